Source: an optimization exercise on an open RTL-to-GDS flow (aim: small area). Production flows keep margins and buffers that such runs may drop. Where RTL was checked, it was by simulation tests only, not by an equivalence proof against the original. Runs are listed by start time; runs that overlapped did not see each other's results, and the first one shown may already differ from the original design. Some runs may be left out. An edit can pass the tests and still lose a function that they never use. Only the layout flow was run in runs 1, 2, 5, 6, 8 and 9; the RTL was not checked for function there. Power figures rest on the tool's default switching activity, not on a simulated workload.

==> design/flow/design.v <==
module regfile_scoreboard #(
    parameter int DATA_W   = 32,
    parameter int ADDR_W   = 5,
    parameter int NUM_RD   = 2,
    parameter int ZERO_REG = 1
) (
    input  logic                     clk,
    input  logic                     rst,
    input  logic [NUM_RD*ADDR_W-1:0] raddr,
    input  logic [NUM_RD-1:0]        ren,
    output logic [NUM_RD*DATA_W-1:0] rdata,
    output logic [NUM_RD-1:0]        rbusy,
    output logic                     stall,
    input  logic                     we,
    input  logic [ADDR_W-1:0]        waddr,
    input  logic [DATA_W-1:0]        wdata,
    input  logic                     set_en,
    input  logic [ADDR_W-1:0]        set_addr,
    input  logic                     flush,
    output logic [ADDR_W:0]          busy_cnt
);
    localparam int   DEPTH = 32'd1 << ADDR_W;
    localparam logic ZR    = 1'(ZERO_REG);
    logic [DATA_W-1:0]        regs_q [DEPTH];
    logic [DEPTH-1:0]         busy_q;
    logic [DEPTH-1:0]         busy_d;
    logic [ADDR_W:0]          busy_cnt_q;
    logic [ADDR_W:0]          busy_cnt_d;
    logic                     wr_ok_s;
    logic                     set_ok_s;
    logic [DEPTH-1:0]         one_hot_s;
    logic [DEPTH-1:0]         clr_mask_s;
    logic [DEPTH-1:0]         set_mask_s;
    logic [NUM_RD*DATA_W-1:0] rdata_s;
    logic [NUM_RD-1:0]        rbusy_s;
    function automatic logic [ADDR_W:0] popcount(input logic [DEPTH-1:0] v);
        logic [ADDR_W:0] c;
        c = '0;
        for (int i = 0; i < DEPTH; i++) begin
            c = c + {{ADDR_W{1'b0}}, v[i]};
        end
        popcount = c;
    endfunction
    assign wr_ok_s   = we && !(ZR && (waddr == '0));
    assign set_ok_s  = set_en && !(ZR && (set_addr == '0));
    assign one_hot_s = {{(DEPTH-1){1'b0}}, 1'b1};
    always_comb begin
        clr_mask_s = we       ? (one_hot_s << waddr)    : '0;
        set_mask_s = set_ok_s ? (one_hot_s << set_addr) : '0;
        busy_d     = flush ? '0 : ((busy_q & ~clr_mask_s) | set_mask_s);
        busy_cnt_d = popcount(busy_d);
    end
    always_ff @(posedge clk or posedge rst) begin
        if (rst) begin
            for (int i = 0; i < DEPTH; i++) begin
                regs_q[i] <= '0;
            end
        end else if (wr_ok_s) begin
            regs_q[waddr] <= wdata;
        end else begin
            regs_q[waddr] <= regs_q[waddr];
        end
    end
    always_ff @(posedge clk or posedge rst) begin
        if (rst) begin
            busy_q     <= '0;
            busy_cnt_q <= '0;
        end else begin
            busy_q     <= busy_d;
            busy_cnt_q <= busy_cnt_d;
        end
    end
    always_comb begin
        logic [ADDR_W-1:0] ra;
        logic              zero_hit;
        logic              byp_hit;
        rdata_s = '0;
        rbusy_s = '0;
        for (int k = 0; k < NUM_RD; k++) begin
            ra       = raddr[k*ADDR_W +: ADDR_W];
            zero_hit = ZR && (ra == '0);
            byp_hit  = we && (waddr == ra);
            if (zero_hit) begin
                rdata_s[k*DATA_W +: DATA_W] = '0;
            end else if (byp_hit) begin
                rdata_s[k*DATA_W +: DATA_W] = wdata;
            end else begin
                rdata_s[k*DATA_W +: DATA_W] = regs_q[ra];
            end
            rbusy_s[k] = busy_q[ra] & ~byp_hit & ~zero_hit;
        end
    end
    assign rdata    = rdata_s;
    assign rbusy    = rbusy_s;
    assign stall    = |(ren & rbusy_s);
    assign busy_cnt = busy_cnt_q;
endmodule
==> design/flow/run.sh <==
#!/bin/bash
# synth_recipe.tcl (not shown) runs the flow's synth.tcl, then flattens the netlist and writes it again
# the make line also repeats each setting of config.mk as NAME=value (left out here)
make -C /OpenROAD-flow-scripts/flow DESIGN_CONFIG=/design/flow/config.mk WORK_HOME=/design/flow/orfs CLKGATE_MAP_FILE= SYNTH_SCRIPT=/design/flow/synth_recipe.tcl finish
==> design/flow/config.mk <==
export PLATFORM = sky130hd
export DESIGN_NAME = regfile_scoreboard
export DESIGN_NICKNAME = regfile_scoreboard
export VERILOG_FILES = /design/flow/design.v
export SDC_FILE = /design/flow/constraint.sdc
export NUM_CORES = 8
export LEC_CHECK = 0
export CAP_MARGIN = 20
export CORE_MARGIN = 2
export CORE_UTILIZATION = 30
export PLACE_DENSITY = 0.45
export SLEW_MARGIN = 20
==> design/flow/constraint.sdc <==
create_clock -name core_clock -period 7.0 [get_ports {clk}]
set_input_delay 1.4000 -clock core_clock [delete_from_list [all_inputs] [get_ports {clk}]]
set_output_delay 1.4000 -clock core_clock [all_outputs]
set_load 0.01 [all_outputs]
==> results by group, run 1 <==
CTS
  • Clk latency of the worst-skew pair: 0.86 ns
  • Post-CTS sizing: 0
  • CTS Buf Count: 137
  • Root buf cell: clkbuf_16
  • Postcts setup bufs: 0
  • Hold-fix buffers, CTS: 0
  • H-tree Lvls: 4
  • Clock Sinks: 1062
  • Clock Path Buffers: 3
  • CTS tree: built
  • Worst-path clk slew: 0.06 ns

Route
  • Avg WL per Cell: 50.1 um
  • Routed Antenna Nets: 0
  • Starting DRT DRC Count: 14700
  • Vias: 72300
  • DRC: 0
  • Pre-antenna DRT Iters: 10
  • Vias/cell: 7.24
  • Final WL: 500 mm

Placed design
  • Cells after DPL: 9650
  • Post-DP HPWL: 326 mm
  • # port buffers: 131
  • RePlAce Congestion: 1.04

Setup path
  • Worst-path maximum fanout: 15
  • Worst reg2reg path depth: 18
  • Crit path kind: input port to output pin
  • Critical path arrival: 5.42 ns
  • Flop2flop setup slack: 1.98 ns
  • Startpoint type of the worst setup path: input port
  • RR Endpoint: busy_cnt_q[4]$_DFF_PP0_
  • Worst EP required: 5.60 ns
  • Worst r2r src: busy_q[25]$_DFF_PP0_
  • Worst setup EP type: output pin

Synth
  • Largest cells by area after synthesis: dfrtp_1 (43%), a22oi_1 (9.6%), nand2_1 (6.4%), and3_1 (6.1%), mux2_2 (4.3%)
  • Sequential-to-total area share from yosys stat: 0.430
  • Post-Syn Nets: 7098
  • Yosys warns: 2
  • Main flop type after synthesis: dfrtp_1
  • Cell taking the most area after synthesis: dfrtp_1
  • Mapped Avg Cell Area: 8.82 um2
  • Gate Count Post-Synth: 7008
  • Cell variety after synth: 90
  • Post-synthesis async set-or-reset flop share: 1.00
  • Number of synthesized flops with an enable pin: 0
  • Post-Syn Area: 61800 um2
  • Register bit total from synthesis: 1062
  • Share of the synthesized area in the top cell type: 0.430

STA
  • RSZ-0062 raised after global routing: false
  • Min Hold Slack: 0.375 ns
  • Tcrit/Tclk final: 0.975
  • Final Max Slew Viols: 0
  • Fin crit period: 6.82 ns
  • Relative slew slack: 0.0848
  • Fin Setup TNS: 0 ns
  • Final Hold Viols: 0
  • Worst-Margin Slew: 1.37 ns
  • # setup viols final: 0
  • Setup Skew: 0.0386 ns
  • Achievable Freq: 147 MHz

Die
  • Row count: 166
  • Die height: 458 um
  • DIE WIDTH: 458 um
  • Starting Density: 0.302
  • Io pins: 132
  • Die Footprint: 210000 um2
  • Core area: 205000 um2

Power
  • Comb pwr share: 0.188
  • Int Pwr: 13300 uW
  • Clock Power Share: 0.361
  • Leakage: 0.0331 uW
  • Pwr dens: 283 nW/um2
  • Net Sw Frac: 0.373
  • Net Switching: 7910 uW
  • Peak VDD IR: 0.000292 V
  • Sequential Power Share: 0.451

Job
  • Max-cap violations: 0

Global routing
  • Global route overflow: 0
  • First-pass GRT wire length: 652 mm
  • Initial antenna violation count: 85
  • Maximum number of pins on one net before global-route repair: 139
  • Overall Global Routing Usage: 0.463
  • Vias in the first global route: 66400

Final layout
  • Nets: 7197
  • Fraction of layout cells with a size suffix above 1: 0.179
  • Area growth syn-to-layout: 20.9%
  • Post-layout util: 0.365
  • Final std cells w/o fill: 9988

Worst hold path
  • Hold path startpoint: regs_q[0][3]$_DFFE_PP0P_
  • Min-Delay Path Class: flip-flop to flip-flop
  • Hold Path Stages: 0
  • Hold Path Sink: regs_q[0][3]$_DFFE_PP0P_

Outcome
  • Status: no timing/DRC/antenna violations
-- power groups by stage --
stage               Combinational [uW]  Clock [uW]  Sequential [uW]
global placement                  3760           0             9460
detailed placement                3820           0             9440
global route                      4180        7900             9540
CTS                               3830        7670             9350
floorplan                         2180           0             8470
finish                            3990        7650             9550
-- logic make-up (layout without fill, tap and decap cells) --
| kind of cell | Yosys count | after routing | synth area share |
|---|---|---|---|
| compound gates | 2233 | 2233 | 0.243 |
| fa+ha+maj | 31 | 31 | 0.00919 |
| flops | 1062 | 1062 | 0.430 |
| xor+xnor | 12 | 12 | 0.00170 |
| simple gates | 2544 | 2544 | 0.205 |
| mux | 302 | 302 | 0.0551 |
| other cells | 0 | 85 | 0 |
| buf+inv | 824 | 1031 | 0.0563 |
-- metrics by stage --
step	total power [uW]	cell area [um2]	setup WS, ns
floorplan	10600	61800	-9.05
global placement	13200	69600	-0.178
detailed placement	13300	69700	-0.0639
CTS	20800	74400	0.345
global route	21600	74600	0.295
finish	21200	74700	0.177
-- worst max-delay path, cell delays in order --
cell and delay (ns):
buf_2 0.44, buf_4 0.37, and3b_2 0.61, and3_1 0.38, a2111oi_0 0.80, nand3_1 0.16
nor4_1 0.49, o21ai_0 0.20, clkdlybuf4s50_1 0.51
-- final cells by class --
cell class	count	area [um2]
fillers	21000	130000
multi-input cells	5122	33000
flip-flops and latches	1062	26600
repair buffers	705	6560
clock buffers	200	4010
well taps	2688	3360
clock inverters	47	691
inverters	79	300
diodes	85	213
-- synthesized netlist by cell type (78+ instances only) --
cell type,count
o21ai_0,457
nor2_1,209
nand4_1,186
dfrtp_1,1062
a2111oi_0,180
a22oi_1,793
a21oi_1,101
mux2_2,235
nand3_1,222
clkbuf_1,544
inv_1,78
and3_1,599
o21ai_1,388
nand2_1,1047
buf_2,116
-- sequential cells by signal, summed over array words and instances, names as in the netlist --
register and count:
regs_q 1024, busy_cnt_q 6, busy_q 32
-- worst max-delay path by stage --
| stage | startpoint | end | slack [ns] |
|---|---|---|---|
| floorplan | rst | busy_cnt_q[0]$_DFF_PP0_ | -9.05 |
| finish | raddr[3] | rdata[2] | 0.18 |
| global placement | set_en | busy_cnt_q[4]$_DFF_PP0_ | -0.18 |
| global route | raddr[2] | rdata[19] | 0.29 |
| CTS | raddr[2] | rdata[19] | 0.35 |
| detailed placement | set_en | busy_cnt_q[4]$_DFF_PP0_ | -0.06 |
-- routing by layer --
metal | track usage | vias to the layer above | wire length, um
li1 | - | 26600 | -
met1 | 0.577 | 36100 | 188000
met2 | 0.629 | 7228 | 199000
met3 | 0.193 | 2317 | 68700
met4 | 0.353 | 36 | 44900
met5 | 0.00138 | - | 317
-- layout by cell type (no fill, tap or decap), drive strengths merged, types with 75 or more instances in the layout --
master	count
diode	85
nand3	223
a2111oi	182
inv	84
dfrtp	1062
nor2	214
buf	590
nand2	1047
and3	599
clkdlybuf4s50	115
a21oi	101
nand4	186
o21ai	855
mux2	235
a22oi	793
clkbuf	200
nor4	75
==> run 2: changes to the inputs <==
==> design/flow/design.v (replaced) <==
module rf_hold (
    input  logic q,
    input  logic w,
    input  logic s,
    input  logic sn,
    output logic y
);
    assign y = (q & sn) | (w & s);
endmodule
module rf_aoi222 (
    input  logic a1, a2, b1, b2, c1, c2,
    output logic y
);
    assign y = ~((a1 & a2) | (b1 & b2) | (c1 & c2));
endmodule
module rf_nand2 (
    input  logic a,
    input  logic b,
    output logic y
);
    assign y = ~(a & b);
endmodule
module rf_fa (
    input  logic a,
    input  logic b,
    input  logic c,
    output logic s,
    output logic co
);
    assign s  = a ^ b ^ c;
    assign co = (a & b) | (a & c) | (b & c);
endmodule
module rf_nand #(
    parameter int N = 11
) (
    input  logic [N-1:0] a,
    output logic         y
);
    assign y = ~&a;
endmodule
module regfile_scoreboard #(
    parameter int DATA_W   = 32,
    parameter int ADDR_W   = 5,
    parameter int NUM_RD   = 2,
    parameter int ZERO_REG = 1
) (
    input  logic                     clk,
    input  logic                     rst,
    input  logic [NUM_RD*ADDR_W-1:0] raddr,
    input  logic [NUM_RD-1:0]        ren,
    output logic [NUM_RD*DATA_W-1:0] rdata,
    output logic [NUM_RD-1:0]        rbusy,
    output logic                     stall,
    input  logic                     we,
    input  logic [ADDR_W-1:0]        waddr,
    input  logic [DATA_W-1:0]        wdata,
    input  logic                     set_en,
    input  logic [ADDR_W-1:0]        set_addr,
    input  logic                     flush,
    output logic [ADDR_W:0]          busy_cnt
);
    localparam int DEPTH = 32'd1 << ADDR_W;
    localparam int LO    = (ZERO_REG != 0) ? 1 : 0;
    localparam int NT    = DEPTH + 1 - LO;
    localparam int NG3   = NT / 3;
    localparam int REM   = NT % 3;
    localparam int NG    = NG3 + REM;
    logic [DATA_W-1:0] regs_q [DEPTH];
    logic [DATA_W-1:0] regs_d [DEPTH];
    logic [DEPTH-1:0]  valid_q;
    logic [DEPTH-1:0]  busy_q;
    logic [DEPTH-1:0]  wsel_s;
    logic [DEPTH-1:0]  wsel_n;
    logic [DEPTH-1:0]  ssel_s;
    always_comb begin
        wsel_s = '0;
        ssel_s = '0;
        for (int i = LO; i < DEPTH; i++) begin
            wsel_s[i] = we && (waddr == ADDR_W'(i));
            ssel_s[i] = set_en && (set_addr == ADDR_W'(i));
        end
        wsel_n = ~wsel_s;
    end
    for (genvar i = 0; i < DEPTH; i++) begin : g_word
        if (i < LO) begin : g_zero
            assign regs_q[i] = '0;
            assign regs_d[i] = '0;
        end else begin : g_reg
            for (genvar b = 0; b < DATA_W; b++) begin : g_bit
                rf_hold u_hold (
                    .q (regs_q[i][b]),
                    .w (wdata[b]),
                    .s (wsel_s[i]),
                    .sn(wsel_n[i]),
                    .y (regs_d[i][b])
                );
            end
            always_ff @(posedge clk) begin
                regs_q[i] <= regs_d[i];
            end
        end
    end
    always_ff @(posedge clk or posedge rst) begin
        if (rst) begin
            valid_q <= '0;
            busy_q  <= '0;
        end else begin
            for (int i = LO; i < DEPTH; i++) begin
                valid_q[i] <= valid_q[i] | wsel_s[i];
                busy_q[i]  <= !flush && ((busy_q[i] && !wsel_s[i]) || ssel_s[i]);
            end
        end
    end
    for (genvar k = 0; k < NUM_RD; k++) begin : g_port
        logic [ADDR_W-1:0] ra;
        logic              byp;
        logic [DEPTH-1:0]  dec;
        logic [NT-1:0]     tsel;
        logic [DATA_W-1:0] tdat [NT];
        assign ra  = raddr[k*ADDR_W +: ADDR_W];
        assign byp = we && (waddr == ra) && !((ZERO_REG != 0) && (ra == '0));
        always_comb begin
            for (int i = 0; i < DEPTH; i++) dec[i] = (ra == ADDR_W'(i));
        end
        assign tsel[0] = byp;
        assign tdat[0] = wdata;
        for (genvar i = LO; i < DEPTH; i++) begin : g_term
            assign tsel[i + 1 - LO] = dec[i] & valid_q[i] & ~byp;
            assign tdat[i + 1 - LO] = regs_q[i];
        end
        for (genvar b = 0; b < DATA_W; b++) begin : g_bit
            logic [NG-1:0] n;
            for (genvar g = 0; g < NG3; g++) begin : g_grp
                rf_aoi222 u_aoi (
                    .a1(tsel[3*g]),     .a2(tdat[3*g][b]),
                    .b1(tsel[3*g + 1]), .b2(tdat[3*g + 1][b]),
                    .c1(tsel[3*g + 2]), .c2(tdat[3*g + 2][b]),
                    .y (n[g])
                );
            end
            for (genvar r = 0; r < REM; r++) begin : g_rem
                rf_nand2 u_nand (.a(tsel[3*NG3 + r]), .b(tdat[3*NG3 + r][b]), .y(n[NG3 + r]));
            end
            rf_nand #(.N(NG)) u_or (.a(n), .y(rdata[k*DATA_W + b]));
        end
        assign rbusy[k] = |(dec & busy_q) & ~byp;
    end
    assign stall = |(ren & rbusy);
    if (DEPTH == 32 && LO == 1) begin : g_pc31
        logic [25:0] pc_s;
        logic [25:0] pc_c;
        rf_fa u_pc0 (.a(busy_q[1]), .b(busy_q[2]), .c(busy_q[3]), .s(pc_s[0]), .co(pc_c[0]));
        rf_fa u_pc1 (.a(busy_q[4]), .b(busy_q[5]), .c(busy_q[6]), .s(pc_s[1]), .co(pc_c[1]));
        rf_fa u_pc2 (.a(busy_q[7]), .b(busy_q[8]), .c(busy_q[9]), .s(pc_s[2]), .co(pc_c[2]));
        rf_fa u_pc3 (.a(busy_q[10]), .b(busy_q[11]), .c(busy_q[12]), .s(pc_s[3]), .co(pc_c[3]));
        rf_fa u_pc4 (.a(busy_q[13]), .b(busy_q[14]), .c(busy_q[15]), .s(pc_s[4]), .co(pc_c[4]));
        rf_fa u_pc5 (.a(busy_q[16]), .b(busy_q[17]), .c(busy_q[18]), .s(pc_s[5]), .co(pc_c[5]));
        rf_fa u_pc6 (.a(busy_q[19]), .b(busy_q[20]), .c(busy_q[21]), .s(pc_s[6]), .co(pc_c[6]));
        rf_fa u_pc7 (.a(busy_q[22]), .b(busy_q[23]), .c(busy_q[24]), .s(pc_s[7]), .co(pc_c[7]));
        rf_fa u_pc8 (.a(busy_q[25]), .b(busy_q[26]), .c(busy_q[27]), .s(pc_s[8]), .co(pc_c[8]));
        rf_fa u_pc9 (.a(busy_q[28]), .b(busy_q[29]), .c(busy_q[30]), .s(pc_s[9]), .co(pc_c[9]));
        rf_fa u_pc10 (.a(busy_q[31]), .b(pc_s[0]), .c(pc_s[1]), .s(pc_s[10]), .co(pc_c[10]));
        rf_fa u_pc11 (.a(pc_s[2]), .b(pc_s[3]), .c(pc_s[4]), .s(pc_s[11]), .co(pc_c[11]));
        rf_fa u_pc12 (.a(pc_s[5]), .b(pc_s[6]), .c(pc_s[7]), .s(pc_s[12]), .co(pc_c[12]));
        rf_fa u_pc13 (.a(pc_s[8]), .b(pc_s[9]), .c(pc_s[10]), .s(pc_s[13]), .co(pc_c[13]));
        rf_fa u_pc14 (.a(pc_s[11]), .b(pc_s[12]), .c(pc_s[13]), .s(pc_s[14]), .co(pc_c[14]));
        assign busy_cnt[0] = pc_s[14];
        rf_fa u_pc15 (.a(pc_c[0]), .b(pc_c[1]), .c(pc_c[2]), .s(pc_s[15]), .co(pc_c[15]));
        rf_fa u_pc16 (.a(pc_c[3]), .b(pc_c[4]), .c(pc_c[5]), .s(pc_s[16]), .co(pc_c[16]));
        rf_fa u_pc17 (.a(pc_c[6]), .b(pc_c[7]), .c(pc_c[8]), .s(pc_s[17]), .co(pc_c[17]));
        rf_fa u_pc18 (.a(pc_c[9]), .b(pc_c[10]), .c(pc_c[11]), .s(pc_s[18]), .co(pc_c[18]));
        rf_fa u_pc19 (.a(pc_c[12]), .b(pc_c[13]), .c(pc_c[14]), .s(pc_s[19]), .co(pc_c[19]));
        rf_fa u_pc20 (.a(pc_s[15]), .b(pc_s[16]), .c(pc_s[17]), .s(pc_s[20]), .co(pc_c[20]));
        rf_fa u_pc21 (.a(pc_s[18]), .b(pc_s[19]), .c(pc_s[20]), .s(pc_s[21]), .co(pc_c[21]));
        assign busy_cnt[1] = pc_s[21];
        rf_fa u_pc22 (.a(pc_c[15]), .b(pc_c[16]), .c(pc_c[17]), .s(pc_s[22]), .co(pc_c[22]));
        rf_fa u_pc23 (.a(pc_c[18]), .b(pc_c[19]), .c(pc_c[20]), .s(pc_s[23]), .co(pc_c[23]));
        rf_fa u_pc24 (.a(pc_c[21]), .b(pc_s[22]), .c(pc_s[23]), .s(pc_s[24]), .co(pc_c[24]));
        assign busy_cnt[2] = pc_s[24];
        rf_fa u_pc25 (.a(pc_c[22]), .b(pc_c[23]), .c(pc_c[24]), .s(pc_s[25]), .co(pc_c[25]));
        assign busy_cnt[3] = pc_s[25];
        assign busy_cnt[4] = pc_c[25];
        assign busy_cnt[5] = 1'b0;
    end else begin : g_pcn
        always_comb begin
            busy_cnt = '0;
            for (int i = LO; i < DEPTH; i++) busy_cnt = busy_cnt + {{ADDR_W{1'b0}}, busy_q[i]};
        end
    end
endmodule
--- a/design/flow/config.mk
+++ b/design/flow/config.mk
@@ -8,5 +8,7 @@
 export CAP_MARGIN = 20
 export CORE_MARGIN = 2
-export CORE_UTILIZATION = 30
-export PLACE_DENSITY = 0.45
+export CORE_UTILIZATION = 50
+export PLACE_DENSITY = 0.6
 export SLEW_MARGIN = 20
+export SYNTH_HIERARCHICAL = 1
+export SYNTH_MINIMUM_KEEP_SIZE = 0
==> run 2 against run 1 <==
Against the previous run:
- worst setup slack worse by 0.24 ns
- hold slack gained 0.11 ns
- register-to-register slack improved by 4.1 ns
- synthesized cell count down 49%
- the layout now fails its checks (negative setup slack)
- critical path type unchanged
- critical path depth rose by 2
- flip-flop and latch count shrank 8
==> results by group, run 2 <==
Outcome
  • Status: finished with violations
  • Violated Checks: negative setup slack

Placed design
  • Post-DP HPWL: 124 mm
  • RePlAce Congestion: 1.01
  • # port buffers: 130
  • Dpl ws: 0.0239 ns

Global routing
  • Global route overflow: 0
  • Vias in the first global route: 41900
  • Maximum number of pins on one net before global-route repair: 63
  • First-pass GRT wire length: 298 mm
  • Overall Global Routing Usage: 0.473
  • Initial antenna violation count: 24

STA
  • Fin crit period: 7.06 ns
  • RSZ-0062 raised after global routing: false
  • Relative slew slack: 0.127
  • Final Hold Viols: 0
  • Tcrit/Tclk final: 1.01
  • Achievable Freq: 142 MHz
  • Worst-Margin Slew: 1.31 ns
  • # setup viols final: 3
  • Final Max Slew Viols: 0
  • Worst setup margin: -0.0589 ns
  • Setup Skew: 0 ns

Route
  • Pre-antenna DRT Iters: 17
  • Final WL: 212 mm
  • Vias: 43700
  • Routed Antenna Nets: 0
  • Vias/cell: 8.52
  • DRC: 0
  • Avg WL per Cell: 41.3 um
  • Starting DRT DRC Count: 9882

Die
  • Core area: 82400 um2
  • Row count: 105
  • DIE WIDTH: 293 um
  • Io pins: 132
  • Die Footprint: 85700 um2
  • Starting Density: 0.506
  • Die height: 293 um

Synth
  • Most frequent cells after synthesis: a22o_1 (995), dfxtp_1 (992), a222oi_1 (640), nand4_1 (193), nand2_1 (181)
  • Post-synthesis async set-or-reset flop share: 0.0588
  • Mapped Avg Cell Area: 11.8 um2
  • Yosys warns: 15
  • Cell taking the most area after synthesis: dfxtp_1
  • Sequential-to-total area share from yosys stat: 0.513
  • Share of the synthesized area in the top cell type: 0.476
  • Number of synthesized flops with an enable pin: 0
  • Post-Syn Nets: 3625
  • Main flop type after synthesis: dfxtp_1
  • Register bit total from synthesis: 1054
  • Gate Count Post-Synth: 3540
  • Count leader, synth: a22o_1
  • Largest cells by area after synthesis: dfxtp_1 (48%), a22o_1 (21%), a222oi_1 (15%), dfrtp_1 (3.7%), nand4_1 (2.9%)
  • Cell variety after synth: 64
  • Post-Syn Area: 41700 um2

Final layout
  • # fillers: 6644
  • Top reg by flops: regs_q
  • Post-layout util: 0.606
  • Commonest cells after routing, fill and taps aside: a22o_1 (995), dfxtp_1 (992), a222oi_1 (640)
  • Regs by FF count: regs_q: 992 flops, busy_q: 31 flops, valid_q: 31 flops
  • Nets: 4046
  • Commonest non-fill, non-tap cell in the layout: a22o_1
  • Fraction of layout cells with a size suffix above 1: 0.118
  • Area growth syn-to-layout: 19.7%
  • Largest register FFs: 992

Setup path
  • RR Endpoint: busy_q[18]$_DFF_PP0_
  • Flop2flop setup slack: 6.10 ns
  • Worst path max stage delay: 0.63 ns
  • CP bufs+invs: 2
  • Worst-path maximum fanout: 32
  • CP max-delay cell: and3_2
  • Worst reg2reg path depth: 2
  • Worst EP required: 5.60 ns
  • Delay-heaviest family, CP: simple AND/OR/NAND/NOR gates
  • Critical path arrival: 5.66 ns
  • Most used cell, CP: clkdlybuf4s50_1
  • Startpoint type of the worst setup path: input port
  • Worst setup EP type: output pin
  • Crit path kind: input port to output pin
  • Worst path cell trace: clkdlybuf4s50_1 -> xor2_1 -> nor3_1 -> and3_1 -> a21oi_1 -> and2_1 -> and3_2 -> a222oi_1 -> nand4_1 -> or3_1 -> clkdlybuf4s50_1
  • Worst r2r src: busy_q[18]$_DFF_PP0_

Worst hold path
  • Hold path startpoint: valid_q[10]$_DFF_PP0_
  • Min-Delay Path Class: flip-flop to flip-flop
  • Hold Path Sink: valid_q[10]$_DFF_PP0_
  • Hold Path Stages: 1

CTS
  • Root buf cell: clkbuf_16
  • Clk latency of the worst-skew pair: 0.67 ns
  • Worst-path clk slew: 0.06 ns
  • Clock Sinks: 1054
  • Post-CTS sizing: 0
  • CTS tree: built
  • Postcts setup bufs: 0
  • CTS Buf Count: 108
  • Clock Path Buffers: 3
  • H-tree Lvls: 3
  • Hold-fix buffers, CTS: 0

Power
  • Pwr dens: 324 nW/um2
  • Peak VDD IR: 0.000227 V
  • Leakage: 0.0194 uW

Job
  • Max-cap violations: 0
[run 2: changes by cell type after synthesis, moves of 533 or more]
| cell | previous run | this run |
|---|---|---|
| dfxtp_1 | 0 | 992 |
| a22o_1 | 17 | 995 |
| and3_1 | 599 | 55 |
| clkbuf_1 | 544 | 11 |
| a222oi_1 | 31 | 640 |
| a22oi_1 | 793 | 36 |
| dfrtp_1 | 1062 | 62 |
| nand2_1 | 1047 | 181 |
[run 2: worst max-delay path by stage]
stage / start / to / slack, ns / cells past startpoint
after floorplan: busy_q[1]$_DFF_PP0_ / busy_cnt[3] / 1.47 / 9
after global placement: raddr[1] / rdata[9] / 0.007 / 13
after detailed placement: raddr[1] / rdata[26] / 0.02 / 13
after CTS: raddr[1] / rdata[26] / 0.02 / 13
after global routing: busy_q[1]$_DFF_PP0_ / busy_cnt[3] / 0.005 / 9
final: waddr[2] / rdata[34] / -0.06 / 11
[run 2: worst register-to-register path, cell delays in order (launching register included)]
cell	delay (ns)
dfrtp_1	0.50
a22oi_1	0.21
nor2_1	0.06
[run 2: modules after synthesis (local to each module, per instance), a selection]
module	flip-flops and latches	cell area [um2]	cells inside	times used
regfile_scoreboard	1054	24000	1498	1
rf_fa	0	20.0	1	26
rf_hold	0	8.76	1	992
rf_aoi222	0	10.0	1	640
rf_nand2	0	3.75	1	128
[run 2: per-layer routing]
metal,vias up,routed length [um],track usage
met5,-,143,0
met4,22,18100,0.323
met3,1106,34700,0.173
met2,4505,86500,0.683
met1,21200,72100,0.587
li1,16800,-,-
[run 2: kinds of logic (layout without fill, tap and decap cells)]
| logic type | count (synthesis) | after routing | share of synthesized area |
|---|---|---|---|
| multiplexers | 13 | 13 | 0.00342 |
| flip-flops | 1054 | 1054 | 0.513 |
| AND/OR/NAND/NOR | 655 | 655 | 0.0847 |
| XOR/XNOR | 8 | 8 | 0.00168 |
| adder cells (fa/ha/maj) | 26 | 26 | 0.0125 |
| buffers and inverters | 71 | 579 | 0.00825 |
| AO/OA/AOI/OAI | 1712 | 1712 | 0.376 |
| other | 1 | 9 | 0.0000899 |
[run 2: report_power, final]
group          internal (uW)  total, uW  switching [uW]
combinational           1280       2220             934
clock                   3340       5860            2520
sequential              7180       8120             943
total                  11800      16200            4390
[run 2: per-stage QoR]
stage | instance area (um2) | TNS [ns] | power (uW) | instances | hold slack, ns
floorplan | 41700 | 0 | 9330 | 3540 | 0.440
global placement | 46300 | 0 | 10200 | 4921 | 0.456
detailed placement | 46300 | 0 | 10300 | 4921 | 0.457
CTS | 49900 | 0 | 16000 | 5118 | 0.475
global route | 49900 | 0 | 16600 | 5120 | 0.501
finish | 49900 | -0.0707 | 16200 | 5126 | 0.488
[run 2: layout make-up]
class                           count  area [um2]  share of cell area
Sequential cell                  1054       21400               0.429
Multi-Input combinational cell   2415       20200               0.404
Timing Repair Buffer              348        3310              0.0662
Clock buffer                      170        3270              0.0655
Tap cell                         1070        1340              0.0268
Clock inverter                     27         283             0.00566
Inverter                           34         128             0.00256
Antenna cell                        8        20.0            0.000401
==> run 3: changes to the inputs <==
--- a/design/flow/design.v
+++ b/design/flow/design.v
@@ -112,4 +112,8 @@
         end
     end
+    logic [DEPTH-1:0] rd_ok;
+    logic [DEPTH-1:0] bz_ok;
+    assign rd_ok = valid_q & wsel_n;
+    assign bz_ok = busy_q & wsel_n;
     for (genvar k = 0; k < NUM_RD; k++) begin : g_port
         logic [ADDR_W-1:0] ra;
@@ -126,5 +130,5 @@
         assign tdat[0] = wdata;
         for (genvar i = LO; i < DEPTH; i++) begin : g_term
-            assign tsel[i + 1 - LO] = dec[i] & valid_q[i] & ~byp;
+            assign tsel[i + 1 - LO] = dec[i] & rd_ok[i];
             assign tdat[i + 1 - LO] = regs_q[i];
         end
@@ -144,5 +148,5 @@
             rf_nand #(.N(NG)) u_or (.a(n), .y(rdata[k*DATA_W + b]));
         end
-        assign rbusy[k] = |(dec & busy_q) & ~byp;
+        assign rbusy[k] = |(dec & bz_ok);
     end
     assign stall = |(ren & rbusy);
--- a/design/flow/config.mk
+++ b/design/flow/config.mk
@@ -10,4 +10,5 @@
 export CORE_UTILIZATION = 50
 export PLACE_DENSITY = 0.6
+export SETUP_SLACK_MARGIN = 0.15
 export SLEW_MARGIN = 20
 export SYNTH_HIERARCHICAL = 1
==> run 3 against run 2 <==
Against the previous run:
- the run now finishes clean
- cell area grew 1.9%
- die area about the same
- critical path depth unchanged
- synthesized cell count up 1.3%
- flip-flop and latch count did not move
- clock-buffer cell count decreased by 9
- clock skew unchanged
- wire length fell by 4.7%
- power is 2.6% higher
- critical endpoint is now rdata[13]
==> results by group, run 3 <==
Worst hold path
  • Hold Path Sink: valid_q[14]$_DFF_PP0_
  • Hold Path Stages: 1
  • Min-Delay Path Class: flip-flop to flip-flop
  • Hold path startpoint: valid_q[14]$_DFF_PP0_

Power
  • Sequential Power Share: 0.489
  • Net Sw Frac: 0.269
  • Pwr dens: 326 nW/um2
  • Clock Power Share: 0.376
  • Net Switching: 4480 uW
  • Comb pwr share: 0.135
  • Peak VDD IR: 0.000261 V
  • Int Pwr: 12100 uW
  • Leakage: 0.0196 uW
  • Tot Pwr: 16600 uW

Final layout
  • Top reg by flops: regs_q
  • Area growth syn-to-layout: 22.1%
  • # fillers: 6528
  • Antenna cells: 0
  • Fraction of layout cells with a size suffix above 1: 0.134
  • Largest register FFs: 992
  • Nets: 4134
  • Commonest non-fill, non-tap cell in the layout: a22o_1
  • Commonest cells after routing, fill and taps aside: a22o_1 (993), dfxtp_1 (992), a222oi_1 (640)
  • Regs by FF count: regs_q: 992 flops, busy_q: 31 flops, valid_q: 31 flops
  • Final Cell Area: 50900 um2

Global routing
  • Initial antenna violation count: 8
  • First-pass GRT wire length: 289 mm
  • Vias in the first global route: 42200
  • Overall Global Routing Usage: 0.451
  • Maximum number of pins on one net before global-route repair: 63
  • Global route overflow: 0

Setup path
  • RR Endpoint: busy_q[30]$_DFF_PP0_
  • Crit path kind: input port to output pin
  • Worst setup EP type: output pin
  • Flop2flop setup slack: 5.99 ns
  • Critical path arrival: 5.40 ns
  • Startpoint type of the worst setup path: input port
  • Worst EP required: 5.60 ns
  • Worst r2r src: busy_q[30]$_DFF_PP0_
  • CP max-delay cell: clkdlybuf4s50_1
  • Worst-path maximum fanout: 23
  • Worst path max stage delay: 0.67 ns
  • Worst reg2reg path depth: 2
  • Worst path cell trace: clkdlybuf4s50_1 -> nor4bb_1 -> buf_4 -> nand2_2 -> nand2_1 -> nor3_2 -> buf_12 -> a222oi_1 -> nand4_1 -> or3_1 -> clkdlybuf4s50_1
  • Most used cell, CP: clkdlybuf4s50_1

Placed design
  • Post-DP HPWL: 126 mm
  • # port buffers: 130
  • RePlAce Congestion: 0.990
  • Placed Area: 47000 um2

Die
  • Die height: 293 um
  • DIE WIDTH: 293 um
  • Row count: 105
  • Core area: 82400 um2
  • Die Footprint: 85700 um2
  • Io pins: 132
  • Starting Density: 0.506

CTS
  • CTS tree: built
  • Worst-path clk slew: 0.06 ns
  • CTS Buf Count: 109
  • Hold-fix buffers, CTS: 0
  • Clock Path Buffers: 3
  • Clk latency of the worst-skew pair: 0.69 ns
  • H-tree Lvls: 3
  • Root buf cell: clkbuf_16
  • Clock Sinks: 1054

Synth
  • Count leader, synth: a22o_1
  • Sequential-to-total area share from yosys stat: 0.514
  • Mapped Avg Cell Area: 11.6 um2
  • Most frequent cells after synthesis: a22o_1 (993), dfxtp_1 (992), a222oi_1 (640), nand2_1 (218), nand4_1 (193)
  • Gate Count Post-Synth: 3585
  • Largest cells by area after synthesis: dfxtp_1 (48%), a22o_1 (21%), a222oi_1 (15%), dfrtp_1 (3.7%), nand4_1 (2.9%)
  • Register bit total from synthesis: 1054
  • Post-Syn Area: 41700 um2
  • Post-synthesis async set-or-reset flop share: 0.0588
  • Yosys warns: 15
  • Cell variety after synth: 59
  • Main flop type after synthesis: dfxtp_1
  • Cell taking the most area after synthesis: dfxtp_1
  • Post-Syn Nets: 3670
  • Number of synthesized flops with an enable pin: 0
  • Share of the synthesized area in the top cell type: 0.476

Route
  • Vias/cell: 8.31
  • Avg WL per Cell: 38.6 um
  • Routed Antenna Nets: 0
  • Final WL: 201 mm
  • Vias: 43300
  • Starting DRT DRC Count: 9875
  • DRC: 0
  • Pre-antenna DRT Iters: 14

STA
  • Final Max Slew Viols: 0
  • Worst-Margin Slew: 1.20 ns
  • Achievable Freq: 147 MHz
  • Relative slew slack: 0.197
  • Min Hold Slack: 0.472 ns
  • Setup Skew: 0 ns
  • RSZ-0062 raised after global routing: false
  • Fin crit period: 6.80 ns
  • Final Hold Viols: 0
  • # setup viols final: 0
  • Tcrit/Tclk final: 0.972
  • Fin Setup TNS: 0 ns

Job
  • Max-cap violations: 0

Outcome
  • Status: no timing/DRC/antenna violations
run 3: worst max-delay path, delay by kind of cell:
family | cells | cell delay, ns
simple gates | 6 | 2.04
buf+inv | 4 | 1.65
compound gates | 1 | 0.31
run 3: metrics by stage:
step	worst slack [ns]	utilization	cells
2_1_floorplan	0.290	-	3585
3_3_place_gp	0.332	0.570	5005
3_5_place_dp	0.268	0.570	5007
4_1_cts	0.257	0.618	5214
5_1_grt	0.155	0.618	5215
6_report	0.195	0.618	5215
run 3: power by group through the flow:
stage | logic, uW | registers, uW | clock network (uW)
4_1_cts | 2200 | 8060 | 6250
3_3_place_gp | 2120 | 8080 | 0
6_report | 2250 | 8120 | 6240
5_1_grt | 2360 | 8230 | 6490
2_1_floorplan | 1430 | 7920 | 0
3_5_place_dp | 2190 | 8170 | 0
run 3: cells by family (layout without fill, tap and decap cells):
family          Yosys count  count (layout)  share of synthesized area
compound gates         1738            1738                      0.377
xor+xnor                  8               8                    0.00168
fa+ha+maj                26              26                     0.0125
buf+inv                  79             639                    0.00801
flops                  1054            1054                      0.514
mux                       1               1                   0.000240
other cells               1               1                  0.0000899
simple gates            678             678                     0.0869
run 3: modules after synthesis, one instance, submodules excluded, excerpt:
module              area, um2  times used  flip-flops and latches  cells inside
rf_hold                  8.76         992                       0             1
regfile_scoreboard      24000           1                    1054          1543
rf_fa                    20.0          26                       0             1
rf_aoi222                10.0         640                       0             1
rf_nand2                 3.75         128                       0             1
run 3: how the worst max path moves through the flow:
stage / slack (ns) / startpoint / depth (start not counted) / endpoint
after floorplan: 0.29 / waddr[1] / 10 / rdata[32]
after global placement: 0.33 / we / 12 / rdata[32]
after detailed placement: 0.27 / we / 12 / rdata[32]
after CTS: 0.26 / we / 12 / rdata[32]
after global routing: 0.15 / waddr[2] / 12 / rdata[1]
final: 0.20 / waddr[4] / 11 / rdata[13]
run 3: cell type report:
cell class                      instances  area, um2  share of cell area
Sequential cell                      1054      21400               0.421
Multi-Input combinational cell       2452      20400               0.400
Timing Repair Buffer                  395       3730              0.0733
Clock buffer                          161       3330              0.0654
Tap cell                             1070       1340              0.0263
Clock inverter                         46        568              0.0112
Inverter                               37        139             0.00273
run 3: timing repair:
item                       4_1_cts  5_1_grt
hold endpoints to repair         0        0
pin swaps                        0        1
setup buffers                    0        1
gates resized for setup          1        1
setup endpoints to repair        1        9
run 3: layer usage:
layer / track usage / wire [um]
met1: 0.564 / 70300
met4: 0.330 / 17900
met5: 0 / 34
met2: 0.669 / 84200
met3: 0.124 / 28900
==> run 4: changes to the inputs <==
==> design/flow/flow/run.sh (new file) <==
#!/bin/bash
# Layout flow: the standard ORFS flow (unchanged synthesis, floorplan, power
# grid, placement and routing), with two settings changed through the stage
# variables ORFS reads from the environment:
#   - ports are buffered with a plain buffer instead of the default pick;
#   - clock tree synthesis uses larger sink clusters and no dummy loads.
# All tool output goes to standard_flow.log here and to ORFS's own logs under orfs/logs/.
set -euo pipefail
export BUFFER_PORTS_ARGS="-buffer_cell sky130_fd_sc_hd__buf_1"
export CTS_ARGS="-sink_clustering_enable -repair_clock_nets -dont_use_dummy_load -sink_clustering_size 25 -sink_clustering_max_diameter 70 -buf_list sky130_fd_sc_hd__clkbuf_16"
bash standard.sh > standard_flow.log 2>&1
==> design/flow/standard.sh (new file) <==
#!/bin/bash
# synth_recipe.tcl (not shown) runs the flow's synth.tcl, then flattens the netlist and writes it again
# the make line also repeats each setting of config.mk as NAME=value (left out here)
make -C /OpenROAD-flow-scripts/flow DESIGN_CONFIG=/design/flow/config.mk WORK_HOME=/design/flow/orfs CLKGATE_MAP_FILE= SYNTH_SCRIPT=/design/flow/synth_recipe.tcl "${@:-finish}"
--- a/design/flow/config.mk
+++ b/design/flow/config.mk
@@ -9,6 +9,5 @@
 export CORE_MARGIN = 2
 export CORE_UTILIZATION = 50
-export PLACE_DENSITY = 0.6
-export SETUP_SLACK_MARGIN = 0.15
+export PLACE_DENSITY = 0.62
 export SLEW_MARGIN = 20
 export SYNTH_HIERARCHICAL = 1
removed: design/flow/run.sh
==> run 4 against run 3 <==
Against the previous run:
- hold slack gained 0.0068 ns
- flip-flop and latch count stayed put
- die area unchanged
- core utilization shrank 5.0 points
- final cell count is 4.1% lower
- clock power decreased by 46%
- cell area down 8.1%
- non-clock buffer count down 67
==> results by group, run 4 <==
Outcome
  • Status: no timing/DRC/antenna violations

Synth
  • Post-Syn Area: 41700 um2
  • Count leader, synth: a22o_1
  • Main flop type after synthesis: dfxtp_1
  • Yosys warns: 15
  • Cell variety after synth: 59
  • Cell taking the most area after synthesis: dfxtp_1
  • Largest cells by area after synthesis: dfxtp_1 (48%), a22o_1 (21%), a222oi_1 (15%), dfrtp_1 (3.7%), nand4_1 (2.9%)
  • Most frequent cells after synthesis: a22o_1 (993), dfxtp_1 (992), a222oi_1 (640), nand2_1 (218), nand4_1 (193)
  • Number of synthesized flops with an enable pin: 0
  • Gate Count Post-Synth: 3585
  • Register bit total from synthesis: 1054
  • Sequential-to-total area share from yosys stat: 0.514
  • Mapped Avg Cell Area: 11.6 um2
  • Post-Syn Nets: 3670
  • Post-synthesis async set-or-reset flop share: 0.0588
  • Share of the synthesized area in the top cell type: 0.476

Final layout
  • Nets: 4013
  • Regs by FF count: regs_q: 992 flops, busy_q: 31 flops, valid_q: 31 flops
  • Top reg by flops: regs_q
  • Largest register FFs: 992
  • Final std cells w/o fill: 5002
  • Commonest non-fill, non-tap cell in the layout: a22o_1
  • Commonest cells after routing, fill and taps aside: a22o_1 (993), dfxtp_1 (992), a222oi_1 (640)
  • Area growth syn-to-layout: 12.2%
  • Fraction of layout cells with a size suffix above 1: 0.0953

Placed design
  • Post-DP HPWL: 126 mm
  • # port buffers: 130
  • RePlAce Congestion: 0.990
  • Dpl ws: 0.583 ns
  • Cells after DPL: 4941

CTS
  • Root buf cell: clkbuf_16
  • Clock Sinks: 1054
  • H-tree Lvls: 2
  • CTS Buf Count: 55
  • Hold-fix buffers, CTS: 0
  • Clk latency of the worst-skew pair: 0.63 ns
  • CTS tree: built
  • Postcts setup bufs: 0
  • Post-CTS sizing: 0
  • Clock Path Buffers: 3
  • Worst-path clk slew: 0.08 ns

Setup path
  • Critical path arrival: 5.33 ns
  • Worst setup EP type: output pin
  • Startpoint type of the worst setup path: input port
  • Worst r2r src: busy_q[5]$_DFF_PP0_
  • Worst-path maximum fanout: 32
  • Crit path kind: input port to output pin
  • Worst EP required: 5.60 ns
  • CP Launch Point: we

Power
  • Comb pwr share: 0.154
  • Peak VDD IR: 0.000235 V
  • Leakage: 0.0176 uW
  • Int Pwr: 9710 uW
  • Clock Power Share: 0.250
  • Net Switching: 3890 uW
  • Tot Pwr: 13600 uW
  • Pwr dens: 291 nW/um2
  • Sequential Power Share: 0.596
  • Net Sw Frac: 0.286

STA
  • # setup viols final: 0
  • Worst setup margin: 0.274 ns
  • Tcrit/Tclk final: 0.961
  • Fin crit period: 6.73 ns
  • RSZ-0062 raised after global routing: false
  • Achievable Freq: 149 MHz
  • Relative slew slack: 0.194
  • Final Max Slew Viols: 0
  • Final Hold Viols: 0
  • Setup Skew: 0 ns
  • Fin Setup TNS: 0 ns
  • Worst-Margin Slew: 1.21 ns

Global routing
  • Maximum number of pins on one net before global-route repair: 63
  • Overall Global Routing Usage: 0.463
  • First-pass GRT wire length: 293 mm
  • Global route overflow: 0
  • Vias in the first global route: 41500
  • Initial antenna violation count: 18

Route
  • Final WL: 208 mm
  • Avg WL per Cell: 41.6 um
  • Vias/cell: 8.66
  • Pre-antenna DRT Iters: 14
  • Vias: 43300
  • Starting DRT DRC Count: 9907
  • DRC: 0
  • Routed Antenna Nets: 0

Die
  • DIE WIDTH: 293 um
  • Die height: 293 um
  • Core area: 82400 um2
  • Io pins: 132
  • Die Footprint: 85700 um2
  • Starting Density: 0.506
  • Row count: 105

Worst hold path
  • Hold path startpoint: valid_q[9]$_DFF_PP0_
  • Min-Delay Path Class: flip-flop to flip-flop

Job
  • Max-cap violations: 0
==> run 4: final cells by class <==
cell class                 count  area (um2)
fill                        7033       35600
sequential                  1054       21400
multi-input combinational   2452       20400
timing repair buffer         328        2130
clock buffer                  55        1380
tap                         1070        1340
inverter                      37         139
antenna                        6        15.0
==> run 4: per-layer routing <==
metal | vias up | GRT usage | share of wire
met4 | 22 | 0.323 | 0.085
met1 | 20900 | 0.582 | 0.34
met3 | 1084 | 0.156 | 0.16
li1 | 16800 | - | -
met5 | - | 0 | 0.00080
met2 | 4574 | 0.668 | 0.41
==> run 4: power groups by stage <==
stage                     Clock, uW  Combinational [uW]  Sequential [uW]
after global routing           3580                2200             8220
final                          3400                2100             8100
after detailed placement          0                2040             8170
after floorplan                   0                1430             7920
after global placement            0                1970             8090
after CTS                      3380                2040             8040
==> run 4: worst max-delay path, cell delays in order <==
cell and delay [ns]:
buf_1 0.54, nor4b_1 0.81, nand2_2 0.10, nand2_1 0.16
nor3_2 0.05, buf_4 0.35, a222oi_1 0.45, nand4_1 0.44
or3_1 0.77, buf_1 0.23
==> run 4: cell families (layout without fill, tap and decap cells) <==
logic type / count (synthesis) / in the layout / share of synthesized area
AO/OA/AOI/OAI: 1738 / 1738 / 0.377
XOR/XNOR: 8 / 8 / 0.00168
adder cells (fa/ha/maj): 26 / 26 / 0.0125
buffers and inverters: 79 / 420 / 0.00801
flip-flops: 1054 / 1054 / 0.514
multiplexers: 1 / 1 / 0.000240
other: 1 / 7 / 0.0000899
AND/OR/NAND/NOR: 678 / 678 / 0.0869
==> run 4: per-module statistics from Yosys, one instance, submodules excluded, excerpt <==
module | cell area [um2] | copies in the design | cells inside | flops+latches
rf_nand2 | 3.75 | 128 | 1 | 0
rf_fa | 20.0 | 26 | 1 | 0
rf_hold | 8.76 | 992 | 1 | 0
regfile_scoreboard | 24000 | 1 | 1543 | 1054
rf_aoi222 | 10.0 | 640 | 1 | 0
==> run 4: stage by stage <==
stage,cell area [um2],hold slack (ns),util
after floorplan,41700,0.435,-
after CTS,46800,0.475,0.568
after detailed placement,45400,0.452,0.551
final,46800,0.479,0.568
after global placement,45400,0.449,0.551
after global routing,46800,0.489,0.568
==> run 4: path summary, 6_finish.rpt <==
| check | cells after the start | slack (ns) | to |
|---|---|---|---|
| worst min register to register | 1 | 0.48 | valid_q[9]$_DFF_PP0_ |
| worst max-delay path | 10 | 0.27 | rdata[6] |
| worst min-delay path | 1 | 0.48 | valid_q[9]$_DFF_PP0_ |
| worst max register to register | 2 | 5.96 | busy_q[5]$_DFF_PP0_ |
| min in group asynchronous | 3 | 1.00 | busy_q[28]$_DFF_PP0_ |
| max in group asynchronous | 3 | 5.38 | valid_q[1]$_DFF_PP0_ |
==> run 5: changes to the inputs <==
--- a/design/flow/design.v
+++ b/design/flow/design.v
@@ -6,5 +6,5 @@
     output logic y
 );
-    assign y = (q & sn) | (w & s);
+    assign y = ~((q | s) & (w | sn));
 endmodule
 module rf_aoi222 (
@@ -38,4 +38,11 @@
 );
     assign y = ~&a;
+endmodule
+module rf_xor (
+    input  logic a,
+    input  logic t,
+    output logic y
+);
+    assign y = a ^ t;
 endmodule
 module regfile_scoreboard #(
@@ -73,4 +80,10 @@
     logic [DEPTH-1:0]  wsel_n;
     logic [DEPTH-1:0]  ssel_s;
+    logic              phase_q;
+    logic [DATA_W-1:0] wenc_s;
+    always_ff @(posedge clk) begin
+        phase_q <= ~phase_q;
+    end
+    assign wenc_s = wdata ^ {DATA_W{phase_q}};
     always_comb begin
         wsel_s = '0;
@@ -90,5 +103,5 @@
                 rf_hold u_hold (
                     .q (regs_q[i][b]),
-                    .w (wdata[b]),
+                    .w (wenc_s[b]),
                     .s (wsel_s[i]),
                     .sn(wsel_n[i]),
@@ -127,6 +140,8 @@
             for (int i = 0; i < DEPTH; i++) dec[i] = (ra == ADDR_W'(i));
         end
+        logic tph;
+        assign tph = phase_q & (byp | (|(dec[DEPTH-1:LO] & rd_ok[DEPTH-1:LO])));
         assign tsel[0] = byp;
-        assign tdat[0] = wdata;
+        assign tdat[0] = wenc_s;
         for (genvar i = LO; i < DEPTH; i++) begin : g_term
             assign tsel[i + 1 - LO] = dec[i] & rd_ok[i];
@@ -146,5 +161,7 @@
                 rf_nand2 u_nand (.a(tsel[3*NG3 + r]), .b(tdat[3*NG3 + r][b]), .y(n[NG3 + r]));
             end
-            rf_nand #(.N(NG)) u_or (.a(n), .y(rdata[k*DATA_W + b]));
+            logic o;
+            rf_nand #(.N(NG)) u_or (.a(n), .y(o));
+            rf_xor u_ph (.a(o), .t(tph), .y(rdata[k*DATA_W + b]));
         end
         assign rbusy[k] = |(dec & bz_ok);
--- a/design/flow/flow/run.sh
+++ b/design/flow/flow/run.sh
@@ -1,8 +1,8 @@
 #!/bin/bash
 # Layout flow: the standard ORFS flow (unchanged synthesis, floorplan, power
-# grid, placement and routing), with two settings changed through the stage
+# grid, placement and routing), with settings changed through the stage
 # variables ORFS reads from the environment:
 #   - ports are buffered with a plain buffer instead of the default pick;
-#   - clock tree synthesis uses larger sink clusters and no dummy loads.
+#   - clock tree synthesis uses larger sink clusters and no dummy loads;
 # All tool output goes to standard_flow.log here and to ORFS's own logs under orfs/logs/.
 set -euo pipefail
==> run 5 against run 4 <==
Against the previous run:
- now fails the layout checks on negative setup slack
- largest cell class unchanged
- synthesized cell count rose by 3.7%
- critical path depth did not move
- clock power fell by 1%
- core utilization rose by 0.98 points
- wire length fell by 5.6%
- highest routed layer unchanged
- sequential share of layout area rose by 0.45 points
- die area fell by 3.0%
==> results by group, run 5 <==
Synth
  • Largest cells by area after synthesis: dfxtp_1 (49%), a222oi_1 (16%), o22ai_1 (15%), dfrtp_1 (3.8%), nand4_1 (3.1%)
  • Post-Syn Nets: 3801
  • Cell variety after synth: 72
  • Yosys warns: 15
  • Main flop type after synthesis: dfxtp_1
  • Gate Count Post-Synth: 3716
  • Count leader, synth: o22ai_1
  • Mapped Avg Cell Area: 10.9 um2
  • Post-synthesis async set-or-reset flop share: 0.0588
  • Register bit total from synthesis: 1055
  • Sequential-to-total area share from yosys stat: 0.530
  • Number of synthesized flops with an enable pin: 0
  • Cell taking the most area after synthesis: dfxtp_1
  • Share of the synthesized area in the top cell type: 0.492
  • Post-Syn Area: 40400 um2
  • Most frequent cells after synthesis: o22ai_1 (1001), dfxtp_1 (993), a222oi_1 (640), nand2_1 (218), nand4_1 (200)

Final layout
  • Nets: 4159
  • Regs by FF count: regs_q: 992 flops, busy_q: 31 flops, valid_q: 31 flops
  • Fraction of layout cells with a size suffix above 1: 0.101
  • Area growth syn-to-layout: 14.8%
  • Largest register FFs: 992
  • # fillers: 7039
  • Top reg by flops: regs_q
  • Commonest non-fill, non-tap cell in the layout: o22ai_1
  • Commonest cells after routing, fill and taps aside: o22ai_1 (1001), dfxtp_1 (992), a222oi_1 (640)
  • Multi-input gate area: 19900 um2
  • Register Area: 21400 um2

STA
  • Setup Skew: 0.119 ns
  • Tcrit/Tclk final: 1.01
  • # setup viols final: 7
  • Fin crit period: 7.05 ns
  • Worst setup margin: -0.0494 ns
  • Final Max Slew Viols: 0
  • Achievable Freq: 142 MHz
  • Relative slew slack: 0.192
  • RSZ-0062 raised after global routing: false
  • Min Hold Slack: 0.471 ns
  • Worst-Margin Slew: 1.21 ns
  • Final Hold Viols: 0
  • Fin Setup TNS: -0.0888 ns

Placed design
  • Dpl ws: 0.307 ns
  • RePlAce Congestion: 1.00
  • # port buffers: 130
  • Post-DP HPWL: 126 mm

Die
  • Core area: 80300 um2
  • Die Footprint: 83100 um2
  • Die height: 288 um
  • Starting Density: 0.503
  • DIE WIDTH: 288 um
  • Io pins: 132
  • Row count: 104

Power
  • Pwr dens: 302 nW/um2
  • Peak VDD IR: 0.000234 V
  • Leakage: 0.0170 uW

CTS
  • CTS tree: built
  • Clk latency of the worst-skew pair: 0.69 ns
  • H-tree Lvls: 2
  • CTS Buf Count: 54
  • Postcts setup bufs: 0
  • Post-CTS sizing: 0
  • Hold-fix buffers, CTS: 0
  • Clock Sinks: 1055
  • Clock Path Buffers: 3
  • Worst-path clk slew: 0.07 ns
  • Root buf cell: clkbuf_16

Job
  • Max-cap violations: 0

Route
  • Avg WL per Cell: 38.2 um
  • Starting DRT DRC Count: 9999
  • Pre-antenna DRT Iters: 15
  • Routed Antenna Nets: 0
  • Vias: 43200
  • Final WL: 197 mm
  • Vias/cell: 8.40
  • DRC: 0

Worst hold path
  • Hold Path Stages: 1
  • Hold path startpoint: regs_q[19][5]$_DFF_P_
  • Min-Delay Path Class: flip-flop to flip-flop
  • Hold Path Sink: regs_q[19][5]$_DFF_P_

Setup path
  • Delay-heaviest family, CP: simple AND/OR/NAND/NOR gates
  • Worst setup EP type: output pin
  • CP max-delay cell: nor3_4
  • Worst EP required: 5.60 ns
  • RR Endpoint: regs_q[6][29]$_DFF_P_
  • WP depth: 10
  • CP bufs+invs: 3
  • Worst reg2reg path depth: 4
  • Flop2flop setup slack: 4.29 ns
  • Most used cell, CP: buf_1
  • Startpoint type of the worst setup path: input port
  • Critical path arrival: 5.65 ns
  • Worst path max stage delay: 0.99 ns
  • Crit path kind: input port to output pin
  • Worst r2r src: phase_q$_DFF_P_
  • Worst path cell trace: buf_1 -> nor2b_1 -> nand2_1 -> nor3_4 -> buf_4 -> nor4_1 -> nand4_1 -> o41a_2 -> xor2_1 -> buf_1
  • Worst-path maximum fanout: 21

Outcome
  • Violated Checks: negative setup slack
  • Status: finished with violations

Global routing
  • Overall Global Routing Usage: 0.456
  • Vias in the first global route: 40100
  • Global route overflow: 0
  • Maximum number of pins on one net before global-route repair: 63
  • Initial antenna violation count: 23
  • First-pass GRT wire length: 280 mm
## run 5: changes by cell type in the layout (fill, tap and decap cells not counted), sizes merged, moves of 6 or more
cell / previous run / this run
clkbuf: 70 / 54
diode: 6 / 12
nand3: 12 / 20
nand2: 218 / 228
a22o: 993 / 1
xor2: 6 / 102
nor2b: 7 / 15
buf: 313 / 345
nand4: 194 / 200
o22ai: 19 / 1001
or2: 13 / 3
## run 5: area by class of cell
cell class                      instances  share of cell area
Sequential cell                      1055               0.462
Inverter                               34             0.00275
Antenna cell                           12            0.000648
Timing Repair Buffer                  345              0.0465
Tap cell                             1060              0.0286
Clock buffer                           54              0.0291
Multi-Input combinational cell       2584               0.430
## run 5: cells by family after synthesis
group           synth area share
other cells            0.0000928
compound gates             0.330
buf+inv                  0.00851
flops                      0.530
xor+xnor                  0.0225
mux                      0.00136
fa+ha+maj                 0.0129
simple gates              0.0946
## run 5: stage by stage
step,util,total power [uW],instances,instance area [um2]
after floorplan,-,9680,3716,40700
after global placement,0.560,10500,5075,45000
after detailed placement,0.560,10600,5076,45000
after CTS,0.577,13800,5130,46300
after global routing,0.577,14500,5133,46300
final,0.578,14000,5144,46400
## run 5: power breakdown
part	leakage (uW)	internal [uW]	total, uW	switching (uW)
logic	0.00704	927	2140	1220
registers	0.00931	7430	8510	1090
clock network	0.000665	1370	3350	1980
total	0.0170	9730	14000	4280
## run 5: per-module statistics from Yosys, one instance, submodules excluded, a selection
module,cells,copies in the design,flip-flops and latches,cell area (um2)
rf_fa,1,26,0,20.0
rf_hold,1,992,0,6.26
rf_nand2,1,128,0,3.75
rf_xor,1,64,0,8.76
regfile_scoreboard,1610,1,1055,24600
rf_aoi222,1,640,0,10.0
## run 5: worst max path at each step
| stage | from | end | slack, ns |
|---|---|---|---|
| floorplan | waddr[3] | rdata[32] | 0.02 |
| global route | raddr[7] | rdata[41] | 0.05 |
| CTS | raddr[7] | rdata[55] | 0.31 |
| finish | raddr[7] | rdata[41] | -0.05 |
| detailed placement | raddr[7] | rdata[55] | 0.31 |
| global placement | raddr[7] | rdata[55] | 0.38 |
## run 5: metal layers
metal | routed length (um) | global-route usage | vias up
met5 | 148 | 0 | -
met1 | 69700 | 0.583 | 21100
met4 | 15200 | 0.295 | 22
met3 | 32700 | 0.183 | 835
met2 | 78900 | 0.637 | 3878
li1 | - | - | 17400
==> run 6: changes to the inputs <==
--- a/design/flow/design.v
+++ b/design/flow/design.v
@@ -20,4 +20,33 @@
 );
     assign y = ~(a & b);
+endmodule
+module rf_and2 (
+    input  logic a,
+    input  logic b,
+    output logic y
+);
+    assign y = a & b;
+endmodule
+module rf_and4 (
+    input  logic a,
+    input  logic b,
+    input  logic c,
+    input  logic d,
+    output logic y
+);
+    assign y = a & b & c & d;
+endmodule
+module rf_or2 (
+    input  logic a,
+    input  logic b,
+    output logic y
+);
+    assign y = a | b;
+endmodule
+module rf_inv (
+    input  logic a,
+    output logic y
+);
+    assign y = ~a;
 endmodule
 module rf_fa (
@@ -85,13 +114,31 @@
         phase_q <= ~phase_q;
     end
-    assign wenc_s = wdata ^ {DATA_W{phase_q}};
+    for (genvar b = 0; b < DATA_W; b++) begin : g_wenc
+        logic x;
+        assign x = ~(wdata[b] ^ phase_q);
+        rf_inv u_drv (.a(x), .y(wenc_s[b]));
+    end
+    localparam int LW = (ADDR_W > 3) ? 3 : ADDR_W;
+    localparam int HW = ADDR_W - LW;
+    logic [(1 << HW)-1:0] whi_s, whi_n;
+    logic [(1 << LW)-1:0] wlo_s, wlo_n;
     always_comb begin
-        wsel_s = '0;
+        for (int j = 0; j < (1 << HW); j++) whi_s[j] = we && (waddr >> LW) == ADDR_W'(j);
+        for (int j = 0; j < (1 << LW); j++) wlo_s[j] = waddr[LW-1:0] == LW'(j);
+        whi_n = ~whi_s;
+        wlo_n = ~wlo_s;
+    end
+    for (genvar i = 0; i < DEPTH; i++) begin : g_wdec
+        if (i < LO) begin : g_zero
+            assign wsel_s[i] = 1'b0;
+            assign wsel_n[i] = 1'b1;
+        end else begin : g_sel
+            rf_and2 u_s  (.a(whi_s[i >> LW]), .b(wlo_s[i % (1 << LW)]), .y(wsel_s[i]));
+            rf_or2  u_sn (.a(whi_n[i >> LW]), .b(wlo_n[i % (1 << LW)]), .y(wsel_n[i]));
+        end
+    end
+    always_comb begin
         ssel_s = '0;
-        for (int i = LO; i < DEPTH; i++) begin
-            wsel_s[i] = we && (waddr == ADDR_W'(i));
-            ssel_s[i] = set_en && (set_addr == ADDR_W'(i));
-        end
-        wsel_n = ~wsel_s;
+        for (int i = LO; i < DEPTH; i++) ssel_s[i] = set_en && (set_addr == ADDR_W'(i));
     end
     for (genvar i = 0; i < DEPTH; i++) begin : g_word
@@ -125,7 +172,5 @@
         end
     end
-    logic [DEPTH-1:0] rd_ok;
     logic [DEPTH-1:0] bz_ok;
-    assign rd_ok = valid_q & wsel_n;
     assign bz_ok = busy_q & wsel_n;
     for (genvar k = 0; k < NUM_RD; k++) begin : g_port
@@ -137,13 +182,18 @@
         assign ra  = raddr[k*ADDR_W +: ADDR_W];
         assign byp = we && (waddr == ra) && !((ZERO_REG != 0) && (ra == '0));
+        logic [(1 << HW)-1:0] rhi;
+        logic [(1 << LW)-1:0] rlo;
         always_comb begin
             for (int i = 0; i < DEPTH; i++) dec[i] = (ra == ADDR_W'(i));
+            for (int j = 0; j < (1 << HW); j++) rhi[j] = (ra >> LW) == ADDR_W'(j);
+            for (int j = 0; j < (1 << LW); j++) rlo[j] = ra[LW-1:0] == LW'(j);
         end
         logic tph;
-        assign tph = phase_q & (byp | (|(dec[DEPTH-1:LO] & rd_ok[DEPTH-1:LO])));
+        assign tph = phase_q & (|tsel);
         assign tsel[0] = byp;
         assign tdat[0] = wenc_s;
         for (genvar i = LO; i < DEPTH; i++) begin : g_term
-            assign tsel[i + 1 - LO] = dec[i] & rd_ok[i];
+            rf_and4 u_sel (.a(rhi[i >> LW]), .b(rlo[i % (1 << LW)]), .c(valid_q[i]), .d(wsel_n[i]),
+                           .y(tsel[i + 1 - LO]));
             assign tdat[i + 1 - LO] = regs_q[i];
         end
--- a/design/flow/flow/run.sh
+++ b/design/flow/flow/run.sh
@@ -4,5 +4,5 @@
 # variables ORFS reads from the environment:
 #   - ports are buffered with a plain buffer instead of the default pick;
-#   - clock tree synthesis uses larger sink clusters and no dummy loads;
+#   - clock tree synthesis uses larger sink clusters and no dummy loads.
 # All tool output goes to standard_flow.log here and to ORFS's own logs under orfs/logs/.
 set -euo pipefail
--- a/design/flow/config.mk
+++ b/design/flow/config.mk
@@ -9,5 +9,6 @@
 export CORE_MARGIN = 2
 export CORE_UTILIZATION = 50
-export PLACE_DENSITY = 0.62
+export PLACE_DENSITY = 0.55
+export SETUP_SLACK_MARGIN = 0.3
 export SLEW_MARGIN = 20
 export SYNTH_HIERARCHICAL = 1
==> run 6 against run 5 <==
Against the previous run:
- now clean on timing, DRC and antenna
- clock power increased by 3%
- non-clock buffer count decreased by 16
- combinational power decreased by 4%
- first-iteration DRC count increased by 9.9%
- power increased by 0.57%
- core utilization decreased by 1.2 points
- cell area decreased by 1.5%
- clock skew decreased by 0.068 ns
- synthesized cell count increased by 0.97%
- critical path type unchanged
- critical endpoint is now rdata[15]
- largest cell class unchanged
==> results by group, run 6 <==
Outcome
  • Status: no timing/DRC/antenna violations

Die
  • Row count: 104
  • Die height: 290 um
  • Die Footprint: 84000 um2
  • Core area: 80700 um2
  • Io pins: 132
  • DIE WIDTH: 290 um
  • Starting Density: 0.506

STA
  • # setup viols final: 0
  • Tcrit/Tclk final: 0.962
  • Worst-Margin Slew: 1.27 ns
  • Relative slew slack: 0.152
  • Final Max Slew Viols: 0
  • Achievable Freq: 148 MHz
  • Worst setup margin: 0.265 ns
  • Fin crit period: 6.74 ns
  • Final Hold Viols: 0
  • Fin Setup TNS: 0 ns
  • RSZ-0062 raised after global routing: false
  • Setup Skew: 0.0512 ns

CTS
  • Clock Path Buffers: 3
  • Clk latency of the worst-skew pair: 0.72 ns
  • CTS tree: built
  • H-tree Lvls: 2
  • Worst-path clk slew: 0.08 ns
  • Hold-fix buffers, CTS: 0
  • CTS Buf Count: 56
  • Clock Sinks: 1055
  • Postcts setup bufs: 0
  • Root buf cell: clkbuf_16

Final layout
  • Top reg by flops: regs_q
  • Fraction of layout cells with a size suffix above 1: 0.0931
  • Final Cell Area: 45700 um2
  • Largest register FFs: 992
  • Commonest cells after routing, fill and taps aside: o22ai_1 (995), dfxtp_1 (992), a222oi_1 (641)
  • Post-layout util: 0.566
  • # fillers: 7068
  • Area growth syn-to-layout: 11.8%
  • Commonest non-fill, non-tap cell in the layout: o22ai_1
  • Nets: 4188
  • Regs by FF count: regs_q: 992 flops, busy_q: 31 flops, valid_q: 31 flops

Route
  • DRC: 0
  • Routed Antenna Nets: 0
  • Avg WL per Cell: 42.3 um
  • Vias/cell: 8.68
  • Starting DRT DRC Count: 11000
  • Final WL: 219 mm
  • Pre-antenna DRT Iters: 13
  • Vias: 44900

Synth
  • Cell taking the most area after synthesis: dfxtp_1
  • Sequential-to-total area share from yosys stat: 0.525
  • Yosys warns: 15
  • Count leader, synth: o22ai_1
  • Cell variety after synth: 57
  • Mapped Avg Cell Area: 10.9 um2
  • Main flop type after synthesis: dfxtp_1
  • Number of synthesized flops with an enable pin: 0
  • Post-synthesis async set-or-reset flop share: 0.0588
  • Gate Count Post-Synth: 3752
  • Post-Syn Nets: 3837
  • Register bit total from synthesis: 1055
  • Largest cells by area after synthesis: dfxtp_1 (49%), a222oi_1 (16%), o22ai_1 (15%), dfrtp_1 (3.8%), nand4_1 (3.1%)
  • Most frequent cells after synthesis: o22ai_1 (995), dfxtp_1 (993), a222oi_1 (641), nand4_1 (201), nand2_1 (156)
  • Share of the synthesized area in the top cell type: 0.487
  • Post-Syn Area: 40800 um2

Worst hold path
  • Hold Path Stages: 1
  • Hold path startpoint: regs_q[19][31]$_DFF_P_
  • Hold Path Sink: regs_q[19][31]$_DFF_P_
  • Min-Delay Path Class: flip-flop to flip-flop

Placed design
  • Placed Area: 44200 um2
  • Post-DP HPWL: 136 mm
  • RePlAce Congestion: 1.04
  • # port buffers: 130
  • Dpl ws: 0.194 ns

Setup path
  • Worst-path maximum fanout: 11
  • RR Endpoint: regs_q[14][7]$_DFF_P_
  • Crit path kind: input port to output pin
  • Startpoint type of the worst setup path: input port
  • Flop2flop setup slack: 4.11 ns
  • Critical path arrival: 5.34 ns
  • Worst setup EP type: output pin
  • Worst EP required: 5.60 ns
  • Worst reg2reg path depth: 5
  • Worst r2r src: phase_q$_DFF_P_

Power
  • Leakage: 0.0167 uW
  • Pwr dens: 308 nW/um2
  • Peak VDD IR: 0.000244 V

Global routing
  • Vias in the first global route: 42900
  • Initial antenna violation count: 11
  • Met1 Usage GRT: 0.593
  • Overall Global Routing Usage: 0.493
  • Met2 global-route usage: 0.700
  • Most Crowded Layer GR: met2
  • First-pass GRT wire length: 306 mm
  • M3 GR Usage: 0.190
  • Global route overflow: 0
  • Maximum number of pins on one net before global-route repair: 63

Job
  • Max-cap violations: 0
run 6: cell types whose count changed after synthesis, moves of 16 or more:
cell | before | now
nand2_1 | 218 | 156
and4_1 | 2 | 62
nor3_1 | 66 | 13
xnor2_1 | 2 | 37
xor2_1 | 102 | 67
and2_1 | 3 | 36
or2_2 | 2 | 35
nand2b_1 | 39 | 8
or2_1 | 1 | 31
nor2_1 | 24 | 51
inv_1 | 34 | 57
nor2b_1 | 15 | 31
o21ai_0 | 20 | 4
run 6: modules after synthesis, one instance, submodules excluded, excerpt:
module | cells | copies in the design | flops+latches | cell area [um2]
rf_hold | 1 | 992 | 0 | 6.26
rf_and4 | 1 | 62 | 0 | 8.76
rf_inv | 1 | 32 | 0 | 3.75
rf_or2 | 1 | 31 | 0 | 6.26
rf_fa | 1 | 26 | 0 | 20.0
rf_and2 | 1 | 31 | 0 | 6.26
regfile_scoreboard | 1490 | 1 | 1055 | 24000
run 6: metal layers:
metal  share of wire  routed length, um
met1            0.33              71800
met4            0.10              22000
met3            0.17              36900
met2            0.40              87700
met5         0.00074                162
run 6: kinds of logic (layout without fill, tap and decap cells):
family / after synthesis / after routing / share of synthesized area
other: 1 / 10 / 0.0000918
xor gates and xnor gates: 104 / 104 / 0.0223
and+or+nand+nor: 764 / 764 / 0.109
muxes: 2 / 2 / 0.00110
adders and majority gates: 26 / 26 / 0.0127
buffers and inverters: 93 / 442 / 0.00931
AOI/OAI and AO/OA: 1707 / 1707 / 0.321
DFF: 1055 / 1055 / 0.525
run 6: report_power, final:
group          internal [uW]  switching (uW)  leakage, uW
Sequential              7430            1150      0.00931
Combinational            923            1140      0.00671
Clock                   1420            2030     0.000690
Total                   9770            4320       0.0167
run 6: worst max path at each step:
stage | startpoint | to | slack (ns) | cells past startpoint
floorplan | waddr[0] | rdata[0] | 0.62 | 8
global placement | waddr[2] | rdata[21] | 0.27 | 11
detailed placement | waddr[2] | rdata[21] | 0.19 | 11
CTS | waddr[1] | rdata[41] | 0.31 | 11
global route | waddr[3] | rdata[25] | 0.31 | 10
finish | waddr[4] | rdata[15] | 0.26 | 9
run 6: layout make-up:
cell class                      count  area [um2]  area share
Sequential cell                  1055       21400       0.469
Multi-Input combinational cell   2604       19100       0.419
Timing Repair Buffer              329        2140      0.0468
Clock buffer                       56        1400      0.0307
Tap cell                         1060        1330      0.0290
Inverter                           57         214     0.00469
Antenna cell                        9        22.5    0.000493
run 6: critical path: stages:
cell and delay, ns:
buf_1 0.32, nand3_1 0.36, or2_2 0.49, and4_1 0.58, a222oi_1 0.62, nand4_1 0.61
or3_4 0.59, xor2_1 0.14, buf_1 0.20
run 6: through the flow:
step	total power (uW)	hold slack, ns	cells
2_1_floorplan	9640	0.442	3752
3_3_place_gp	10400	0.449	5104
3_5_place_dp	10600	0.459	5105
4_1_cts	13900	0.472	5161
5_1_grt	14500	0.489	5163
6_report	14100	0.473	5170
run 6: repair_timing:
action / CTS / global route
pin swaps: 1 / 9
resized for setup: 1 / 8
setup endpoints to repair: 3 / 43
==> run 7: changes to the inputs <==
--- a/design/flow/design.v
+++ b/design/flow/design.v
@@ -28,12 +28,11 @@
     assign y = a & b;
 endmodule
-module rf_and4 (
+module rf_and3 (
     input  logic a,
     input  logic b,
     input  logic c,
-    input  logic d,
-    output logic y
-);
-    assign y = a & b & c & d;
+    output logic y
+);
+    assign y = a & b & c;
 endmodule
 module rf_or2 (
@@ -172,5 +171,7 @@
         end
     end
+    logic [DEPTH-1:0] rd_ok;
     logic [DEPTH-1:0] bz_ok;
+    assign rd_ok = valid_q & wsel_n;
     assign bz_ok = busy_q & wsel_n;
     for (genvar k = 0; k < NUM_RD; k++) begin : g_port
@@ -194,6 +195,5 @@
         assign tdat[0] = wenc_s;
         for (genvar i = LO; i < DEPTH; i++) begin : g_term
-            rf_and4 u_sel (.a(rhi[i >> LW]), .b(rlo[i % (1 << LW)]), .c(valid_q[i]), .d(wsel_n[i]),
-                           .y(tsel[i + 1 - LO]));
+            rf_and3 u_sel (.a(rhi[i >> LW]), .b(rlo[i % (1 << LW)]), .c(rd_ok[i]), .y(tsel[i + 1 - LO]));
             assign tdat[i + 1 - LO] = regs_q[i];
         end
--- a/design/flow/config.mk
+++ b/design/flow/config.mk
@@ -9,6 +9,5 @@
 export CORE_MARGIN = 2
 export CORE_UTILIZATION = 50
-export PLACE_DENSITY = 0.55
-export SETUP_SLACK_MARGIN = 0.3
+export PLACE_DENSITY = 0.62
 export SLEW_MARGIN = 20
 export SYNTH_HIERARCHICAL = 1
==> run 7 against run 6 <==
Against the previous run:
- power is 1.1% lower
- cell area is 0.88% lower
- worst setup slack worse by 0.080 ns
- flip-flop and latch count stayed put
- sequential share of layout area is 0.42 points higher
- first-iteration DRC count is 9.7% lower
- via count is 2.3% lower
- clock-buffer cell count is 1 lower
- hold slack worse by 0.013 ns
- clock power is 1% lower
- critical path type unchanged
- critical endpoint is now rdata[11]
- highest routed layer unchanged
==> results by group, run 7 <==
Outcome
  • Status: no timing/DRC/antenna violations

Synth
  • Post-Syn Nets: 3870
  • Register bit total from synthesis: 1055
  • Sequential-to-total area share from yosys stat: 0.523
  • Number of synthesized flops with an enable pin: 0
  • Most frequent cells after synthesis: o22ai_1 (994), dfxtp_1 (993), a222oi_1 (640), nand4_1 (203), nand2_1 (155)
  • Post-Syn Area: 40900 um2
  • Cell variety after synth: 63
  • Yosys warns: 15
  • Share of the synthesized area in the top cell type: 0.485
  • Gate Count Post-Synth: 3785
  • Largest cells by area after synthesis: dfxtp_1 (49%), a222oi_1 (16%), o22ai_1 (15%), dfrtp_1 (3.8%), nand4_1 (3.1%)
  • Post-synthesis async set-or-reset flop share: 0.0588
  • Main flop type after synthesis: dfxtp_1
  • Count leader, synth: o22ai_1
  • Mapped Avg Cell Area: 10.8 um2
  • Cell taking the most area after synthesis: dfxtp_1

Route
  • Avg WL per Cell: 40.5 um
  • Pre-antenna DRT Iters: 15
  • Final WL: 208 mm
  • Vias: 43800
  • DRC: 0
  • Routed Antenna Nets: 0
  • Starting DRT DRC Count: 9919
  • Vias/cell: 8.53

Setup path
  • CP Launch Point: waddr[4]
  • CP bufs+invs: 2
  • Worst EP required: 5.60 ns
  • Worst r2r src: phase_q$_DFF_P_
  • Crit path kind: input port to output pin
  • Worst path max stage delay: 0.64 ns
  • Delay-heaviest family, CP: simple AND/OR/NAND/NOR gates
  • Critical path arrival: 5.41 ns
  • Flop2flop setup slack: 4.09 ns
  • Worst setup EP type: output pin
  • Most used cell, CP: buf_1
  • Worst-path maximum fanout: 33
  • Startpoint type of the worst setup path: input port
  • Worst path cell trace: buf_1 -> nand3b_1 -> or2_2 -> and2_1 -> and3_2 -> a222oi_1 -> nand4_1 -> or3_1 -> xor2_1 -> buf_1
  • CP max-delay cell: or3_1

Final layout
  • Regs by FF count: regs_q: 992 flops, busy_q: 31 flops, valid_q: 31 flops
  • Commonest cells after routing, fill and taps aside: o22ai_1 (994), dfxtp_1 (992), a222oi_1 (640)
  • Area growth syn-to-layout: 10.5%
  • Commonest non-fill, non-tap cell in the layout: o22ai_1
  • Fraction of layout cells with a size suffix above 1: 0.0900
  • Final Cell Area: 45300 um2
  • Final std cells w/o fill: 5139
  • Largest register FFs: 992
  • Nets: 4155
  • Top reg by flops: regs_q

STA
  • Fin Setup TNS: 0 ns
  • Final Hold Viols: 0
  • Fin crit period: 6.81 ns
  • Worst-Margin Slew: 1.30 ns
  • RSZ-0062 raised after global routing: false
  • Final Max Slew Viols: 0
  • # setup viols final: 0
  • Setup Skew: 0.0372 ns
  • Achievable Freq: 147 MHz
  • Tcrit/Tclk final: 0.974
  • Min Hold Slack: 0.460 ns
  • Relative slew slack: 0.136

Power
  • Pwr dens: 308 nW/um2
  • Tot Pwr: 13900 uW
  • Leakage: 0.0165 uW
  • Peak VDD IR: 0.000199 V

Global routing
  • Vias in the first global route: 41600
  • Global route overflow: 0
  • Overall Global Routing Usage: 0.471
  • Initial antenna violation count: 18
  • First-pass GRT wire length: 293 mm
  • Maximum number of pins on one net before global-route repair: 63

Placed design
  • Post-DP HPWL: 120 mm
  • Placed Area: 43800 um2
  • # port buffers: 130
  • RePlAce Congestion: 0.982
  • Cells after DPL: 5072

Die
  • Die height: 290 um
  • Die Footprint: 84200 um2
  • Row count: 104
  • Io pins: 132
  • Core area: 80800 um2
  • Starting Density: 0.507
  • DIE WIDTH: 290 um

CTS
  • Clock Sinks: 1055
  • CTS Buf Count: 55
  • Postcts setup bufs: 0
  • Worst-path clk slew: 0.06 ns
  • Clock Path Buffers: 3
  • Hold-fix buffers, CTS: 0
  • Post-CTS sizing: 0
  • CTS tree: built
  • H-tree Lvls: 2
  • Root buf cell: clkbuf_16
  • Clk latency of the worst-skew pair: 0.66 ns

Worst hold path
  • Hold path startpoint: valid_q[26]$_DFF_PP0_
  • Min-Delay Path Class: flip-flop to flip-flop

Job
  • Max-cap violations: 0
run 7: changes by cell type in the layout (fill, tap and decap cells not counted), sizes merged, moves of 4 or more:
cell / change
clkbuf: -4
and2: +31
nor2b: +5
nand3b: -5
o21ai: +7
buf: -60
and3b: -7
and3: +61
and4: -60
nand2b: -5
run 7: through the flow:
step	utilization	setup WS (ns)
floorplan	-	0.535
CTS	0.560	0.509
detailed placement	0.543	0.519
global placement	0.543	0.556
finish	0.560	0.185
global route	0.560	0.106
run 7: path summary, 6_finish.rpt:
kind	end	cells after the start
worst max-delay path	rdata[11]	10
worst min-delay path	valid_q[26]$_DFF_PP0_	1
worst max register to register	regs_q[14][31]$_DFF_P_	4
worst min register to register	valid_q[26]$_DFF_PP0_	1
max in group asynchronous	valid_q[9]$_DFF_PP0_	3
min in group asynchronous	valid_q[20]$_DFF_PP0_	3
run 7: area by class of cell:
type	count	area [um2]
fillers	7242	35500
flip-flops and latches	1055	21400
multi-input cells	2636	19200
repair buffers	266	1700
clock buffers	55	1380
well taps	1060	1330
inverters	56	210
diodes	11	27.5
run 7: where the power goes:
part           switching [uW]  internal, uW  total (uW)
Sequential               1080          7430        8510
Combinational            1100           935        2030
Clock                    1990          1400        3390
Total                    4180          9760       13900
run 7: per-module statistics from Yosys, one instance, submodules excluded, excerpt:
module / times used / flip-flops and latches
rf_or2: 31 / 0
rf_xor: 64 / 0
rf_and3: 62 / 0
rf_inv: 32 / 0
regfile_scoreboard: 1 / 1055
rf_fa: 26 / 0
rf_nand2: 128 / 0
rf_and2: 31 / 0
rf_hold: 992 / 0
run 7: layer usage:
layer,up-vias,share of wire,global-route usage
li1,17300,-,-
met1,21100,0.34,0.573
met2,4286,0.40,0.661
met3,1134,0.16,0.183
met4,12,0.099,0.377
met5,-,0.00038,0.00397
run 7: cells by family (layout without fill, tap and decap cells):
kind of cell / count (synthesis) / count (layout) / synth area share
adder cells (fa/ha/maj): 26 / 26 / 0.0127
other: 1 / 12 / 0.0000916
flip-flops: 1055 / 1055 / 0.523
AND/OR/NAND/NOR: 790 / 790 / 0.109
AO/OA/AOI/OAI: 1715 / 1715 / 0.322
XOR/XNOR: 104 / 104 / 0.0222
buffers and inverters: 94 / 377 / 0.0108
==> run 8: changes to the inputs <==
--- a/design/flow/design.v
+++ b/design/flow/design.v
@@ -28,11 +28,12 @@
     assign y = a & b;
 endmodule
-module rf_and3 (
+module rf_and4 (
     input  logic a,
     input  logic b,
     input  logic c,
-    output logic y
-);
-    assign y = a & b & c;
+    input  logic d,
+    output logic y
+);
+    assign y = a & b & c & d;
 endmodule
 module rf_or2 (
@@ -171,7 +172,5 @@
         end
     end
-    logic [DEPTH-1:0] rd_ok;
     logic [DEPTH-1:0] bz_ok;
-    assign rd_ok = valid_q & wsel_n;
     assign bz_ok = busy_q & wsel_n;
     for (genvar k = 0; k < NUM_RD; k++) begin : g_port
@@ -195,5 +194,6 @@
         assign tdat[0] = wenc_s;
         for (genvar i = LO; i < DEPTH; i++) begin : g_term
-            rf_and3 u_sel (.a(rhi[i >> LW]), .b(rlo[i % (1 << LW)]), .c(rd_ok[i]), .y(tsel[i + 1 - LO]));
+            rf_and4 u_sel (.a(rhi[i >> LW]), .b(rlo[i % (1 << LW)]), .c(valid_q[i]), .d(wsel_n[i]),
+                           .y(tsel[i + 1 - LO]));
             assign tdat[i + 1 - LO] = regs_q[i];
         end
==> design/flow/flow/run.sh (replaced) <==
#!/bin/bash
# Layout flow: the standard ORFS flow (unchanged synthesis, floorplan, power
# grid, placement and routing), with settings changed through the stage
# variables ORFS reads from the environment:
#   - ports are buffered with a plain buffer instead of the default pick;
#   - clock tree synthesis uses small clock buffers on compact sink clusters and no dummy loads.
# All tool output goes to standard_flow.log here and to ORFS's own logs under orfs/logs/.
set -euo pipefail
export BUFFER_PORTS_ARGS="-buffer_cell sky130_fd_sc_hd__buf_1"
export CTS_ARGS="-sink_clustering_enable -repair_clock_nets -dont_use_dummy_load -sink_clustering_size 9 -sink_clustering_max_diameter 45 -buf_list sky130_fd_sc_hd__clkbuf_4"
bash standard.sh > standard_flow.log 2>&1
==> run 8 against run 7 <==
Against the previous run:
- core utilization about the same
- critical path depth unchanged
- power decreased by 2.4%
- die area decreased by 0.25%
- sequential share of layout area increased by 0.080 points
- clock-buffer cell count increased by 91
==> results by group, run 8 <==
Power
  • Clock Power Share: 0.224
  • Net Switching: 4300 uW
  • Sequential Power Share: 0.627
  • Peak VDD IR: 0.000186 V
  • Comb pwr share: 0.149
  • Int Pwr: 9300 uW
  • Tot Pwr: 13600 uW
  • Net Sw Frac: 0.316
  • Leakage: 0.0165 uW
  • Pwr dens: 301 nW/um2

Final layout
  • Regs by FF count: regs_q: 992 flops, busy_q: 31 flops, valid_q: 31 flops
  • Fraction of layout cells with a size suffix above 1: 0.117
  • Top reg by flops: regs_q
  • Nets: 4250
  • Commonest non-fill, non-tap cell in the layout: o22ai_1
  • Final Cell Area: 45200 um2
  • Area growth syn-to-layout: 10.6%
  • Largest register FFs: 992
  • Commonest cells after routing, fill and taps aside: o22ai_1 (995), dfxtp_1 (992), a222oi_1 (641)
  • Post-layout util: 0.560

Die
  • Core area: 80700 um2
  • Die Footprint: 84000 um2
  • DIE WIDTH: 290 um
  • Row count: 104
  • Io pins: 132
  • Die height: 290 um
  • Starting Density: 0.506

Route
  • Pre-antenna DRT Iters: 15
  • Final WL: 214 mm
  • DRC: 0
  • Vias/cell: 8.59
  • Starting DRT DRC Count: 10600
  • Avg WL per Cell: 40.9 um
  • Vias: 44900
  • Routed Antenna Nets: 0

Synth
  • Number of synthesized flops with an enable pin: 0
  • Register bit total from synthesis: 1055
  • Post-synthesis async set-or-reset flop share: 0.0588
  • Main flop type after synthesis: dfxtp_1
  • Sequential-to-total area share from yosys stat: 0.525
  • Count leader, synth: o22ai_1
  • Largest cells by area after synthesis: dfxtp_1 (49%), a222oi_1 (16%), o22ai_1 (15%), dfrtp_1 (3.8%), nand4_1 (3.1%)
  • Gate Count Post-Synth: 3752
  • Post-Syn Area: 40800 um2
  • Most frequent cells after synthesis: o22ai_1 (995), dfxtp_1 (993), a222oi_1 (641), nand4_1 (201), nand2_1 (156)
  • Mapped Avg Cell Area: 10.9 um2
  • Share of the synthesized area in the top cell type: 0.487
  • Cell variety after synth: 57
  • Post-Syn Nets: 3837
  • Cell taking the most area after synthesis: dfxtp_1
  • Yosys warns: 15

Placed design
  • Placed Area: 44100 um2
  • Post-DP HPWL: 129 mm
  • # port buffers: 130
  • RePlAce Congestion: 1.02

CTS
  • CTS Buf Count: 146
  • Clk latency of the worst-skew pair: 1.15 ns
  • H-tree Lvls: 4
  • Hold-fix buffers, CTS: 0
  • Root buf cell: clkbuf_4
  • Clock Path Buffers: 3
  • CTS tree: built
  • Post-CTS sizing: 0
  • Postcts setup bufs: 0
  • Worst-path clk slew: 0.09 ns
  • Clock Sinks: 1055

Job
  • Max-cap violations: 0

STA
  • Setup Skew: 0.0837 ns
  • # setup viols final: 0
  • Achievable Freq: 145 MHz
  • Final Hold Viols: 0
  • Fin Setup TNS: 0 ns
  • Tcrit/Tclk final: 0.986
  • Worst-Margin Slew: 1.28 ns
  • Final Max Slew Viols: 0
  • RSZ-0062 raised after global routing: false
  • Relative slew slack: 0.148
  • Fin crit period: 6.90 ns

Setup path
  • Critical path arrival: 5.50 ns
  • Worst-path maximum fanout: 33
  • Worst EP required: 5.60 ns
  • Startpoint type of the worst setup path: input port
  • Worst setup EP type: output pin
  • Crit path kind: input port to output pin

Global routing
  • Maximum number of pins on one net before global-route repair: 63
  • Vias in the first global route: 42300
  • Overall Global Routing Usage: 0.485
  • Initial antenna violation count: 14
  • Global route overflow: 0
  • First-pass GRT wire length: 299 mm

Worst hold path
  • Min-Delay Path Class: flip-flop to flip-flop

Outcome
  • Status: no timing/DRC/antenna violations
[run 8: per-module statistics from Yosys, one instance, submodules excluded, a selection]
module,times used,area (um2),cells,flops+latches
regfile_scoreboard,1,24000,1490,1055
rf_fa,26,20.0,1,0
rf_aoi222,640,10.0,1,0
rf_and4,62,8.76,1,0
rf_xor,64,8.76,1,0
rf_and2,31,6.26,1,0
rf_hold,992,6.26,1,0
rf_or2,31,6.26,1,0
rf_inv,32,3.75,1,0
rf_nand2,128,3.75,1,0
[run 8: critical path, cell delays in order]
cell      delay [ns]
buf_1           0.17
buf_4           0.22
or3_1           0.44
or2_2           0.35
and4_2          0.61
a222oi_1        0.47
nand4_1         0.80
or3_1           0.69
xor2_1          0.15
buf_1           0.16
[run 8: final timing paths]
path	startpoint	endpoint	slack, ns	depth (start not counted)
setup / recovery	waddr[2]	rdata[8]	0.1	10
hold / removal	regs_q[25][15]$_DFF_P_	regs_q[25][15]$_DFF_P_	0.47	1
setup reg to reg	phase_q$_DFF_P_	regs_q[13][7]$_DFF_P_	4.15	4
hold reg to reg	regs_q[25][15]$_DFF_P_	regs_q[25][15]$_DFF_P_	0.47	1
max in group asynchronous	rst	valid_q[5]$_DFF_PP0_	5.83	3
min in group asynchronous	rst	valid_q[6]$_DFF_PP0_	0.52	3
[run 8: layout make-up]
type | instances | area, um2
antenna | 8 | 20.0
clock buffer | 146 | 1100
fill | 7446 | 35500
inverter | 57 | 214
multi-input combinational | 2604 | 19200
sequential | 1055 | 21400
tap | 1060 | 1330
timing repair buffer | 301 | 1930
[run 8: cell families (layout without fill, tap and decap cells)]
| logic type | count (synthesis) | after routing | share of synthesized area |
|---|---|---|---|
| compound gates | 1707 | 1707 | 0.321 |
| flops | 1055 | 1055 | 0.525 |
| simple gates | 764 | 764 | 0.109 |
| xor+xnor | 104 | 104 | 0.0223 |
| buf+inv | 93 | 504 | 0.00931 |
| fa+ha+maj | 26 | 26 | 0.0127 |
| mux | 2 | 2 | 0.00110 |
| other cells | 1 | 9 | 0.0000918 |
[run 8: power groups by stage]
stage	registers [uW]	clock network [uW]	logic (uW)
3_3_place_gp	8560	0	1870
2_1_floorplan	8310	0	1330
4_1_cts	8460	3020	1930
6_report	8530	3050	2030
3_5_place_dp	8590	0	1940
5_1_grt	8680	3250	2130
[run 8: per-layer routing]
layer / GRT usage / routed length (um)
met1: 0.597 / 73600
met2: 0.660 / 83400
met5: 0.0312 / 388
met3: 0.192 / 35700
met4: 0.403 / 20700
[run 8: stage by stage]
stage / hold WS (ns) / setup WS, ns / cells
after detailed placement: 0.459 / 0.562 / 5076
after floorplan: 0.442 / 0.187 / 3752
after global placement: 0.450 / 0.557 / 5076
after global routing: 0.484 / 0.0432 / 5226
after CTS: 0.473 / 0.0790 / 5222
final: 0.473 / 0.0993 / 5231
==> run 9: changes to the inputs <==
--- a/design/flow/design.v
+++ b/design/flow/design.v
@@ -111,6 +111,7 @@
     logic              phase_q;
     logic [DATA_W-1:0] wenc_s;
-    always_ff @(posedge clk) begin
-        phase_q <= ~phase_q;
+    always_ff @(posedge clk or posedge rst) begin
+        if (rst) phase_q <= 1'b0;
+        else     phase_q <= ~phase_q;
     end
     for (genvar b = 0; b < DATA_W; b++) begin : g_wenc
--- a/design/flow/flow/run.sh
+++ b/design/flow/flow/run.sh
@@ -8,4 +8,4 @@
 set -euo pipefail
 export BUFFER_PORTS_ARGS="-buffer_cell sky130_fd_sc_hd__buf_1"
-export CTS_ARGS="-sink_clustering_enable -repair_clock_nets -dont_use_dummy_load -sink_clustering_size 9 -sink_clustering_max_diameter 45 -buf_list sky130_fd_sc_hd__clkbuf_4"
+export CTS_ARGS="-sink_clustering_enable -repair_clock_nets -dont_use_dummy_load -sink_clustering_size 8 -sink_clustering_max_diameter 40 -buf_list sky130_fd_sc_hd__clkbuf_4"
 bash standard.sh > standard_flow.log 2>&1
==> run 9 against run 8 <==
Against the previous run:
- now fails the layout checks on negative setup slack
- critical path type unchanged
- largest cell class unchanged
- core utilization fell by 0.11 points
- worst setup slack lost 0.20 ns
- register-to-register slack lost 0.10 ns
- via count is 0.49% lower
==> results by group, run 9 <==
Route
  • Final WL: 210 mm
  • Pre-antenna DRT Iters: 19
  • Routed Antenna Nets: 0
  • DRC: 0
  • Avg WL per Cell: 40.1 um
  • Vias: 44700
  • Vias/cell: 8.55
  • Starting DRT DRC Count: 10500

Outcome
  • Status: finished with violations
  • Violated Checks: negative setup slack

Global routing
  • Maximum number of pins on one net before global-route repair: 64
  • Met1 Usage GRT: 0.593
  • Initial antenna violation count: 20
  • Global route overflow: 0
  • M3 GR Usage: 0.195
  • First-pass GRT wire length: 293 mm
  • Most Crowded Layer GR: met2
  • Overall Global Routing Usage: 0.473
  • Vias in the first global route: 41600
  • Met2 global-route usage: 0.647

CTS
  • CTS tree: built
  • Worst-path clk slew: 0.07 ns
  • Clock Sinks: 1055
  • Postcts setup bufs: 0
  • Hold-fix buffers, CTS: 0
  • Clock Path Buffers: 3
  • H-tree Lvls: 4
  • Clk latency of the worst-skew pair: 1.13 ns
  • CTS Buf Count: 164
  • Root buf cell: clkbuf_4

Power
  • Comb pwr share: 0.166
  • Clock Power Share: 0.226
  • Peak VDD IR: 0.000167 V
  • Int Pwr: 9520 uW
  • Sequential Power Share: 0.608
  • Leakage: 0.0164 uW
  • Pwr dens: 311 nW/um2
  • Net Sw Frac: 0.322
  • Tot Pwr: 14000 uW
  • Net Switching: 4520 uW

Synth
  • Cell taking the most area after synthesis: dfxtp_1
  • Gate Count Post-Synth: 3752
  • Mapped Avg Cell Area: 10.9 um2
  • Post-Syn Nets: 3837
  • Sequential-to-total area share from yosys stat: 0.525
  • Most frequent cells after synthesis: o22ai_1 (995), dfxtp_1 (992), a222oi_1 (641), nand4_1 (201), nand2_1 (156)
  • Count leader, synth: o22ai_1
  • Post-synthesis async set-or-reset flop share: 0.0597
  • Largest cells by area after synthesis: dfxtp_1 (49%), a222oi_1 (16%), o22ai_1 (15%), dfrtp_1 (3.9%), nand4_1 (3.1%)
  • Register bit total from synthesis: 1055
  • Yosys warns: 15
  • Number of synthesized flops with an enable pin: 0
  • Cell variety after synth: 57
  • Share of the synthesized area in the top cell type: 0.486
  • Post-Syn Area: 40900 um2
  • Main flop type after synthesis: dfxtp_1

Final layout
  • Area growth syn-to-layout: 10.4%
  • Commonest non-fill, non-tap cell in the layout: o22ai_1
  • Fraction of layout cells with a size suffix above 1: 0.118
  • Largest register FFs: 992
  • Top reg by flops: regs_q
  • Nets: 4250
  • Commonest cells after routing, fill and taps aside: o22ai_1 (995), dfxtp_1 (992), a222oi_1 (641)
  • Final Cell Area: 45100 um2
  • Regs by FF count: regs_q: 992 flops, busy_q: 31 flops, valid_q: 31 flops

STA
  • Tcrit/Tclk final: 1.02
  • Fin Setup TNS: -0.178 ns
  • Relative slew slack: 0.119
  • Fin crit period: 7.11 ns
  • # setup viols final: 3
  • Final Hold Viols: 0
  • Achievable Freq: 141 MHz
  • Setup Skew: 0.105 ns
  • Final Max Slew Viols: 0
  • Worst-Margin Slew: 1.32 ns
  • RSZ-0062 raised after global routing: false
  • Min Hold Slack: 0.472 ns
  • Worst setup margin: -0.105 ns

Job
  • Max-cap violations: 0

Die
  • Starting Density: 0.506
  • DIE WIDTH: 290 um
  • Die height: 290 um
  • Row count: 104
  • Core area: 80700 um2
  • Die Footprint: 84000 um2
  • Io pins: 132

Setup path
  • Worst-path maximum fanout: 18
  • Startpoint type of the worst setup path: input port
  • Worst EP required: 5.60 ns
  • CP bufs+invs: 3
  • Worst reg2reg path depth: 5
  • CP Launch Point: waddr[1]
  • Worst path max stage delay: 0.72 ns
  • WP depth: 11
  • Worst setup EP type: output pin
  • Worst path cell trace: buf_1 -> nand2_1 -> or2_2 -> or2_2 -> and4_2 -> buf_4 -> a222oi_1 -> nand4_1 -> or3_1 -> xor2_1 -> buf_1
  • Worst r2r src: phase_q$_DFF_PP0_
  • CP max-delay cell: or3_1
  • Delay-heaviest family, CP: simple AND/OR/NAND/NOR gates
  • Crit path kind: input port to output pin
  • Critical path arrival: 5.71 ns

Worst hold path
  • Min-Delay Path Class: flip-flop to flip-flop
  • Hold Path Stages: 1
  • Hold path startpoint: regs_q[16][29]$_DFF_P_

Placed design
  • # port buffers: 130
  • RePlAce Congestion: 1.03
  • Post-DP HPWL: 123 mm
  • Placed Area: 43800 um2
  • Dpl ws: 0.351 ns
## run 9: power groups by stage
stage | sequential (uW) | combinational (uW) | clock, uW
floorplan | 8310 | 1500 | 0
global placement | 8580 | 2160 | 0
detailed placement | 8590 | 2240 | 0
CTS | 8470 | 2230 | 3170
global route | 8680 | 2440 | 3390
finish | 8530 | 2330 | 3180
## run 9: cell type report
type | count | area [um2]
clock buffer | 164 | 1230
timing repair buffer | 283 | 1690
tap | 1060 | 1330
inverter | 57 | 214
sequential | 1055 | 21400
antenna | 10 | 25.0
multi-input combinational | 2604 | 19200
fill | 7289 | 35600
## run 9: final timing paths
kind,end,slack [ns]
max,rdata[11],-0.11
min,regs_q[16][29]$_DFF_P_,0.47
max reg2reg,regs_q[22][16]$_DFF_P_,4.05
min reg2reg,regs_q[16][29]$_DFF_P_,0.47
max in group asynchronous,valid_q[22]$_DFF_PP0_,5.80
min in group asynchronous,busy_q[3]$_DFF_PP0_,0.54
## run 9: per-stage QoR
stage / utilization / cells
6_report: 0.559 / 5233
5_1_grt: 0.559 / 5226
4_1_cts: 0.558 / 5222
3_5_place_dp: 0.543 / 5058
3_3_place_gp: 0.543 / 5058
2_1_floorplan: - / 3752
## run 9: what timing repair did
action,4_1_cts,5_1_grt
gates resized for setup,0,4
hold endpoints to repair,0,0
endpoints found under the setup margin,0,3
## run 9: routing by layer
metal | up-vias | routed length [um] | share of wire
met3 | 1144 | 35200 | 0.17
met5 | - | 404 | 0.0019
met4 | 23 | 18400 | 0.088
met2 | 4539 | 82400 | 0.39
li1 | 17600 | - | -
met1 | 21400 | 73400 | 0.35
## run 9: logic make-up after synthesis
logic type,synth area share
AO/OA/AOI/OAI,0.321
XOR/XNOR,0.0223
adder cells (fa/ha/maj),0.0127
buffers and inverters,0.00931
flip-flops,0.525
multiplexers,0.00110
other,0.0000918
AND/OR/NAND/NOR,0.109
## run 9: Yosys stat by module, one instance, submodules excluded, excerpt
module / cells inside / copies in the design / flip-flops and latches
rf_inv: 1 / 32 / 0
rf_fa: 1 / 26 / 0
regfile_scoreboard: 1490 / 1 / 1055
rf_xor: 1 / 64 / 0
rf_nand2: 1 / 128 / 0
rf_aoi222: 1 / 640 / 0
rf_or2: 1 / 31 / 0
rf_hold: 1 / 992 / 0
rf_and4: 1 / 62 / 0
rf_and2: 1 / 31 / 0
==> run 10: changes to the inputs <==
--- a/design/flow/design.v
+++ b/design/flow/design.v
@@ -102,6 +102,6 @@
     localparam int REM   = NT % 3;
     localparam int NG    = NG3 + REM;
-    logic [DATA_W-1:0] regs_q [DEPTH];
-    logic [DATA_W-1:0] regs_d [DEPTH];
+    logic [DATA_W-1:0]            regs_q [DEPTH];
+    logic [DEPTH-1:0][DATA_W-1:0] regs_d;
     logic [DEPTH-1:0]  valid_q;
     logic [DEPTH-1:0]  busy_q;
@@ -144,8 +144,5 @@
     end
     for (genvar i = 0; i < DEPTH; i++) begin : g_word
-        if (i < LO) begin : g_zero
-            assign regs_q[i] = '0;
-            assign regs_d[i] = '0;
-        end else begin : g_reg
+        if (i >= LO) begin : g_reg
             for (genvar b = 0; b < DATA_W; b++) begin : g_bit
                 rf_hold u_hold (
@@ -175,4 +172,9 @@
     logic [DEPTH-1:0] bz_ok;
     assign bz_ok = busy_q & wsel_n;
+    logic [NT*DATA_W-1:0] tdat;
+    assign tdat[DATA_W-1:0] = wenc_s;
+    for (genvar i = LO; i < DEPTH; i++) begin : g_tdat
+        assign tdat[(i + 1 - LO)*DATA_W +: DATA_W] = regs_q[i];
+    end
     for (genvar k = 0; k < NUM_RD; k++) begin : g_port
         logic [ADDR_W-1:0] ra;
@@ -180,5 +182,4 @@
         logic [DEPTH-1:0]  dec;
         logic [NT-1:0]     tsel;
-        logic [DATA_W-1:0] tdat [NT];
         assign ra  = raddr[k*ADDR_W +: ADDR_W];
         assign byp = we && (waddr == ra) && !((ZERO_REG != 0) && (ra == '0));
@@ -193,9 +194,7 @@
         assign tph = phase_q & (|tsel);
         assign tsel[0] = byp;
-        assign tdat[0] = wenc_s;
         for (genvar i = LO; i < DEPTH; i++) begin : g_term
             rf_and4 u_sel (.a(rhi[i >> LW]), .b(rlo[i % (1 << LW)]), .c(valid_q[i]), .d(wsel_n[i]),
                            .y(tsel[i + 1 - LO]));
-            assign tdat[i + 1 - LO] = regs_q[i];
         end
         for (genvar b = 0; b < DATA_W; b++) begin : g_bit
@@ -203,12 +202,12 @@
             for (genvar g = 0; g < NG3; g++) begin : g_grp
                 rf_aoi222 u_aoi (
-                    .a1(tsel[3*g]),     .a2(tdat[3*g][b]),
-                    .b1(tsel[3*g + 1]), .b2(tdat[3*g + 1][b]),
-                    .c1(tsel[3*g + 2]), .c2(tdat[3*g + 2][b]),
+                    .a1(tsel[3*g]),     .a2(tdat[(3*g)*DATA_W + b]),
+                    .b1(tsel[3*g + 1]), .b2(tdat[(3*g + 1)*DATA_W + b]),
+                    .c1(tsel[3*g + 2]), .c2(tdat[(3*g + 2)*DATA_W + b]),
                     .y (n[g])
                 );
             end
             for (genvar r = 0; r < REM; r++) begin : g_rem
-                rf_nand2 u_nand (.a(tsel[3*NG3 + r]), .b(tdat[3*NG3 + r][b]), .y(n[NG3 + r]));
+                rf_nand2 u_nand (.a(tsel[3*NG3 + r]), .b(tdat[(3*NG3 + r)*DATA_W + b]), .y(n[NG3 + r]));
             end
             logic o;
--- a/design/flow/config.mk
+++ b/design/flow/config.mk
@@ -10,4 +10,5 @@
 export CORE_UTILIZATION = 50
 export PLACE_DENSITY = 0.62
+export SETUP_SLACK_MARGIN = 0.35
 export SLEW_MARGIN = 20
 export SYNTH_HIERARCHICAL = 1
==> run 10 against run 9 <==
Against the previous run:
- now clean on timing, DRC and antenna
- combinational power hardly changed
- first-iteration DRC count is 3.2% lower
- clock-buffer cell count is 2 lower
- critical path type unchanged
- largest cell class unchanged
- highest routed layer unchanged
==> results by group, run 10 <==
Global routing
  • Vias in the first global route: 41700
  • Overall Global Routing Usage: 0.471
  • Initial antenna violation count: 10
  • First-pass GRT wire length: 292 mm
  • Maximum number of pins on one net before global-route repair: 64
  • Global route overflow: 0

Route
  • Pre-antenna DRT Iters: 17
  • Starting DRT DRC Count: 10200
  • Vias: 44300
  • Routed Antenna Nets: 0
  • DRC: 0
  • Vias/cell: 8.46
  • Avg WL per Cell: 39.6 um
  • Final WL: 207 mm

Power
  • Leakage: 0.0164 uW
  • Tot Pwr: 14000 uW
  • Pwr dens: 309 nW/um2
  • Peak VDD IR: 0.000164 V

STA
  • Tcrit/Tclk final: 0.966
  • Relative slew slack: 0.117
  • Final Hold Viols: 0
  • Fin crit period: 6.76 ns
  • Worst-Margin Slew: 1.32 ns
  • RSZ-0062 raised after global routing: true
  • Achievable Freq: 148 MHz
  • Final Max Slew Viols: 0
  • Fin Setup TNS: 0 ns
  • Setup Skew: 0.0725 ns
  • Worst setup margin: 0.235 ns
  • # setup viols final: 0

Synth
  • Cell variety after synth: 57
  • Register bit total from synthesis: 1055
  • Number of synthesized flops with an enable pin: 0
  • Main flop type after synthesis: dfxtp_1
  • Post-Syn Nets: 3837
  • Gate Count Post-Synth: 3752
  • Sequential-to-total area share from yosys stat: 0.525
  • Largest cells by area after synthesis: dfxtp_1 (49%), a222oi_1 (16%), o22ai_1 (15%), dfrtp_1 (3.9%), nand4_1 (3.1%)
  • Count leader, synth: o22ai_1
  • Mapped Avg Cell Area: 10.9 um2
  • Most frequent cells after synthesis: o22ai_1 (995), dfxtp_1 (992), a222oi_1 (641), nand4_1 (201), nand2_1 (156)
  • Cell taking the most area after synthesis: dfxtp_1
  • Post-Syn Area: 40900 um2
  • Share of the synthesized area in the top cell type: 0.486
  • Post-synthesis async set-or-reset flop share: 0.0597
  • Yosys warns: 9

Final layout
  • Area growth syn-to-layout: 11.0%
  • Nets: 4252
  • Top reg by flops: regs_q
  • Largest register FFs: 992
  • Regs by FF count: regs_q: 992 flops, busy_q: 31 flops, valid_q: 31 flops
  • Post-layout util: 0.562
  • Commonest cells after routing, fill and taps aside: o22ai_1 (995), dfxtp_1 (992), a222oi_1 (641)
  • Fraction of layout cells with a size suffix above 1: 0.120
  • Commonest non-fill, non-tap cell in the layout: o22ai_1

CTS
  • Hold-fix buffers, CTS: 0
  • Worst-path clk slew: 0.08 ns
  • Root buf cell: clkbuf_4
  • CTS tree: built
  • H-tree Lvls: 4
  • Clk latency of the worst-skew pair: 1.10 ns
  • CTS Buf Count: 162
  • Clock Sinks: 1055
  • Clock Path Buffers: 3

Setup path
  • Critical path arrival: 5.36 ns
  • Most used cell, CP: buf_1
  • Worst r2r src: phase_q$_DFF_PP0_
  • Flop2flop setup slack: 4.29 ns
  • Worst reg2reg path depth: 4
  • Worst EP required: 5.60 ns
  • CP bufs+invs: 2
  • Startpoint type of the worst setup path: input port
  • Worst setup EP type: output pin
  • Delay-heaviest family, CP: simple AND/OR/NAND/NOR gates
  • RR Endpoint: regs_q[28][31]$_DFF_P_
  • CP max-delay cell: and4_2
  • WP depth: 9
  • Crit path kind: input port to output pin
  • Worst path cell trace: buf_1 -> nand3_1 -> or2_2 -> and4_2 -> a222oi_1 -> nand4_1 -> or3_1 -> xor2_1 -> buf_1
  • Worst path max stage delay: 0.67 ns
  • Worst-path maximum fanout: 33

Placed design
  • Dpl ws: 0.457 ns
  • Post-DP HPWL: 127 mm
  • RePlAce Congestion: 1.05
  • # port buffers: 130

Worst hold path
  • Min-Delay Path Class: flip-flop to flip-flop
  • Hold Path Sink: regs_q[10][15]$_DFF_P_
  • Hold path startpoint: regs_q[10][15]$_DFF_P_
  • Hold Path Stages: 1

Die
  • Die Footprint: 84000 um2
  • DIE WIDTH: 290 um
  • Row count: 104
  • Starting Density: 0.506
  • Io pins: 132
  • Core area: 80700 um2
  • Die height: 290 um

Job
  • Max-cap violations: 0

Outcome
  • Status: no timing/DRC/antenna violations
## run 10: kinds of logic after synthesis
group / count (synthesis) / synth area share
flip-flops: 1055 / 0.525
AND/OR/NAND/NOR: 764 / 0.109
XOR/XNOR: 104 / 0.0223
other: 1 / 0.0000918
buffers and inverters: 93 / 0.00931
adder cells (fa/ha/maj): 26 / 0.0127
multiplexers: 2 / 0.00110
AO/OA/AOI/OAI: 1707 / 0.321
## run 10: metal layers
metal / global-route usage / share of wire / vias up
li1: - / - / 17600
met1: 0.584 / 0.34 / 21100
met2: 0.634 / 0.39 / 4452
met3: 0.193 / 0.17 / 1076
met4: 0.386 / 0.098 / 8
met5: 0.0272 / 0.0017 / -
## run 10: metrics by stage
step | std cells | hold WS (ns) | instance area, um2
detailed placement | 5061 | 0.459 | 44100
finish | 5230 | 0.471 | 45300
floorplan | 3752 | 0.442 | 40900
global placement | 5061 | 0.450 | 44100
global route | 5228 | 0.485 | 45300
CTS | 5225 | 0.470 | 45300
## run 10: where the power goes
part / leakage [uW] / switching, uW / internal [uW]
clock: 0.000745 / 2100 / 1060
sequential: 0.00931 / 1100 / 7430
combinational: 0.00637 / 1300 / 1030
total: 0.0164 / 4500 / 9520
## run 10: final cells by class
type	instances	area, um2
antenna	5	12.5
clock buffer	162	1220
fill	7292	35300
inverter	57	214
multi-input combinational	2604	19200
sequential	1055	21400
tap	1060	1330
timing repair buffer	287	1920
## run 10: worst max-delay path by stage
stage	endpoint	start	slack, ns
3_3_place_gp	rdata[40]	waddr[2]	0.52
4_1_cts	busy_cnt[3]	busy_q[2]$_DFF_PP0_	0.36
5_1_grt	rdata[46]	waddr[3]	0.26
2_1_floorplan	rdata[0]	waddr[0]	0.62
3_5_place_dp	rdata[12]	we	0.46
6_report	rdata[46]	waddr[3]	0.24
## run 10: per-module statistics from Yosys, one instance, submodules excluded, a selection
module,cells inside,area [um2],flip-flops and latches,times used
regfile_scoreboard,1490,24000,1055,1
rf_and2,1,6.26,0,31
rf_and4,1,8.76,0,62
rf_aoi222,1,10.0,0,640
rf_fa,1,20.0,0,26
rf_hold,1,6.26,0,992
rf_inv,1,3.75,0,32
rf_nand2,1,3.75,0,128
rf_or2,1,6.26,0,31
rf_xor,1,8.76,0,64
## run 10: repair_timing
action / in CTS / in global routing
gates resized for setup: 4 / 11
cloned: 0 / 0
setup buffers: 2 / 0
setup endpoints to repair: 2 / 10
pin swaps: 5 / 5
==> run 11: changes to the inputs <==
--- a/design/flow/config.mk
+++ b/design/flow/config.mk
@@ -10,5 +10,5 @@
 export CORE_UTILIZATION = 50
 export PLACE_DENSITY = 0.62
-export SETUP_SLACK_MARGIN = 0.35
+export SETUP_SLACK_MARGIN = 0.2
 export SLEW_MARGIN = 20
 export SYNTH_HIERARCHICAL = 1
==> run 11 against run 10 <==
Against the previous run:
- largest power group unchanged
- clock skew grew 0.016 ns
- worst setup slack lost 0.048 ns
- sequential share of layout area is essentially flat
- critical path depth grew 3
- critical endpoint is now rdata[22]
==> results by group, run 11 <==
Power
  • Leakage: 0.0164 uW
  • Net Switching: 4490 uW
  • Clock Power Share: 0.225
  • Tot Pwr: 14000 uW
  • Peak VDD IR: 0.000164 V
  • Pwr dens: 309 nW/um2
  • Int Pwr: 9520 uW
  • Sequential Power Share: 0.608
  • Net Sw Frac: 0.321
  • Comb pwr share: 0.166

Synth
  • Number of synthesized flops with an enable pin: 0
  • Mapped Avg Cell Area: 10.9 um2
  • Yosys warns: 9
  • Main flop type after synthesis: dfxtp_1
  • Sequential-to-total area share from yosys stat: 0.525
  • Cell taking the most area after synthesis: dfxtp_1
  • Register bit total from synthesis: 1055
  • Gate Count Post-Synth: 3752
  • Cell variety after synth: 57
  • Count leader, synth: o22ai_1
  • Share of the synthesized area in the top cell type: 0.486
  • Largest cells by area after synthesis: dfxtp_1 (49%), a222oi_1 (16%), o22ai_1 (15%), dfrtp_1 (3.9%), nand4_1 (3.1%)
  • Post-synthesis async set-or-reset flop share: 0.0597
  • Most frequent cells after synthesis: o22ai_1 (995), dfxtp_1 (992), a222oi_1 (641), nand4_1 (201), nand2_1 (156)
  • Post-Syn Area: 40900 um2
  • Post-Syn Nets: 3837

CTS
  • Clock Sinks: 1055
  • Worst-path clk slew: 0.09 ns
  • H-tree Lvls: 4
  • Clk latency of the worst-skew pair: 1.11 ns
  • Clock Path Buffers: 3
  • CTS tree: built
  • Root buf cell: clkbuf_4
  • CTS Buf Count: 162

Global routing
  • Global route overflow: 0
  • Maximum number of pins on one net before global-route repair: 64
  • First-pass GRT wire length: 292 mm
  • Vias in the first global route: 41600
  • Overall Global Routing Usage: 0.471
  • Initial antenna violation count: 15

Route
  • Starting DRT DRC Count: 10600
  • DRC: 0
  • Pre-antenna DRT Iters: 17
  • Vias/cell: 8.49
  • Vias: 44400
  • Avg WL per Cell: 39.5 um
  • Routed Antenna Nets: 0
  • Final WL: 207 mm

Final layout
  • Largest register FFs: 992
  • Nets: 4252
  • Fraction of layout cells with a size suffix above 1: 0.118
  • # fillers: 7296
  • Final std cells w/o fill: 5233
  • Commonest non-fill, non-tap cell in the layout: o22ai_1
  • Regs by FF count: regs_q: 992 flops, busy_q: 31 flops, valid_q: 31 flops
  • Top reg by flops: regs_q
  • Commonest cells after routing, fill and taps aside: o22ai_1 (995), dfxtp_1 (992), a222oi_1 (641)
  • Post-layout util: 0.562
  • Area growth syn-to-layout: 11.0%

STA
  • Setup Skew: 0.0887 ns
  • Achievable Freq: 147 MHz
  • Relative slew slack: 0.142
  • Worst-Margin Slew: 1.29 ns
  • Worst setup margin: 0.188 ns
  • Final Hold Viols: 0
  • # setup viols final: 0
  • Fin Setup TNS: 0 ns
  • Final Max Slew Viols: 0
  • Fin crit period: 6.81 ns
  • RSZ-0062 raised after global routing: false
  • Tcrit/Tclk final: 0.973

Placed design
  • Post-DP HPWL: 127 mm
  • # port buffers: 130
  • RePlAce Congestion: 1.05
  • Cells after DPL: 5061
  • Dpl ws: 0.457 ns

Outcome
  • Status: no timing/DRC/antenna violations

Die
  • Die Footprint: 84000 um2
  • Starting Density: 0.506
  • Core area: 80700 um2
  • DIE WIDTH: 290 um
  • Io pins: 132
  • Row count: 104
  • Die height: 290 um

Setup path
  • Worst-path maximum fanout: 25
  • Critical path arrival: 5.41 ns
  • Flop2flop setup slack: 4.31 ns
  • Startpoint type of the worst setup path: input port
  • Worst reg2reg path depth: 5
  • Worst r2r src: phase_q$_DFF_PP0_
  • Worst setup EP type: output pin
  • Worst path max stage delay: 0.64 ns
  • Worst EP required: 5.60 ns
  • RR Endpoint: regs_q[18][16]$_DFF_P_
  • Crit path kind: input port to output pin
  • CP max-delay cell: nand4_1
  • Worst path cell trace: buf_1 -> nand2_1 -> or2_2 -> or2_2 -> buf_4 -> and4_2 -> buf_12 -> a222oi_1 -> nand4_1 -> or3_1 -> xor2_1 -> buf_1

Worst hold path
  • Hold Path Sink: regs_q[31][21]$_DFF_P_
  • Hold Path Stages: 1
  • Hold path startpoint: regs_q[31][21]$_DFF_P_
  • Min-Delay Path Class: flip-flop to flip-flop

Job
  • Max-cap violations: 0
[run 11: cell counts after synthesis]
No cell type changed its count.
[run 11: cell families (layout without fill, tap and decap cells)]
| kind of cell | count (synthesis) | count (layout) | share of synthesized area |
|---|---|---|---|
| mux | 2 | 2 | 0.00110 |
| flops | 1055 | 1055 | 0.525 |
| compound gates | 1707 | 1707 | 0.321 |
| simple gates | 764 | 764 | 0.109 |
| xor+xnor | 104 | 104 | 0.0223 |
| other cells | 1 | 9 | 0.0000918 |
| fa+ha+maj | 26 | 26 | 0.0127 |
| buf+inv | 93 | 506 | 0.00931 |
[run 11: routing by layer]
metal  up-vias  track usage  part of all wire
met2      4438        0.633              0.39
met4        15        0.383             0.094
met3      1079        0.194              0.17
met5         -       0.0306            0.0021
li1      17600            -                 -
met1     21200        0.585              0.34
[run 11: per-module statistics from Yosys, one instance, submodules excluded, a selection]
module	cells inside	copies in the design	cell area [um2]	flip-flops and latches
rf_inv	1	32	3.75	0
rf_and4	1	62	8.76	0
rf_aoi222	1	640	10.0	0
rf_hold	1	992	6.26	0
rf_fa	1	26	20.0	0
regfile_scoreboard	1490	1	24000	1055
rf_xor	1	64	8.76	0
rf_nand2	1	128	3.75	0
rf_or2	1	31	6.26	0
rf_and2	1	31	6.26	0
[run 11: area by class of cell]
cell class / instances / area (um2) / area share
tap: 1060 / 1330 / 0.0293
sequential: 1055 / 21400 / 0.473
antenna: 8 / 20.0 / 0.000442
clock buffer: 162 / 1220 / 0.0268
timing repair buffer: 287 / 1920 / 0.0423
multi-input combinational: 2604 / 19200 / 0.423
inverter: 57 / 214 / 0.00472
[run 11: worst max-delay path by stage]
stage                             end  slack, ns                start
after floorplan              rdata[0]       0.62             waddr[0]
after global placement      rdata[40]       0.52             waddr[2]
after detailed placement    rdata[12]       0.46                   we
after CTS                 busy_cnt[3]       0.22  busy_q[2]$_DFF_PP0_
after global routing      busy_cnt[3]       0.21  busy_q[1]$_DFF_PP0_
final                       rdata[22]       0.19             waddr[4]
[run 11: critical path: cells and delay by family]
family                 cells  cell delay (ns)
buffers and inverters      4             0.97
XOR/XNOR                   1             0.19
AND/OR/NAND/NOR            6             2.38
AO/OA/AOI/OAI              1             0.44
[run 11: power groups by stage]
stage / Clock, uW / Sequential, uW / Combinational, uW
3_3_place_gp: 0 / 8560 / 2180
4_1_cts: 3140 / 8460 / 2240
3_5_place_dp: 0 / 8580 / 2250
6_report: 3160 / 8520 / 2330
5_1_grt: 3390 / 8680 / 2450
2_1_floorplan: 0 / 8310 / 1500
[run 11: timing repair]
action / CTS / global route
setup endpoints to repair: 1 / 4
hold buffers: 0 / 0
setup buffers: 1 / 1
gates resized for setup: 1 / 6
pin swaps: 1 / 5
cloned: 0 / 0
[run 11: through the flow]
step,hold WS [ns],area [um2]
after floorplan,0.442,40900
after detailed placement,0.459,44100
after CTS,0.470,45300
final,0.469,45300
after global routing,0.485,45300
after global placement,0.450,44100
==> run 12: changes to the inputs <==
--- a/design/flow/flow/run.sh
+++ b/design/flow/flow/run.sh
@@ -8,4 +8,4 @@
 set -euo pipefail
 export BUFFER_PORTS_ARGS="-buffer_cell sky130_fd_sc_hd__buf_1"
-export CTS_ARGS="-sink_clustering_enable -repair_clock_nets -dont_use_dummy_load -sink_clustering_size 8 -sink_clustering_max_diameter 40 -buf_list sky130_fd_sc_hd__clkbuf_4"
+export CTS_ARGS="-sink_clustering_enable -repair_clock_nets -dont_use_dummy_load -sink_clustering_size 9 -sink_clustering_max_diameter 45 -buf_list sky130_fd_sc_hd__clkbuf_4"
 bash standard.sh > standard_flow.log 2>&1
--- a/design/flow/config.mk
+++ b/design/flow/config.mk
@@ -10,5 +10,5 @@
 export CORE_UTILIZATION = 50
 export PLACE_DENSITY = 0.62
-export SETUP_SLACK_MARGIN = 0.2
+export SETUP_SLACK_MARGIN = 0.35
 export SLEW_MARGIN = 20
 export SYNTH_HIERARCHICAL = 1
==> run 12 against run 11 <==
Against the previous run:
- critical path depth shrank 3
- flip-flop and latch count did not move
- clock skew is 0.0070 ns lower
- power down 0.88%
- largest cell class unchanged
==> results by group, run 12 <==
STA
  • # setup viols final: 0
  • Final Hold Viols: 0
  • Tcrit/Tclk final: 0.968
  • Worst-Margin Slew: 1.30 ns
  • Fin Setup TNS: 0 ns
  • Setup Skew: 0.0817 ns
  • RSZ-0062 raised after global routing: true
  • Relative slew slack: 0.137
  • Achievable Freq: 148 MHz
  • Fin crit period: 6.77 ns
  • Final Max Slew Viols: 0

CTS
  • Clk latency of the worst-skew pair: 1.07 ns
  • Worst-path clk slew: 0.09 ns
  • H-tree Lvls: 4
  • Clock Sinks: 1055
  • CTS Buf Count: 146
  • Clock Path Buffers: 3
  • CTS tree: built
  • Root buf cell: clkbuf_4

Final layout
  • Commonest non-fill, non-tap cell in the layout: o22ai_1
  • Area growth syn-to-layout: 10.9%
  • Largest register FFs: 992
  • Regs by FF count: regs_q: 992 flops, busy_q: 31 flops, valid_q: 31 flops
  • Commonest cells after routing, fill and taps aside: o22ai_1 (995), dfxtp_1 (992), a222oi_1 (641)
  • Nets: 4238
  • Fraction of layout cells with a size suffix above 1: 0.118
  • Post-layout util: 0.561
  • Top reg by flops: regs_q

Synth
  • Sequential-to-total area share from yosys stat: 0.525
  • Post-synthesis async set-or-reset flop share: 0.0597
  • Mapped Avg Cell Area: 10.9 um2
  • Count leader, synth: o22ai_1
  • Share of the synthesized area in the top cell type: 0.486
  • Cell taking the most area after synthesis: dfxtp_1
  • Register bit total from synthesis: 1055
  • Gate Count Post-Synth: 3752
  • Cell variety after synth: 57
  • Post-Syn Area: 40900 um2
  • Number of synthesized flops with an enable pin: 0
  • Post-Syn Nets: 3837
  • Most frequent cells after synthesis: o22ai_1 (995), dfxtp_1 (992), a222oi_1 (641), nand4_1 (201), nand2_1 (156)
  • Yosys warns: 9
  • Largest cells by area after synthesis: dfxtp_1 (49%), a222oi_1 (16%), o22ai_1 (15%), dfrtp_1 (3.9%), nand4_1 (3.1%)
  • Main flop type after synthesis: dfxtp_1

Worst hold path
  • Hold Path Sink: regs_q[31][21]$_DFF_P_
  • Min-Delay Path Class: flip-flop to flip-flop
  • Hold Path Stages: 1
  • Hold path startpoint: regs_q[31][21]$_DFF_P_

Setup path
  • Startpoint type of the worst setup path: input port
  • Worst path max stage delay: 0.79 ns
  • CP bufs+invs: 2
  • Worst EP required: 5.60 ns
  • Worst-path maximum fanout: 33
  • Worst path cell trace: buf_1 -> or3b_2 -> or2_2 -> and4_4 -> a222oi_1 -> nand4_1 -> or3_4 -> xor2_1 -> buf_1
  • Flop2flop setup slack: 4.32 ns
  • Critical path arrival: 5.37 ns
  • CP max-delay cell: nand4_1
  • Worst r2r src: phase_q$_DFF_PP0_
  • Worst reg2reg path depth: 4
  • Crit path kind: input port to output pin
  • Worst setup EP type: output pin
  • RR Endpoint: regs_q[16][31]$_DFF_P_
  • Delay-heaviest family, CP: simple AND/OR/NAND/NOR gates
  • Most used cell, CP: buf_1

Route
  • Starting DRT DRC Count: 11300
  • Final WL: 208 mm
  • Routed Antenna Nets: 0
  • DRC: 0
  • Vias/cell: 8.52
  • Avg WL per Cell: 39.8 um
  • Pre-antenna DRT Iters: 14
  • Vias: 44500

Die
  • Die Footprint: 84000 um2
  • Row count: 104
  • DIE WIDTH: 290 um
  • Die height: 290 um
  • Starting Density: 0.506
  • Core area: 80700 um2
  • Io pins: 132

Power
  • Pwr dens: 307 nW/um2
  • Peak VDD IR: 0.000172 V
  • Leakage: 0.0164 uW

Placed design
  • RePlAce Congestion: 1.05
  • Post-DP HPWL: 127 mm
  • # port buffers: 130

Outcome
  • Status: no timing/DRC/antenna violations

Global routing
  • Overall Global Routing Usage: 0.472
  • Vias in the first global route: 41300
  • Maximum number of pins on one net before global-route repair: 64
  • Initial antenna violation count: 14
  • Global route overflow: 0
  • First-pass GRT wire length: 292 mm

Job
  • Max-cap violations: 0
## run 12: where the power goes
part           switching (uW)  leakage [uW]  internal, uW  total (uW)
clock network            2060      0.000672           958        3020
logic                    1310       0.00638          1030        2340
registers                1100       0.00931          7430        8520
## run 12: kinds of logic after synthesis
group / share of synthesized area
muxes: 0.00110
xor gates and xnor gates: 0.0223
buffers and inverters: 0.00931
and+or+nand+nor: 0.109
adders and majority gates: 0.0127
other: 0.0000918
DFF: 0.525
AOI/OAI and AO/OA: 0.321
## run 12: routing by layer
metal	share of wire	GRT usage	vias up
met3	0.17	0.197	1119
met2	0.39	0.643	4572
met1	0.35	0.588	21200
met5	0.0015	0.0159	-
met4	0.090	0.359	14
li1	-	-	17600
## run 12: area by class of cell
class,instances,area [um2]
Tap cell,1060,1330
Multi-Input combinational cell,2604,19200
Clock buffer,146,1100
Inverter,57,214
Antenna cell,12,30.0
Sequential cell,1055,21400
Timing Repair Buffer,289,1960
Fill cell,7286,35400
## run 12: worst max path at each step
stage                             start           to  slack [ns]  cells past startpoint
CTS                 busy_q[5]$_DFF_PP0_  busy_cnt[3]        0.36                      9
global placement               waddr[2]    rdata[40]        0.52                     10
floorplan                      waddr[0]     rdata[0]        0.62                      8
finish                         waddr[3]    rdata[12]        0.23                      9
global route                   waddr[3]    rdata[12]        0.13                      9
detailed placement                   we    rdata[12]        0.46                      9
## run 12: Yosys stat by module, one instance, submodules excluded, excerpt
module              times used  flip-flops and latches  cells
rf_fa                       26                       0      1
rf_nand2                   128                       0      1
rf_and4                     62                       0      1
rf_or2                      31                       0      1
rf_xor                      64                       0      1
rf_hold                    992                       0      1
rf_and2                     31                       0      1
regfile_scoreboard           1                    1055   1490
rf_inv                      32                       0      1
rf_aoi222                  640                       0      1
## run 12: worst register-to-register path: cells and delay by family, from the launching register on
kind	cells	cell delay [ns]
flip-flops	1	0.62
XOR/XNOR	1	0.91
buffers and inverters	2	0.91
AO/OA/AOI/OAI	1	0.15
## run 12: what timing repair did
item,4_1_cts,5_1_grt
pin swaps,5,7
gates resized for setup,4,20
setup buffers,2,0
gates cloned,0,0
setup endpoints to repair,2,13
hold buffers,0,0
## run 12: through the flow
step / setup WS, ns / hold WS, ns / instance area, um2 / cells / power (uW)
3_5_place_dp: 0.457 / 0.459 / 44100 / 5061 / 10800
2_1_floorplan: 0.623 / 0.442 / 40900 / 3752 / 9810
5_1_grt: 0.126 / 0.486 / 45300 / 5216 / 14400
6_report: 0.227 / 0.470 / 45300 / 5223 / 13900
3_3_place_gp: 0.523 / 0.450 / 44100 / 5061 / 10700
4_1_cts: 0.359 / 0.471 / 45200 / 5209 / 13700

[what the ideal ports hide]
The results above use ideal ports. As a check the final layouts listed here were re-extracted and re-timed, cells and wires unchanged.
Step 1 sets driving cells, clkbuf_16 on the clock port and buf_2 on the other inputs (assumed; they add their load-dependent delay and slew).
Step 2, shift: input delay + t, output delay - t, t = (earliest + latest rising clock arrival at the registers) / 2. This alone moves slack from input paths to output paths.
a / b / c = no drivers / after step 1 / after step 2; a / b = the first two.
| run | t (ns) | setup slack, ns | worst setup path after step 2 | worst register clock-pin slew, ns | worst slew at a driven data input, ns |
|---|---|---|---|---|---|
| run 1 | 0.935 | 0.177 / 0.078 / -0.071 | input to register | 0.07 / 0.07 | 0.18 |
| run 2 | 0.757 | -0.059 / -0.080 / -0.080 | input to output | 0.07 / 0.07 | 0.22 |
| run 3 | 0.772 | 0.195 / 0.175 / 0.175 | input to output | 0.07 / 0.07 | 0.09 |
| run 4 | 0.726 | 0.274 / 0.248 / 0.248 | input to output | 0.11 / 0.11 | 0.05 |
| run 5 | 0.709 | -0.049 / -0.090 / -0.090 | input to output | 0.11 / 0.11 | 0.07 |
| run 6 | 0.730 | 0.265 / 0.191 / 0.191 | input to output | 0.11 / 0.11 | 0.12 |
| run 7 | 0.737 | 0.185 / 0.160 / 0.160 | input to output | 0.10 / 0.10 | 0.06 |
| run 8 | 1.152 | 0.099 / 0.021 / 0.021 | input to output | 0.11 / 0.11 | 0.11 |
| run 9 | 1.132 | -0.105 / -0.137 / -0.137 | input to output | 0.11 / 0.11 | 0.08 |
| run 10 | 1.111 | 0.235 / 0.200 / 0.200 | input to output | 0.10 / 0.10 | 0.08 |
| run 11 | 1.109 | 0.188 / 0.155 / 0.155 | input to output | 0.10 / 0.10 | 0.09 |
| run 12 | 1.081 | 0.227 / 0.173 / 0.173 | input to output | 0.11 / 0.11 | 0.09 |
Met with ideal ports but missed after step 2: setup timing in run 1. For run 1, which loses most, drivers alone change the setup slack by -0.099 ns; drivers and shift together by -0.248 ns.
